What follows belongs to an exercise in optimizing a design on an open flow for a short achievable clock period and few clock cycles per item; a production flow would make more cautious choices.
Function was checked by simulation only, so behaviour that the tests miss may differ from the original.
The runs stand in the order in which they began. Some may have run side by side, so a run need not build on the results above it, and the first need not be the original design.
Not every run is shown, and edits may drop behaviour that the tests do not exercise.
No activity file was given, so power comes from the tool's default toggle rates.

==> design/flow/design.v <==
package mdc_data_pkg;
    localparam int entry_w = 11;
    localparam int n_det2 = 9;
    localparam int n_det3 = 4;
    typedef logic signed [entry_w-1:0] entry_t;
    typedef logic signed [2*entry_w:0] det2_t;
    typedef logic signed [50:0] det3_t;
    typedef struct packed {
        entry_t [0:3][0:3] e;
    } matrix_t;
    localparam int result_w = 207;
    typedef logic [result_w-1:0] result_t;
endpackage
package mdc_ctrl_pkg;
    localparam int mode_w = 5;
    localparam int mode_code_w = 9;
    localparam int data_code_w = 15;
    typedef logic [mode_w-1:0] mode_t;
    localparam mode_t mode_det3 = 5'b00110;
    typedef enum logic [1:0] {
        IDLE,
        READ,
        CALC,
        OUT
    } phase_t;
    typedef logic [3:0] step_t;
    localparam int det2_steps = 9;
    localparam int det3_steps = 12;
    typedef struct packed {
        logic  det2_en;
        logic  det3_en;
        step_t step;
        logic  load;
        logic  sel_det3;
    } ctrl_t;
endpackage
`timescale 1ns/10ps
module hamming_decoder #(
    parameter int data_w = 11
) (
    input  logic [data_w+$clog2(data_w+$clog2(data_w)+1)-1:0] code,
    output logic [data_w-1:0]                                 data
);
    localparam int par_w = $clog2(data_w + $clog2(data_w) + 1);
    localparam int code_w = data_w + par_w;
    logic [par_w-1:0]  syndrome;
    logic [code_w-1:0] fixed;
    logic [data_w-1:0] bits;
    always_comb begin
        syndrome = '0;
        for (int pos = 1; pos <= code_w; pos++) begin
            if (code[code_w-pos]) begin
                syndrome = syndrome ^ par_w'(pos);
            end
        end
    end
    always_comb begin
        fixed = code;
        if (syndrome != '0 && syndrome <= code_w) begin
            fixed[code_w-syndrome] = ~code[code_w-syndrome];
        end
    end
    always_comb begin
        int k;
        k = data_w - 1;
        bits = '0;
        for (int pos = 1; pos <= code_w; pos++) begin
            if ((pos & (pos - 1)) != 0) begin
                bits[k] = fixed[code_w-pos];
                k = k - 1;
            end
        end
    end
    assign data = bits;
endmodule
`timescale 1ns/10ps
module mdc_ctrl (
    input  logic                   clk,
    input  logic                   rst_n,
    input  logic                   in_valid,
    input  logic [mdc_ctrl_pkg::mode_code_w-1:0] in_mode,
    output mdc_ctrl_pkg::ctrl_t                  ctrl
);
    mdc_ctrl_pkg::phase_t                 phase;
    mdc_ctrl_pkg::phase_t                 phase_nx;
    logic [mdc_ctrl_pkg::mode_code_w-1:0] mode_code;
    mdc_ctrl_pkg::mode_t                  mode;
    logic                   valid_q;
    logic                   sel_det3;
    mdc_ctrl_pkg::step_t                  step;
    logic                   calc_last;
    hamming_decoder #(.data_w(mdc_ctrl_pkg::mode_w)) u_mode_dec (
        .code (mode_code),
        .data (mode)
    );
    always_ff @(posedge clk or negedge rst_n) begin
        if (!rst_n) begin
            valid_q   <= 1'b0;
            mode_code <= '0;
        end else begin
            valid_q <= in_valid;
            if (phase == mdc_ctrl_pkg::IDLE && in_valid) begin
                mode_code <= in_mode;
            end
        end
    end
    assign calc_last = (step == (sel_det3 ? mdc_ctrl_pkg::step_t'(mdc_ctrl_pkg::det3_steps - 1) : mdc_ctrl_pkg::step_t'(mdc_ctrl_pkg::det2_steps - 1)));
    always_comb begin
        phase_nx = phase;
        case (phase)
            mdc_ctrl_pkg::IDLE: if (in_valid) phase_nx = mdc_ctrl_pkg::READ;
            mdc_ctrl_pkg::READ: if (!valid_q) phase_nx = mdc_ctrl_pkg::CALC;
            mdc_ctrl_pkg::CALC: if (calc_last) phase_nx = mdc_ctrl_pkg::OUT;
            mdc_ctrl_pkg::OUT:  phase_nx = mdc_ctrl_pkg::IDLE;
            default: phase_nx = mdc_ctrl_pkg::IDLE;
        endcase
    end
    always_ff @(posedge clk or negedge rst_n) begin
        if (!rst_n) begin
            phase    <= mdc_ctrl_pkg::IDLE;
            step     <= '0;
            sel_det3 <= 1'b0;
        end else begin
            phase <= phase_nx;
            if (phase == mdc_ctrl_pkg::CALC && !calc_last) begin
                step <= step + mdc_ctrl_pkg::step_t'(1);
            end else begin
                step <= '0;
            end
            if (phase == mdc_ctrl_pkg::READ && !valid_q) begin
                sel_det3 <= (mode == mdc_ctrl_pkg::mode_det3);
            end
        end
    end
    always_comb begin
        ctrl.det2_en  = (phase == mdc_ctrl_pkg::CALC) && !sel_det3;
        ctrl.det3_en  = (phase == mdc_ctrl_pkg::CALC) && sel_det3;
        ctrl.step     = step;
        ctrl.load     = (phase == mdc_ctrl_pkg::OUT);
        ctrl.sel_det3 = sel_det3;
    end
endmodule
`timescale 1ns/10ps
module matrix_store (
    input  logic                   clk,
    input  logic                   rst_n,
    input  logic                   in_valid,
    input  logic [mdc_ctrl_pkg::data_code_w-1:0] in_data,
    output mdc_data_pkg::matrix_t                matrix
);
    logic [mdc_ctrl_pkg::data_code_w-1:0] code_q;
    logic                   valid_d;
    logic [3:0]             wr_ptr;
    mdc_data_pkg::entry_t                 entry;
    mdc_data_pkg::matrix_t                mat_q;
    hamming_decoder #(.data_w(mdc_data_pkg::entry_w)) u_data_dec (
        .code (code_q),
        .data (entry)
    );
    always_ff @(posedge clk) begin
        if (in_valid) begin
            code_q <= in_data;
        end
    end
    always_ff @(posedge clk or negedge rst_n) begin
        if (!rst_n) begin
            valid_d <= 1'b0;
            wr_ptr  <= '0;
        end else begin
            valid_d <= in_valid;
            wr_ptr  <= valid_d ? wr_ptr + 4'd1 : 4'd0;
        end
    end
    always_ff @(posedge clk) begin
        if (valid_d) begin
            for (int i = 0; i < 16; i++) begin
                if (wr_ptr == 4'(i)) begin
                    mat_q[(15-i)*mdc_data_pkg::entry_w +: mdc_data_pkg::entry_w] <= entry;
                end
            end
        end
    end
    assign matrix = mat_q;
endmodule
`timescale 1ns/10ps
module det2_unit (
    input  logic                   clk,
    input  logic                   rst_n,
    input  mdc_ctrl_pkg::ctrl_t                  ctrl,
    input  mdc_data_pkg::matrix_t                matrix,
    output mdc_data_pkg::det2_t [0:mdc_data_pkg::n_det2-1]     det2_res
);
    logic [1:0] r;
    logic [1:0] c;
    mdc_data_pkg::entry_t     a;
    mdc_data_pkg::entry_t     b;
    mdc_data_pkg::entry_t     g;
    mdc_data_pkg::entry_t     d;
    mdc_data_pkg::det2_t      det;
    always_comb begin
        r = 2'(ctrl.step / 3);
        c = 2'(ctrl.step % 3);
        a = matrix.e[r][c];
        b = matrix.e[r][c + 2'd1];
        g = matrix.e[r + 2'd1][c];
        d = matrix.e[r + 2'd1][c + 2'd1];
        det = a * d - b * g;
    end
    always_ff @(posedge clk or negedge rst_n) begin
        if (!rst_n) begin
            det2_res <= '0;
        end else if (ctrl.det2_en) begin
            det2_res[ctrl.step] <= det;
        end
    end
endmodule
`timescale 1ns/10ps
module det3_unit (
    input  logic                   clk,
    input  logic                   rst_n,
    input  mdc_ctrl_pkg::ctrl_t                  ctrl,
    input  mdc_data_pkg::matrix_t                matrix,
    output mdc_data_pkg::det3_t [0:mdc_data_pkg::n_det3-1]     det3_res
);
    logic [1:0] k;
    logic [1:0] t;
    logic [1:0] rb;
    logic [1:0] cb;
    logic [1:0] ra;
    logic [1:0] rc;
    mdc_data_pkg::entry_t     coef;
    mdc_data_pkg::det2_t      minor;
    mdc_data_pkg::det3_t      term;
    always_comb begin
        k  = 2'(ctrl.step / 3);
        t  = 2'(ctrl.step % 3);
        rb = {1'b0, k[1]};
        cb = {1'b0, k[0]};
        ra = rb + ((t == 2'd0) ? 2'd1 : 2'd0);
        rc = rb + ((t == 2'd2) ? 2'd1 : 2'd2);
        coef  = matrix.e[rb + t][cb];
        minor = matrix.e[ra][cb + 2'd1] * matrix.e[rc][cb + 2'd2]
              - matrix.e[ra][cb + 2'd2] * matrix.e[rc][cb + 2'd1];
        term  = coef * minor;
    end
    always_ff @(posedge clk or negedge rst_n) begin
        if (!rst_n) begin
            det3_res <= '0;
        end else if (ctrl.det3_en) begin
            if (t == 2'd0) begin
                det3_res[k] <= term;
            end else if (t[0]) begin
                det3_res[k] <= det3_res[k] - term;
            end else begin
                det3_res[k] <= det3_res[k] + term;
            end
        end
    end
endmodule
`timescale 1ns/10ps
module result_reg (
    input  logic                 clk,
    input  logic                 rst_n,
    input  mdc_ctrl_pkg::ctrl_t                ctrl,
    input  mdc_data_pkg::det2_t [0:mdc_data_pkg::n_det2-1]   det2_res,
    input  mdc_data_pkg::det3_t [0:mdc_data_pkg::n_det3-1]   det3_res,
    output logic                 out_valid,
    output mdc_data_pkg::result_t              out_data
);
    always_ff @(posedge clk or negedge rst_n) begin
        if (!rst_n) begin
            out_valid <= 1'b0;
            out_data  <= '0;
        end else begin
            out_valid <= ctrl.load;
            if (ctrl.load) begin
                out_data <= ctrl.sel_det3 ? {3'b000, det3_res} : det2_res;
            end
        end
    end
endmodule
`timescale 1ns/10ps
module mdc_top (
    input  logic                   clk,
    input  logic                   rst_n,
    input  logic                   in_valid,
    input  logic [mdc_ctrl_pkg::data_code_w-1:0] in_data,
    input  logic [mdc_ctrl_pkg::mode_code_w-1:0] in_mode,
    output logic                   out_valid,
    output mdc_data_pkg::result_t                out_data
);
    mdc_ctrl_pkg::ctrl_t              ctrl;
    mdc_data_pkg::matrix_t            matrix;
    mdc_data_pkg::det2_t [0:mdc_data_pkg::n_det2-1] det2_res;
    mdc_data_pkg::det3_t [0:mdc_data_pkg::n_det3-1] det3_res;
    mdc_ctrl u_ctrl (
        .clk      (clk),
        .rst_n    (rst_n),
        .in_valid (in_valid),
        .in_mode  (in_mode),
        .ctrl     (ctrl)
    );
    matrix_store u_store (
        .clk      (clk),
        .rst_n    (rst_n),
        .in_valid (in_valid),
        .in_data  (in_data),
        .matrix   (matrix)
    );
    det2_unit u_det2 (
        .clk      (clk),
        .rst_n    (rst_n),
        .ctrl     (ctrl),
        .matrix   (matrix),
        .det2_res (det2_res)
    );
    det3_unit u_det3 (
        .clk      (clk),
        .rst_n    (rst_n),
        .ctrl     (ctrl),
        .matrix   (matrix),
        .det3_res (det3_res)
    );
    result_reg u_result (
        .clk       (clk),
        .rst_n     (rst_n),
        .ctrl      (ctrl),
        .det2_res  (det2_res),
        .det3_res  (det3_res),
        .out_valid (out_valid),
        .out_data  (out_data)
    );
endmodule
==> design/flow/run.sh <==
#!/bin/bash
# synth_recipe.tcl (not shown) runs the flow's synth.tcl, then flattens the netlist and writes it again
# the make line also repeats each setting of config.mk as NAME=value (left out here)
make -C /OpenROAD-flow-scripts/flow DESIGN_CONFIG=/design/flow/config.mk WORK_HOME=/design/flow/orfs CLKGATE_MAP_FILE= SYNTH_SCRIPT=/design/flow/synth_recipe.tcl finish
==> design/flow/config.mk <==
export PLATFORM = sky130hd
export DESIGN_NAME = mdc_top
export DESIGN_NICKNAME = mdc_top
export VERILOG_FILES = /design/flow/design.v
export SDC_FILE = /design/flow/constraint.sdc
export NUM_CORES = 8
export LEC_CHECK = 0
export CAP_MARGIN = 20
export CORE_MARGIN = 2
export CORE_UTILIZATION = 40
export SETUP_SLACK_MARGIN = 1.0
export SLEW_MARGIN = 20
==> design/flow/constraint.sdc <==
create_clock -name core_clock -period 25.0 [get_ports {clk}]
set_input_delay 5.0000 -clock core_clock [delete_from_list [all_inputs] [get_ports {clk}]]
set_output_delay 5.0000 -clock core_clock [all_outputs]
set_load 0.01 [all_outputs]
==> metrics.yaml, run 1 <==
yosys:
  synth.most_common_cell: "nand2_1"
  synth-edff-count: 191
  syn_area_per_cell_sq_um: 8.81
  syn_nets: 16700
  seq_area_frac_synth_pct: 16.0
  synthTopCellsByCount: "1693 x nand2_1, 1529 x mux2i_1, 1238 x nor2_1"
  syn_area_sq_um: 136000
  ys_ff_latch: 831
  ys_top_cells_by_area: "mux4_2 16%, dfrtp_1 12%, mux2i_1 11%"
  synthCells: 15500
  synthFlopType: "dfrtp_1"
  synthArstFlopShare_pct: 77.0
  yosysWarnings: 7
  netlist.area_leader.share_pct: 15.8
  synth_cell_types: 123
  yosysTopAreaCell: "mux4_2"
layout:
  final_layout_size_suffix_gt1_share_pct: 15.4
  ff_latch_area_sq_um: 21800
  multi_input_area_sq_um: 107000
  fin_nets: 16400
  fillers: 33600
  finalNonFillerCells: 19800
  synthToLayoutAreaGrowth_pct: 9.73
detailed_routing:
  vias: 139000
  ant_nets: 0
  dr.pass1.iters: 9
  drtIter0Drc: 21900
  drt_wl_total_um: 771000
  viasPerCell: 7.02
  route.detailed.drc: 0
  wl_per_cell_um: 38.9
critical_path:
  crit_family: "adder cells"
  cp.required_ps: 25570
  path_class: "register to register"
  arrival_ps: 23930
  rrSetupSlack_ps: 1650
  r2r_cells: 81
  cp_max_fo: 25
  cp_num_buf_inv: 14
  start_kind: "register"
  end_kind: "register"
  crit_path_top_delay_cell: "fa_2"
  crit_cells: 81
  slowest_delay_ps: 790
sta:
  worst_slack_ps: 1650
  slew_headroom_pct: 7.78
  rsz0062_at_grt: "false"
  finalCritPeriodShare_pct: 93.4
  setup-tns-final_ps: 0
  fin_worst_skew_ps: 89.7
  slew_viol_final: 0
  fmax_ghz: 0.0428
  final_hold_viol_count: 0
  tightest_slew_ps: 1370
  final.min_clock_period_ps: 23350
  finalSetupViolCount: 0
clock_network:
  numCtsBuffers: 91
  h-tree-depth: 3
  cts.sinks: 831
  cts_tree: "built"
  clkLatencyLatePin_ps: 770
  root_buffer: "clkbuf_16"
  ctsHoldBuffers: 0
  path_clk_slew_ps: 70
  clk_path_buf_depth: 3
place:
  dpl.hpwl_um: 580000
  dp_slack_ps: 67.1
  io_buffer_count: 234
  gp_congestion: 1.08
  place_inst: 19600
die:
  pin_count: 235
  fp.dieW_um: 588
  die_area_sq_um: 345000
  die_y_um: 588
  core_area_sq_um: 340000
  start_util_pct: 40.1
  rows: 214
min_path:
  hold_path_class: "register to register"
  whs_path_depth: 1
global_route:
  grt_overflow: 0
  antenna_found_initial: 92
  grt_pass1_vias: 130000
  grt_use_met1_pct: 54.3
  grt_pass1_wl_um: 1060000
  use_met3_pct: 16.8
  grt_max_degree: 148
  track_usage_pct: 43.2
  busiest_layer: "met2"
  globalRouteMet2Util_pct: 60.5
run:
  drv_cap: 0
run_status:
  status: "complete, no violations"
## placed cells by master, fill, tap and decap left out, drive strengths merged, types with 53 or more instances in the layout
| master | netlist | final |
|---|---|---|
| a211oi | 202 | 202 |
| a21boi | 63 | 63 |
| a21o | 93 | 93 |
| a21oi | 1126 | 1126 |
| a22oi | 121 | 121 |
| a31oi | 166 | 166 |
| and2 | 194 | 194 |
| and3 | 131 | 131 |
| buf | 422 | 713 |
| clkbuf | 939 | 119 |
| clkdlybuf4s50 | 0 | 233 |
| dfrtp | 640 | 640 |
| diode | 0 | 68 |
| edfxtp | 191 | 191 |
| fa | 707 | 707 |
| ha | 478 | 478 |
| inv | 954 | 958 |
| mux2 | 95 | 95 |
| mux2i | 1529 | 1529 |
| mux4 | 954 | 954 |
| nand2 | 1696 | 1696 |
| nand2b | 154 | 154 |
| nand3 | 228 | 228 |
| nand4 | 53 | 53 |
| nor2 | 1238 | 1238 |
| nor2b | 153 | 153 |
| nor3 | 273 | 273 |
| nor4 | 61 | 61 |
| o211ai | 120 | 120 |
| o21a | 81 | 81 |
| o21ai | 923 | 923 |
| o221ai | 94 | 94 |
| o22ai | 127 | 127 |
| o31ai | 68 | 68 |
| or2 | 82 | 82 |
| or3 | 64 | 64 |
| xnor2 | 252 | 252 |
| xor2 | 95 | 95 |
## registers in the layout, indices dropped and copies added, names as in the netlist, 4 cells and up
| register | count |
|---|---|
| u_store.mat_q | 176 |
| u_ctrl.mode_code | 9 |
| u_store.code_q | 15 |
| u_result.out_data | 207 |
| u_ctrl.step | 4 |
| u_store.wr_ptr | 4 |
| u_det3.det3_res | 204 |
| u_det2.det2_res | 207 |
## metal layers
layer  routed length, um  up-vias
met5                 728        -
met4               69900       64
met3              106000     2821
met2              311000    11200
met1              283000    69100
li1                    -    56000
## per-stage QoR
stage	cell area, sq um	util, %	hold WS [ps]
floorplan	136000	-	449
global placement	145000	42.7	459
detailed placement	145000	42.7	477
CTS	149000	43.8	497
global route	149000	44.0	525
finish	150000	44.1	502
## layout make-up
cell class	count	share of cell area, %
tap	4536	3.79
sequential	831	14.5
inverter	958	2.44
clock buffer	115	1.67
antenna	68	0.114
clock inverter	56	0.612
timing repair buffer	950	5.33
multi-input combinational	12300	71.5
## worst paths after layout
kind                                     from                     to
max reg2reg                    u_ctrl.step[2]    u_det3.det3_res[30]
min in group asynchronous               rst_n  u_result.out_data[77]
min                        u_det2.det2_res[0]     u_det2.det2_res[0]
min reg2reg                u_det2.det2_res[0]     u_det2.det2_res[0]
max                            u_ctrl.step[2]    u_det3.det3_res[30]
max in group asynchronous               rst_n  u_result.out_data[51]
## cell families after synthesis
kind of cell | share of synthesized area (%)
simple gates | 14.5
compound gates | 17.9
mux | 27.8
fa+ha+maj | 14.8
xor+xnor | 2.32
flops | 16.0
buf+inv | 6.76
## what timing repair did
action	4_1_cts	5_1_grt
pin swaps	3	15
endpoints found under the hold margin	0	0
setup buffers	3	19
gates resized for setup	30	122
setup endpoints to repair	146	196
cloned	0	0
## worst reg2reg max path, delay by kind of cell (launching register included)
kind	cells	cell delay (ps)
mux	3	1510
buf+inv	14	1550
flops	1	470
simple gates	12	2550
fa+ha+maj	20	8440
xor+xnor	3	790
compound gates	29	7930
Testbench counts, summed over its fixed seeds: cycles 11,352, matrices 384.
Power of run 1 is left out: the tool's default activity adds up to more than one toggle a clock period on the data nets, which glitch-free logic cannot reach.
==> run 2, diff against run 1 <==
==> design/flow/design.v (replaced) <==
package mdc_data_pkg;
    localparam int entry_w = 11;
    localparam int n_det2 = 9;
    localparam int n_det3 = 4;
    typedef logic signed [entry_w-1:0] entry_t;
    typedef logic signed [2*entry_w:0] det2_t;
    typedef logic signed [50:0] det3_t;
    typedef struct packed {
        entry_t [0:3][0:3] e;
    } matrix_t;
    localparam int result_w = 207;
    typedef logic [result_w-1:0] result_t;
endpackage
package mdc_ctrl_pkg;
    localparam int mode_w = 5;
    localparam int mode_code_w = 9;
    localparam int data_code_w = 15;
    typedef logic [mode_w-1:0] mode_t;
    localparam mode_t mode_det3 = 5'b00110;
    typedef enum logic [1:0] {
        IDLE,
        READ,
        CALC,
        OUT
    } phase_t;
    typedef logic [3:0] step_t;
    localparam int det2_steps = 9;
    localparam int det3_steps = 12;
    typedef struct packed {
        logic  det2_en;
        logic  det3_en;
        step_t step;
        logic  load;
        logic  sel_det3;
    } ctrl_t;
endpackage
`timescale 1ns/10ps
module hamming_decoder #(
    parameter int data_w = 11
) (
    input  logic [data_w+$clog2(data_w+$clog2(data_w)+1)-1:0] code,
    output logic [data_w-1:0]                                 data
);
    localparam int par_w = $clog2(data_w + $clog2(data_w) + 1);
    localparam int code_w = data_w + par_w;
    logic [par_w-1:0]  syndrome;
    logic [code_w-1:0] fixed;
    logic [data_w-1:0] bits;
    always_comb begin
        syndrome = '0;
        for (int pos = 1; pos <= code_w; pos++) begin
            if (code[code_w-pos]) begin
                syndrome = syndrome ^ par_w'(pos);
            end
        end
    end
    always_comb begin
        fixed = code;
        if (syndrome != '0 && syndrome <= code_w) begin
            fixed[code_w-syndrome] = ~code[code_w-syndrome];
        end
    end
    always_comb begin
        int k;
        k = data_w - 1;
        bits = '0;
        for (int pos = 1; pos <= code_w; pos++) begin
            if ((pos & (pos - 1)) != 0) begin
                bits[k] = fixed[code_w-pos];
                k = k - 1;
            end
        end
    end
    assign data = bits;
endmodule
`timescale 1ns/10ps
module mdc_ctrl (
    input  logic                   clk,
    input  logic                   rst_n,
    input  logic                   in_valid,
    input  logic [mdc_ctrl_pkg::mode_code_w-1:0] in_mode,
    output logic                   vq,
    output logic [3:0]             cnt,
    output logic                   mode3
);
    logic [mdc_ctrl_pkg::mode_code_w-1:0] mode_q;
    mdc_ctrl_pkg::mode_t                  mode;
    hamming_decoder #(.data_w(mdc_ctrl_pkg::mode_w)) u_mode_dec (
        .code (mode_q),
        .data (mode)
    );
    always_ff @(posedge clk or negedge rst_n) begin
        if (!rst_n) begin
            vq  <= 1'b0;
            cnt <= '0;
        end else begin
            vq  <= in_valid;
            cnt <= vq ? cnt + 4'd1 : 4'd0;
        end
    end
    always_ff @(posedge clk) begin
        mode_q <= in_mode;
        if (vq && cnt == 4'd0) begin
            mode3 <= (mode == mdc_ctrl_pkg::mode_det3);
        end
    end
endmodule
`timescale 1ns/10ps
module matrix_store (
    input  logic                   clk,
    input  logic [mdc_ctrl_pkg::data_code_w-1:0] in_data,
    input  logic                   vq,
    input  logic [3:0]             cnt,
    output logic [10:0]            e,
    output logic [16*11-1:0]       m
);
    logic [mdc_ctrl_pkg::data_code_w-1:0] code_q;
    logic [14:0][10:0]      st;
    hamming_decoder #(.data_w(mdc_data_pkg::entry_w)) u_data_dec (
        .code (code_q),
        .data (e)
    );
    always_ff @(posedge clk) begin
        code_q <= in_data;
    end
    always_ff @(posedge clk) begin
        for (int i = 0; i < 15; i++) begin
            if (vq && cnt == 4'(i)) begin
                st[i] <= e;
            end
        end
    end
    assign m = {11'd0, st};
endmodule
`timescale 1ns/10ps
module det2_unit (
    input  logic signed [10:0] p,
    input  logic signed [10:0] q,
    input  logic signed [10:0] r,
    input  logic signed [10:0] s,
    output logic signed [22:0] y
);
    assign y = p * q - r * s;
endmodule
`timescale 1ns/10ps
module det3_unit (
    input  logic signed [10:0] e,
    input  logic signed [22:0] y,
    input  logic signed [33:0] acc,
    output logic signed [33:0] r
);
    assign r = e * y + acc;
endmodule
`timescale 1ns/10ps
module result_reg (
    input  logic                   clk,
    input  logic                   rst_n,
    input  logic                   vq,
    input  logic [3:0]             cnt,
    input  logic                   mode3,
    input  logic signed [33:0]     r0,
    input  logic signed [33:0]     r1,
    output logic                   out_valid,
    output mdc_data_pkg::result_t  out_data
);
    logic [50:0] d0;
    logic [50:0] d1;
    assign d0 = {{17{r0[33]}}, r0};
    assign d1 = {{17{r1[33]}}, r1};
    always_ff @(posedge clk or negedge rst_n) begin
        if (!rst_n) begin
            out_valid <= 1'b0;
        end else begin
            out_valid <= vq && cnt == 4'd15;
        end
    end
    always_ff @(posedge clk) begin
        if (vq) begin
            if (mode3) begin
                case (cnt)
                    4'd10: out_data[206:153] <= {3'b000, d0};
                    4'd11: out_data[152:102] <= d1;
                    4'd14: out_data[101:51]  <= d0;
                    4'd15: out_data[50:0]    <= d1;
                    default: ;
                endcase
            end else begin
                case (cnt)
                    4'd5:  out_data[206:184] <= r0[22:0];
                    4'd6:  out_data[183:161] <= r1[22:0];
                    4'd7:  out_data[160:138] <= r0[22:0];
                    4'd9:  out_data[137:115] <= r0[22:0];
                    4'd10: out_data[114:92]  <= r1[22:0];
                    4'd11: out_data[91:69]   <= r0[22:0];
                    4'd13: out_data[68:46]   <= r1[22:0];
                    4'd14: out_data[45:23]   <= r0[22:0];
                    4'd15: out_data[22:0]    <= r1[22:0];
                    default: ;
                endcase
            end
        end
    end
endmodule
`timescale 1ns/10ps
module mdc_top (
    input  logic                   clk,
    input  logic                   rst_n,
    input  logic                   in_valid,
    input  logic [mdc_ctrl_pkg::data_code_w-1:0] in_data,
    input  logic [mdc_ctrl_pkg::mode_code_w-1:0] in_mode,
    output logic                   out_valid,
    output mdc_data_pkg::result_t                out_data
);
    logic              vq;
    logic [3:0]        cnt;
    logic              mode3;
    logic [10:0]       e;
    logic [16*11-1:0]  m;
    mdc_ctrl u_ctrl (
        .clk      (clk),
        .rst_n    (rst_n),
        .in_valid (in_valid),
        .in_mode  (in_mode),
        .vq       (vq),
        .cnt      (cnt),
        .mode3    (mode3)
    );
    matrix_store u_store (
        .clk      (clk),
        .in_data  (in_data),
        .vq       (vq),
        .cnt      (cnt),
        .e        (e),
        .m        (m)
    );
    logic [15:0][10:0] mv;
    assign mv = m;
    localparam logic [10:0] ONE  = 11'd1;
    localparam logic [10:0] ZERO = 11'd0;
    logic [10:0] p0, q0, s0, t0;
    logic [10:0] p1, q1, s1, t1;
    logic        c0_nx, c1_nx;
    logic signed [22:0] y0_nx, y1_nx;
    always_comb begin
        p0 = ZERO; q0 = ZERO; s0 = ZERO; t0 = ZERO; c0_nx = 1'b0;
        p1 = ZERO; q1 = ZERO; s1 = ZERO; t1 = ZERO; c1_nx = 1'b0;
        if (mode3) begin
            case (cnt + 4'd1)
                4'd8:  begin p0 = mv[1]; q0 = mv[6];  s0 = mv[2]; t0 = mv[5];  c0_nx = 1'b1; end
                4'd9:  begin p0 = mv[2]; q0 = mv[4];  s0 = mv[0]; t0 = mv[6];  end
                4'd10: begin p0 = mv[0]; q0 = mv[5];  s0 = mv[1]; t0 = mv[4];  end
                4'd12: begin p0 = mv[5]; q0 = mv[10]; s0 = mv[6]; t0 = mv[9];  c0_nx = 1'b1; end
                4'd13: begin p0 = mv[6]; q0 = mv[8];  s0 = mv[4]; t0 = mv[10]; end
                4'd14: begin p0 = mv[4]; q0 = mv[9];  s0 = mv[5]; t0 = mv[8];  end
                default: ;
            endcase
            case (cnt + 4'd1)
                4'd9:  begin p1 = mv[2]; q1 = mv[7];  s1 = mv[3]; t1 = mv[6];  c1_nx = 1'b1; end
                4'd10: begin p1 = mv[3]; q1 = mv[5];  s1 = mv[1]; t1 = mv[7];  end
                4'd11: begin p1 = mv[1]; q1 = mv[6];  s1 = mv[2]; t1 = mv[5];  end
                4'd13: begin p1 = mv[6]; q1 = mv[11]; s1 = mv[7]; t1 = mv[10]; c1_nx = 1'b1; end
                4'd14: begin p1 = mv[7]; q1 = mv[9];  s1 = mv[5]; t1 = mv[11]; end
                4'd15: begin p1 = mv[5]; q1 = mv[10]; s1 = mv[6]; t1 = mv[9];  end
                default: ;
            endcase
        end else begin
            case (cnt + 4'd1)
                4'd4:  begin s0 = mv[1];  t0 = ONE; c0_nx = 1'b1; end
                4'd5:  begin p0 = mv[0];  q0 = ONE; end
                4'd6:  begin s0 = mv[3];  t0 = ONE; c0_nx = 1'b1; end
                4'd7:  begin p0 = mv[2];  q0 = ONE; end
                4'd8:  begin s0 = mv[5];  t0 = ONE; c0_nx = 1'b1; end
                4'd9:  begin p0 = mv[4];  q0 = ONE; end
                4'd10: begin s0 = mv[7];  t0 = ONE; c0_nx = 1'b1; end
                4'd11: begin p0 = mv[6];  q0 = ONE; end
                4'd13: begin s0 = mv[10]; t0 = ONE; c0_nx = 1'b1; end
                4'd14: begin p0 = mv[9];  q0 = ONE; end
                default: ;
            endcase
            case (cnt + 4'd1)
                4'd5:  begin s1 = mv[2];  t1 = ONE; c1_nx = 1'b1; end
                4'd6:  begin p1 = mv[1];  q1 = ONE; end
                4'd9:  begin s1 = mv[6];  t1 = ONE; c1_nx = 1'b1; end
                4'd10: begin p1 = mv[5];  q1 = ONE; end
                4'd12: begin s1 = mv[9];  t1 = ONE; c1_nx = 1'b1; end
                4'd13: begin p1 = mv[8];  q1 = ONE; end
                4'd14: begin s1 = mv[11]; t1 = ONE; c1_nx = 1'b1; end
                4'd15: begin p1 = mv[10]; q1 = ONE; end
                default: ;
            endcase
        end
    end
    det2_unit u_cof0 (.p(p0), .q(q0), .r(s0), .s(t0), .y(y0_nx));
    det2_unit u_cof1 (.p(p1), .q(q1), .r(s1), .s(t1), .y(y1_nx));
    logic signed [22:0] y0, y1;
    logic               clr0, clr1;
    logic signed [33:0] acc0, acc1;
    logic signed [33:0] r0, r1;
    always_ff @(posedge clk) begin
        y0   <= y0_nx;
        y1   <= y1_nx;
        clr0 <= c0_nx;
        clr1 <= c1_nx;
        acc0 <= r0;
        acc1 <= r1;
    end
    det3_unit u_mac0 (.e(e), .y(y0), .acc(clr0 ? 34'sd0 : acc0), .r(r0));
    det3_unit u_mac1 (.e(e), .y(y1), .acc(clr1 ? 34'sd0 : acc1), .r(r1));
    result_reg u_result (
        .clk       (clk),
        .rst_n     (rst_n),
        .vq        (vq),
        .cnt       (cnt),
        .mode3     (mode3),
        .r0        (r0),
        .r1        (r1),
        .out_valid (out_valid),
        .out_data  (out_data)
    );
endmodule
==> run 2 against run 1 <==
  * Setup slack improved by 12000 ps
  * Worst hold slack gained 67 ps
  * Register-to-register slack better by 12000 ps
  * Final area is 55% lower
  * Flip-flop and latch count fell by 345
  * Sequential share of layout area rose by 5.0 points
  * Routed wire length down 78%
  * Critical endpoint is now u_result.out_data[49]
  * Synthesized cell count down 59%
==> metrics.yaml, run 2 <==
sta:
  finalCritPeriodShare_pct: 44.9
  fin_worst_skew_ps: 53.6
  setup-tns-final_ps: 0
  fmax_ghz: 0.0891
  final_hold_viol_count: 0
  whs_ps: 569
  tightest_slew_ps: 1160
  slew_viol_final: 0
  rsz0062_at_grt: "false"
  slew_headroom_pct: 23.0
  final.min_clock_period_ps: 11220
  finalSetupViolCount: 0
die:
  core_area_sq_um: 150000
  start_util_pct: 40.3
  rows: 142
  die_area_sq_um: 154000
  die_y_um: 393
  fp.dieW_um: 393
  pin_count: 235
yosys:
  yosysWarnings: 6
  synthTopCellsByCount: "1171 x inv_1, 990 x fa_1, 861 x nand2_1"
  seq_area_frac_synth_pct: 21.7
  synthCells: 6272
  synthArstFlopShare_pct: 1.23
  synth_cell_types: 83
  ys_ff_latch: 486
  netlist.area_leader.share_pct: 32.7
  yosysTopAreaCell: "fa_1"
  synth-edff-count: 340
  synthFlopType: "edfxtp_1"
  syn_area_per_cell_sq_um: 9.65
  syn_nets: 7705
  synth.most_common_cell: "inv_1"
  syn_area_sq_um: 60500
  ys_top_cells_by_area: "fa_1 33%, edfxtp_1 17%, ha_1 8.6%"
layout:
  largest_reg_flops: 207
  synthToLayoutAreaGrowth_pct: 11.0
  fillers: 14300
  layout_common_cells: "1171 x inv_1, 990 x fa_1, 861 x nand2_1"
  final_area_sq_um: 67200
  reg.largest.list: "u_result.out_data: 207 flops, u_store.st: 132 flops"
  layout_commonest_cell: "inv_1"
  fin_util_pct: 44.8
  top_register: "u_result.out_data"
  final_layout_size_suffix_gt1_share_pct: 4.58
  finalNonFillerCells: 8445
  fin_nets: 7810
critical_path:
  start_kind: "register"
  r2r_end: "u_result.out_data[49]"
  crit_cells: 30
  cp_max_fo: 40
  worstSetupStartpoint: "u_store.code_q[2]"
  crit_path_top_delay_cell: "nand2_1"
  crit_family: "adder cells"
  reg2reg_from: "u_store.code_q[2]"
  crit_end: "u_result.out_data[49]"
  cpMostUsedCell: "fa_1"
  end_kind: "register"
  arrival_ps: 11590
  cp_num_buf_inv: 4
  path_class: "register to register"
  r2r_cells: 30
  slowest_delay_ps: 790
  rrSetupSlack_ps: 13780
  cp.required_ps: 25370
global_route:
  grt_max_degree: 72
  grt_overflow: 0
  use_met3_pct: 3.14
  track_usage_pct: 22.2
  grt_pass1_vias: 46300
  grt_use_met1_pct: 29.8
  globalRouteMet2Util_pct: 37.7
  antenna_found_initial: 5
  busiest_layer: "met2"
  grt_pass1_wl_um: 267000
clock_network:
  cts_tree: "built"
  root_buffer: "clkbuf_16"
  clk_path_buf_depth: 3
  clkLatencyLatePin_ps: 700
  path_clk_slew_ps: 60
  h-tree-depth: 2
  ctsHoldBuffers: 0
  numCtsBuffers: 57
  cts.sinks: 486
  post_cts_buffers: 0
  ctsResizeCount: 0
place:
  dpl.hpwl_um: 134000
  gp_congestion: 0.902
  io_buffer_count: 234
  place_inst: 8332
  dpl-instance-area_sq_um: 65200
detailed_routing:
  drt_wl_total_um: 170000
  drtIter0Drc: 4165
  ant_nets: 0
  viasPerCell: 5.33
  vias: 45000
  route.detailed.drc: 0
  wl_per_cell_um: 20.1
  dr.pass1.iters: 6
run:
  drv_cap: 0
pwr:
  power_density_nw_per_um2: 65.5
  cellLeakagePower_nw: 28.4
  peakVddDrop_v: 0.0000832
run_status:
  status: "complete, no violations"
min_path:
  hold_path_class: "register to register"
[run 2: cell count changes after synthesis, sizes merged, moves of 217 or more]
| cell | previous run | this run |
|---|---|---|
| o21ai | 923 | 152 |
| clkbuf | 939 | 221 |
| nand2 | 1696 | 861 |
| nor2 | 1238 | 265 |
| nor3 | 273 | 42 |
| mux2i | 1529 | 11 |
| dfrtp | 640 | 6 |
| mux4 | 954 | 3 |
| a21oi | 1126 | 148 |
| buf | 422 | 67 |
| inv | 954 | 1171 |
| fa | 707 | 990 |
[run 2: cell type report]
| cell class | instances | area, sq um | share of cell area (%) |
|---|---|---|---|
| well taps | 2016 | 2520 | 3.75 |
| flip-flops and latches | 486 | 13200 | 19.6 |
| multi-input cells | 4325 | 42100 | 62.6 |
| inverters | 1173 | 4400 | 6.55 |
| clock buffers | 67 | 1500 | 2.23 |
| clock inverters | 41 | 428 | 0.637 |
| diodes | 3 | 7.51 | 0.0112 |
| repair buffers | 334 | 3090 | 4.60 |
[run 2: worst min path at each step]
stage,slack [ps],start,to,cells after the start
CTS,570,u_ctrl.cnt[0],u_ctrl.cnt[0],1
global route,610,u_ctrl.cnt[0],u_ctrl.cnt[0],1
detailed placement,560,u_ctrl.cnt[0],u_ctrl.cnt[0],1
floorplan,510,u_ctrl.cnt[0],u_ctrl.cnt[0],1
global placement,540,u_ctrl.cnt[0],u_ctrl.cnt[0],1
finish,570,u_ctrl.cnt[0],u_ctrl.cnt[0],1
[run 2: where the power goes]
part	leakage (nW)	internal, mW	switching, mW	total, mW
Clock	0.926	0.486	0.380	0.866
Sequential	4.31	1.10	0.0247	1.13
Combinational	23.2	0.805	1.60	2.41
[run 2: logic make-up (layout without fill, tap and decap cells)]
group                      Yosys count  in the layout  synth area share (%)
and+or+nand+nor                   1765           1765                  13.5
buffers and inverters             1461           1615                  9.20
adders and majority gates         1406           1406                  41.3
AOI/OAI and AO/OA                  890            890                  10.2
DFF                                486            486                  21.7
xor gates and xnor gates           247            247                  3.70
muxes                               17             17                 0.349
other                                0              3                     0
[run 2: per-layer routing]
layer	part of all wire, %	wire length (um)	vias to the layer above
li1	-	-	20100
met3	6.9	11700	264
met1	42	70500	23000
met5	0	0	-
met2	49	82800	1620
met4	2.6	4490	0
[run 2: stage by stage]
stage	total power, mW	setup slack [ps]
floorplan	2.69	16200
global placement	3.50	14020
detailed placement	3.53	13850
CTS	4.42	13810
global route	4.71	13100
finish	4.40	13780
Testbench counts for the RTL of run 2, summed over its fixed seeds: cycles 6,528, matrices 384.
==> run 3, diff against run 2 <==
==> design/flow/design.v (replaced) <==
package mdc_data_pkg;
    localparam int entry_w = 11;
    localparam int n_det2 = 9;
    localparam int n_det3 = 4;
    typedef logic signed [entry_w-1:0] entry_t;
    typedef logic signed [2*entry_w:0] det2_t;
    typedef logic signed [50:0] det3_t;
    typedef struct packed {
        entry_t [0:3][0:3] e;
    } matrix_t;
    localparam int result_w = 207;
    typedef logic [result_w-1:0] result_t;
endpackage
package mdc_ctrl_pkg;
    localparam int mode_w = 5;
    localparam int mode_code_w = 9;
    localparam int data_code_w = 15;
    typedef logic [mode_w-1:0] mode_t;
    localparam mode_t mode_det3 = 5'b00110;
    typedef enum logic [1:0] {
        IDLE,
        READ,
        CALC,
        OUT
    } phase_t;
    typedef logic [3:0] step_t;
    localparam int det2_steps = 9;
    localparam int det3_steps = 12;
    typedef struct packed {
        logic  det2_en;
        logic  det3_en;
        step_t step;
        logic  load;
        logic  sel_det3;
    } ctrl_t;
endpackage
`timescale 1ns/10ps
module hamming_decoder #(
    parameter int data_w = 11
) (
    input  logic [data_w+$clog2(data_w+$clog2(data_w)+1)-1:0] code,
    output logic [data_w-1:0]                                 data
);
    localparam int par_w = $clog2(data_w + $clog2(data_w) + 1);
    localparam int code_w = data_w + par_w;
    logic [par_w-1:0]  syndrome;
    logic [code_w-1:0] fixed;
    logic [data_w-1:0] bits;
    always_comb begin
        syndrome = '0;
        for (int pos = 1; pos <= code_w; pos++) begin
            if (code[code_w-pos]) begin
                syndrome = syndrome ^ par_w'(pos);
            end
        end
    end
    always_comb begin
        for (int pos = 1; pos <= code_w; pos++) begin
            fixed[code_w-pos] = code[code_w-pos] ^ (syndrome == par_w'(pos));
        end
    end
    always_comb begin
        int k;
        k = data_w - 1;
        bits = '0;
        for (int pos = 1; pos <= code_w; pos++) begin
            if ((pos & (pos - 1)) != 0) begin
                bits[k] = fixed[code_w-pos];
                k = k - 1;
            end
        end
    end
    assign data = bits;
endmodule
`timescale 1ns/10ps
module mdc_ctrl (
    input  logic                   clk,
    input  logic                   rst_n,
    input  logic                   in_valid,
    input  logic [mdc_ctrl_pkg::mode_code_w-1:0] in_mode,
    output logic [15:0]            step,
    output logic                   mode3
);
    logic [mdc_ctrl_pkg::mode_code_w-1:0] mode_q;
    mdc_ctrl_pkg::mode_t                  mode;
    hamming_decoder #(.data_w(mdc_ctrl_pkg::mode_w)) u_mode_dec (
        .code (mode_q),
        .data (mode)
    );
    always_ff @(posedge clk or negedge rst_n) begin
        if (!rst_n) begin
            step <= '0;
        end else begin
            step[0]    <= in_valid && (step[15:0] == '0 || step[15]);
            step[15:1] <= in_valid ? step[14:0] : 15'd0;
        end
    end
    always_ff @(posedge clk) begin
        mode_q <= in_mode;
        if (step[0]) begin
            mode3 <= (mode == mdc_ctrl_pkg::mode_det3);
        end
    end
endmodule
`timescale 1ns/10ps
module matrix_store (
    input  logic                   clk,
    input  logic [mdc_ctrl_pkg::data_code_w-1:0] in_data,
    input  logic [15:0]            step,
    output logic signed [10:0]     e,
    output logic [19:0]            d_r0,
    output logic [19:0]            d_r1,
    output logic [19:0]            d_r2,
    output logic [19:0]            d_b0,
    output logic [19:0]            d_b1,
    output logic [11:0][10:0]      m,
    output logic [11:0][12:0]      m3
);
    logic [mdc_data_pkg::entry_w-1:0] entry;
    logic [10:0]                      e_r0, e_r1, e_r2, e_b0, e_b1;
    hamming_decoder #(.data_w(mdc_data_pkg::entry_w)) u_data_dec (
        .code (in_data),
        .data (entry)
    );
    booth8_rec u_rec_r0 (.x(e_r0), .dig(d_r0));
    booth8_rec u_rec_r1 (.x(e_r1), .dig(d_r1));
    booth8_rec u_rec_r2 (.x(e_r2), .dig(d_r2));
    booth8_rec u_rec_b0 (.x(e_b0), .dig(d_b0));
    booth8_rec u_rec_b1 (.x(e_b1), .dig(d_b1));
    always_ff @(posedge clk) begin
        e    <= entry;
        e_r0 <= entry & {11{|step[6:3]}};
        e_r1 <= entry & {11{|step[10:7]}};
        e_r2 <= entry & {11{|step[14:11]}};
        e_b0 <= entry & {11{step[7] || step[8] || step[9] || step[11] || step[12] || step[13]}};
        e_b1 <= entry & {11{step[8] || step[9] || step[10] || step[12] || step[13] || step[14]}};
    end
    always_ff @(posedge clk) begin
        for (int i = 0; i < 12; i++) begin
            if (step[i]) begin
                m[i]  <= e;
                m3[i] <= {e[10], e[10], e} + {e[10], e, 1'b0};
            end
        end
    end
endmodule
`timescale 1ns/10ps
module det2_unit (
    input  logic               clk,
    input  logic               step1,
    input  logic               step2,
    input  logic               sel2,
    input  logic [19:0]        dig,
    input  logic signed [10:0] a,
    input  logic signed [10:0] b,
    input  logic signed [12:0] a3,
    input  logic signed [12:0] b3,
    output logic signed [22:0] r,
    output logic signed [22:0] y
);
    booth8_mac #(.W(23), .CW(11)) u_mac (
        .dig (dig),
        .c   (sel2 ? a : b),
        .c3  (sel2 ? a3 : b3),
        .add (step2 ? ~y : 23'sd0),
        .cin (step2),
        .negp(1'b0),
        .r   (r)
    );
    always_ff @(posedge clk) begin
        if (step1 || step2) begin
            y <= r;
        end
    end
endmodule
`timescale 1ns/10ps
module booth8_rec (
    input  logic [10:0] x,
    output logic [19:0] dig
);
    logic [12:0] xe;
    assign xe = {x[10], x, 1'b0};
    always_comb begin
        for (int i = 0; i < 4; i++) begin
            logic       n;
            logic [2:0] t;
            n = xe[3*i+3];
            t = xe[3*i+2 -: 3] ^ {3{n}};
            dig[5*i+4] = n;
            dig[5*i+3] = (t == 3'b111);
            dig[5*i+2] = (t == 3'b101) || (t == 3'b110);
            dig[5*i+1] = (t == 3'b011) || (t == 3'b100);
            dig[5*i+0] = (t == 3'b001) || (t == 3'b010);
        end
    end
endmodule
module booth8_mac #(
    parameter int W  = 34,
    parameter int CW = 23
) (
    input  logic [19:0]          dig,
    input  logic signed [CW-1:0] c,
    input  logic signed [CW+1:0] c3,
    input  logic signed [W-1:0]  add,
    input  logic                 cin,
    input  logic                 negp,
    output logic signed [W-1:0]  r
);
    logic signed [W-1:0] row [4];
    logic signed [W-1:0] ones;
    logic signed [W-1:0] ones0;
    logic [3:0]          neg;
    always_comb begin
        ones = '0;
        ones[0] = cin;
        for (int i = 0; i < 4; i++) begin
            neg[i] = dig[5*i+4] ^ negp;
        end
        for (int i = 0; i < 4; i++) begin
            logic signed [CW+1:0] mag;
            logic signed [W-1:0]  ext;
            mag = ({(CW+2){dig[5*i+0]}} & {{2{c[CW-1]}}, c})
                | ({(CW+2){dig[5*i+1]}} & {c[CW-1], c, 1'b0})
                | ({(CW+2){dig[5*i+2]}} & c3)
                | ({(CW+2){dig[5*i+3]}} & {c, 2'b00});
            ext = {{(W-CW-2){mag[CW+1]}}, mag} ^ {W{neg[i]}};
            row[i] = ext <<< (3*i);
        end
        for (int i = 1; i < 4; i++) begin
            ones[3*i] = neg[i];
        end
    end
    assign ones0 = {{(W-1){1'b0}}, neg[0]};
    assign r = row[0] + row[1] + row[2] + row[3] + add + ones + ones0;
endmodule
module det3_unit (
    input  logic               clk,
    input  logic               first,
    input  logic               negp,
    input  logic [19:0]        dig,
    input  logic signed [22:0] y,
    input  logic signed [24:0] y3,
    output logic signed [33:0] r,
    output logic signed [33:0] acc
);
    booth8_mac #(.W(34), .CW(23)) u_mac (
        .dig (dig),
        .c   (y),
        .c3  (y3),
        .add (first ? 34'sd0 : acc),
        .cin (1'b0),
        .negp(negp),
        .r   (r)
    );
    always_ff @(posedge clk) begin
        acc <= r;
    end
endmodule
`timescale 1ns/10ps
module result_reg (
    input  logic                   clk,
    input  logic                   rst_n,
    input  logic [15:0]            step,
    input  logic                   mode3,
    input  logic signed [33:0]     acc0,
    input  logic signed [33:0]     acc1,
    input  logic signed [33:0]     r1,
    input  logic [8:0][22:0]       win,
    output logic                   out_valid,
    output mdc_data_pkg::result_t  out_data
);
    logic signed [33:0] res0;
    logic signed [33:0] res1;
    always_ff @(posedge clk) begin
        if (step[11]) res0 <= acc0;    
        if (step[12]) res1 <= acc1;    
    end
    always_ff @(posedge clk or negedge rst_n) begin
        if (!rst_n) begin
            out_valid <= 1'b0;
        end else begin
            out_valid <= step[15];
        end
    end
    always_ff @(posedge clk) begin
        if (mode3) begin
            out_data <= {3'b000, {17{res0[33]}}, res0, {17{res1[33]}}, res1,
                         {17{acc0[33]}}, acc0, {17{r1[33]}}, r1};
        end else begin
            out_data <= win;
        end
    end
endmodule
`timescale 1ns/10ps
module mdc_top (
    input  logic                   clk,
    input  logic                   rst_n,
    input  logic                   in_valid,
    input  logic [mdc_ctrl_pkg::data_code_w-1:0] in_data,
    input  logic [mdc_ctrl_pkg::mode_code_w-1:0] in_mode,
    output logic                   out_valid,
    output mdc_data_pkg::result_t                out_data
);
    logic [15:0]        step;
    logic               mode3;
    logic signed [10:0] e;
    logic [19:0]        d_r0, d_r1, d_r2, d_b0, d_b1;
    logic [11:0][10:0]  m;
    logic [11:0][12:0]  m3;
    mdc_ctrl u_ctrl (
        .clk      (clk),
        .rst_n    (rst_n),
        .in_valid (in_valid),
        .in_mode  (in_mode),
        .step     (step),
        .mode3    (mode3)
    );
    matrix_store u_store (
        .clk      (clk),
        .in_data  (in_data),
        .step     (step),
        .e        (e),
        .d_r0     (d_r0),
        .d_r1     (d_r1),
        .d_r2     (d_r2),
        .d_b0     (d_b0),
        .d_b1     (d_b1),
        .m        (m),
        .m3       (m3)
    );
    logic signed [22:0] y0_01, y0_02, y0_12, y0_13, y0_23;
    logic signed [22:0] y1_01, y1_02, y1_12, y1_13, y1_23;
    logic signed [22:0] y2_01, y2_12, y2_23;
    logic signed [22:0] r2_23;
    logic [15:5]        sel;
    always_ff @(posedge clk) begin
        sel <= step[14:4];
    end
    logic signed [22:0] r_unused [12];
    det2_unit u_y0_01 (.clk(clk), .step1(step[4]),  .step2(step[5]),  .sel2(sel[5]),  .dig(d_r0), .a(m[0]), .b(m[1]), .a3(m3[0]), .b3(m3[1]), .r(r_unused[0]),  .y(y0_01));
    det2_unit u_y0_02 (.clk(clk), .step1(step[4]),  .step2(step[6]),  .sel2(sel[6]),  .dig(d_r0), .a(m[0]), .b(m[2]), .a3(m3[0]), .b3(m3[2]), .r(r_unused[1]),  .y(y0_02));
    det2_unit u_y0_12 (.clk(clk), .step1(step[5]),  .step2(step[6]),  .sel2(sel[6]),  .dig(d_r0), .a(m[1]), .b(m[2]), .a3(m3[1]), .b3(m3[2]), .r(r_unused[2]),  .y(y0_12));
    det2_unit u_y0_13 (.clk(clk), .step1(step[5]),  .step2(step[7]),  .sel2(sel[7]),  .dig(d_r0), .a(m[1]), .b(m[3]), .a3(m3[1]), .b3(m3[3]), .r(r_unused[3]),  .y(y0_13));
    det2_unit u_y0_23 (.clk(clk), .step1(step[6]),  .step2(step[7]),  .sel2(sel[7]),  .dig(d_r0), .a(m[2]), .b(m[3]), .a3(m3[2]), .b3(m3[3]), .r(r_unused[4]),  .y(y0_23));
    det2_unit u_y1_01 (.clk(clk), .step1(step[8]),  .step2(step[9]),  .sel2(sel[9]),  .dig(d_r1), .a(m[4]), .b(m[5]), .a3(m3[4]), .b3(m3[5]), .r(r_unused[5]),  .y(y1_01));
    det2_unit u_y1_02 (.clk(clk), .step1(step[8]),  .step2(step[10]), .sel2(sel[10]), .dig(d_r1), .a(m[4]), .b(m[6]), .a3(m3[4]), .b3(m3[6]), .r(r_unused[6]),  .y(y1_02));
    det2_unit u_y1_12 (.clk(clk), .step1(step[9]),  .step2(step[10]), .sel2(sel[10]), .dig(d_r1), .a(m[5]), .b(m[6]), .a3(m3[5]), .b3(m3[6]), .r(r_unused[7]),  .y(y1_12));
    det2_unit u_y1_13 (.clk(clk), .step1(step[9]),  .step2(step[11]), .sel2(sel[11]), .dig(d_r1), .a(m[5]), .b(m[7]), .a3(m3[5]), .b3(m3[7]), .r(r_unused[8]),  .y(y1_13));
    det2_unit u_y1_23 (.clk(clk), .step1(step[10]), .step2(step[11]), .sel2(sel[11]), .dig(d_r1), .a(m[6]), .b(m[7]), .a3(m3[6]), .b3(m3[7]), .r(r_unused[9]),  .y(y1_23));
    det2_unit u_y2_01 (.clk(clk), .step1(step[12]), .step2(step[13]), .sel2(sel[13]), .dig(d_r2), .a(m[8]), .b(m[9]), .a3(m3[8]), .b3(m3[9]), .r(r_unused[10]), .y(y2_01));
    det2_unit u_y2_12 (.clk(clk), .step1(step[13]), .step2(step[14]), .sel2(sel[14]), .dig(d_r2), .a(m[9]), .b(m[10]), .a3(m3[9]), .b3(m3[10]), .r(r_unused[11]), .y(y2_12));
    det2_unit u_y2_23 (.clk(clk), .step1(step[14]), .step2(step[15]), .sel2(sel[15]), .dig(d_r2), .a(m[10]), .b(m[11]), .a3(m3[10]), .b3(m3[11]), .r(r2_23),       .y(y2_23));
    logic signed [22:0] yb0, yb1;
    logic signed [22:0] yb0_nx, yb1_nx;
    logic signed [24:0] yb0_3, yb1_3;
    logic               first0, first1;
    logic               neg0, neg1;
    logic signed [33:0] rb0, rb1;
    logic signed [33:0] acc0, acc1;
    always_ff @(posedge clk) begin
        first0 <= step[7] || step[11];
        first1 <= step[8] || step[12];
        neg0   <= step[8] || step[12];
        neg1   <= step[9] || step[13];
        yb0   <= yb0_nx;
        yb1   <= yb1_nx;
        yb0_3 <= {yb0_nx[22], yb0_nx[22], yb0_nx} + {yb0_nx[22], yb0_nx, 1'b0};
        yb1_3 <= {yb1_nx[22], yb1_nx[22], yb1_nx} + {yb1_nx[22], yb1_nx, 1'b0};
    end
    always_comb begin
        case (1'b1)
            step[7]:  yb0_nx = y0_12;
            step[8]:  yb0_nx = y0_02;
            step[9]:  yb0_nx = y0_01;
            step[11]: yb0_nx = y1_12;
            step[12]: yb0_nx = y1_02;
            default:  yb0_nx = y1_01;
        endcase
        case (1'b1)
            step[8]:  yb1_nx = y0_23;
            step[9]:  yb1_nx = y0_13;
            step[10]: yb1_nx = y0_12;
            step[12]: yb1_nx = y1_23;
            step[13]: yb1_nx = y1_13;
            default:  yb1_nx = y1_12;
        endcase
    end
    det3_unit u_blk0 (.clk(clk), .first(first0), .negp(neg0), .dig(d_b0), .y(yb0), .y3(yb0_3), .r(rb0), .acc(acc0));
    det3_unit u_blk1 (.clk(clk), .first(first1), .negp(neg1), .dig(d_b1), .y(yb1), .y3(yb1_3), .r(rb1), .acc(acc1));
    result_reg u_result (
        .clk       (clk),
        .rst_n     (rst_n),
        .step      (step),
        .mode3     (mode3),
        .acc0      (acc0),
        .acc1      (acc1),
        .r1        (rb1),
        .win       ({y0_01, y0_12, y0_23, y1_01, y1_12, y1_23, y2_01, y2_12, r2_23}),
        .out_valid (out_valid),
        .out_data  (out_data)
    );
endmodule
==> design/flow/flow/run.sh (new file) <==
#!/bin/bash
# Standard ORFS layout (standard.sh, standard synthesis included),
# with repair_timing asked to keep a large setup margin so that it works
# on the paths that set the achieved period; the clock period and all
# constraints stay the design's.
set -euo pipefail
cd "$(dirname "$0")/.."
bash standard.sh SETUP_SLACK_MARGIN=19.3 finish > flow_make.log 2>&1
==> design/flow/standard.sh (new file) <==
#!/bin/bash
# synth_recipe.tcl (not shown) runs the flow's synth.tcl, then flattens the netlist and writes it again
# the make line also repeats each setting of config.mk as NAME=value (left out here)
make -C /OpenROAD-flow-scripts/flow DESIGN_CONFIG=/design/flow/config.mk WORK_HOME=/design/flow/orfs CLKGATE_MAP_FILE= SYNTH_SCRIPT=/design/flow/synth_recipe.tcl "${@:-finish}"
--- a/design/flow/config.mk
+++ b/design/flow/config.mk
@@ -9,3 +9,5 @@
 export CORE_MARGIN = 2
-export CORE_UTILIZATION = 40
+export CORE_UTILIZATION = 45
+export CTS_CLUSTER_DIAMETER = 150
+export CTS_CLUSTER_SIZE = 18
 export SETUP_SLACK_MARGIN = 1.0
removed: design/flow/run.sh
==> run 3 against run 2 <==
  * Worst hold slack got worse by 140 ps
  * Register-to-register slack improved by 5400 ps
  * Highest routed layer is now met5
  * Still clean on timing, DRC and antenna
  * Clock skew fell by 4.0 ps
  * Routed wire length rose to 2.7 times the previous value
  * Synthesized area rose by 83%
  * Final area rose by 95%
  * Largest power group is now sequential cells
  * Sequential share of layout area rose by 2.4 points
  * Core utilization rose by 9.0 points
==> metrics.yaml, run 3 <==
run_status:
  status: "complete, no violations"
yosys:
  syn_nets: 13600
  yosysTopAreaCell: "edfxtp_1"
  synthTopCellsByCount: "1346 x inv_1, 972 x xnor2_1, 847 x fa_1"
  synth.most_common_cell: "inv_1"
  ys_top_cells_by_area: "edfxtp_1 17%, fa_1 15%, ha_1 9.1%"
  netlist.area_leader.share_pct: 17.2
  syn_area_sq_um: 111000
  synthArstFlopShare_pct: 1.54
  seq_area_frac_synth_pct: 25.8
  yosysWarnings: 14
  syn_area_per_cell_sq_um: 9.23
  synthCells: 12000
  synth-edff-count: 632
  ys_ff_latch: 1103
  synthFlopType: "edfxtp_1"
  synth_cell_types: 102
place:
  gp_congestion: 0.978
  dpl.hpwl_um: 329000
  io_buffer_count: 234
min_path:
  hold_path_class: "register to register"
critical_path:
  path_cells: "buf_6"
  start_kind: "register"
  end_kind: "output pin"
  crit_family: "flip-flops"
  crit_path_top_delay_cell: "dfrtp_2"
  cp.required_ps: 20000
  arrival_ps: 1450
  cp_max_fo: 1
  cp_num_buf_inv: 1
  slowest_delay_ps: 520
  path_class: "register to output pin"
layout:
  reg.largest.list: "u_result.out_data: 207 flops, u_store.m3: 152 flops, u_store.m: 112 flops"
  top_register: "u_result.out_data"
  layout_common_cells: "1324 x inv_1, 889 x xnor2_1, 827 x fa_1"
  synthToLayoutAreaGrowth_pct: 18.6
  fin_nets: 13800
  largest_reg_flops: 207
  final_layout_size_suffix_gt1_share_pct: 19.9
  layout_commonest_cell: "inv_1"
sta:
  slew_viol_final: 0
  finalSetupViolCount: 0
  fin_worst_skew_ps: 49.6
  final.min_clock_period_ps: 6450
  fmax_ghz: 0.155
  slew_headroom_pct: 17.2
  whs_ps: 426
  finalCritPeriodShare_pct: 25.8
  final_hold_viol_count: 0
  setup-tns-final_ps: 0
  rsz0062_at_grt: "true"
  tightest_slew_ps: 1230
pwr:
  peakVddDrop_v: 0.0000623
  power_mw: 5.85
  cellLeakagePower_nw: 54.4
  power_density_nw_per_um2: 44.7
die:
  core_area_sq_um: 244000
  die_area_sq_um: 250000
  pin_count: 235
  rows: 181
  start_util_pct: 45.4
  fp.dieW_um: 500
  die_y_um: 500
clock_network:
  clk_path_buf_depth: 3
  h-tree-depth: 3
  cts_tree: "built"
  clkLatencyLatePin_ps: 810
  cts.sinks: 1103
  path_clk_slew_ps: 80
  ctsHoldBuffers: 0
  root_buffer: "clkbuf_16"
  numCtsBuffers: 74
global_route:
  grt_pass1_wl_um: 643000
  grt_max_degree: 93
  track_usage_pct: 34.8
  grt_pass1_vias: 93600
  grt_overflow: 0
  antenna_found_initial: 46
detailed_routing:
  route.detailed.drc: 0
  drtIter0Drc: 12800
  dr.pass1.iters: 10
  wl_per_cell_um: 30.0
  vias: 97800
  drt_wl_total_um: 463000
  ant_nets: 0
  viasPerCell: 6.33
run:
  drv_cap: 0
[run 3: cell types whose count changed in the layout (fill, tap and decap cells not counted), sizes merged, moves of 223 or more]
cell           before  now
o21ai             152  521
edfxtp            340  632
dfxtp             140  454
mux2                3  246
ha                416  804
nor2              265  664
o22ai              37  297
clkdlybuf4s50     234   11
a221oi             55  364
a21oi             148  670
xnor2             186  972
nor2b             125  406
buf                99  792
[run 3: kinds of logic after synthesis]
| group | after synthesis | share of synthesized area, % |
|---|---|---|
| AO/OA/AOI/OAI | 3036 | 18.6 |
| AND/OR/NAND/NOR | 2491 | 10.6 |
| buffers and inverters | 2092 | 7.14 |
| adder cells (fa/ha/maj) | 1651 | 24.4 |
| XOR/XNOR | 1169 | 9.28 |
| flip-flops | 1103 | 25.8 |
| multiplexers | 426 | 4.19 |
[run 3: worst register-to-register path: stages (launching register included)]
cell	delay, ps
dfxtp_4	470
buf_12	230
buf_4	200
nand2b_4	390
o22ai_1	170
o21ai_0	240
o31ai_1	190
fa_1	530
inv_1	50
fa_1	390
fa_1	590
ha_4	230
o21a_1	220
o2111a_1	270
a221o_1	370
o31a_1	340
o31ai_4	260
a21oi_2	120
mux2i_1	220
nand4_1	120
[run 3: path summary, 6_finish.rpt]
| kind | start | endpoint | slack [ps] | depth (start not counted) |
|---|---|---|---|---|
| max | u_result.out_valid | out_valid | 18550 | 1 |
| min | u_blk1.acc[10] | u_result.res1[10] | 430 | 0 |
| max reg2reg | u_store.e_r1[1] | u_y1_12.y[21] | 19140 | 19 |
| min reg2reg | u_blk1.acc[10] | u_result.res1[10] | 430 | 0 |
| max in group asynchronous | rst_n | u_result.out_valid | 20110 | 2 |
| min in group asynchronous | rst_n | u_ctrl.step[4] | 4580 | 2 |
[run 3: power breakdown]
group	internal, mW	switching, mW
clock network	0.580	0.755
registers	2.18	0.245
logic	0.849	1.25
total	3.61	2.25
[run 3: what timing repair did]
action / 4_1_cts / 5_1_grt
setup buffers: 149 / 219
pin swaps: 114 / 255
resized for setup: 1887 / 976
endpoints found under the setup margin: 552 / 405
gates cloned: 39 / 38
[run 3: layout make-up]
class,count,area (sq um)
Multi-Input combinational cell,8778,80800
Inverter,1353,5140
Sequential cell,1103,28900
Clock inverter,14,204
Tap cell,3202,4010
Antenna cell,24,60.1
Timing Repair Buffer,860,9910
Fill cell,21900,113000
Clock buffer,123,2060
[run 3: metal layers]
| metal | part of all wire [%] | global-route usage (%) | up-vias | wire (um) |
|---|---|---|---|---|
| met5 | 0.026 | 0 | - | 120 |
| met3 | 11 | 7.62 | 1535 | 51800 |
| met2 | 43 | 53.5 | 6104 | 199000 |
| met4 | 8.1 | 21.0 | 16 | 37400 |
| li1 | - | - | 42100 | - |
| met1 | 38 | 44.9 | 48100 | 175000 |
[run 3: stage by stage]
| stage | area (sq um) | utilization [%] | setup slack (ps) | std cells |
|---|---|---|---|---|
| floorplan | 111000 | - | 18560 | 12000 |
| global placement | 116000 | 47.6 | 17310 | 14900 |
| detailed placement | 116000 | 47.6 | 17330 | 14900 |
| CTS | 124000 | 50.8 | 18520 | 15200 |
| global route | 131000 | 53.8 | 18540 | 15400 |
| finish | 131000 | 53.8 | 18550 | 15500 |
Testbench counts for the RTL of run 3, summed over its fixed seeds: cycles 6,528, matrices 384.
==> run 4, diff against run 3 <==
--- a/design/flow/design.v
+++ b/design/flow/design.v
@@ -119,7 +119,22 @@
     logic [mdc_data_pkg::entry_w-1:0] entry;
+    logic [10:0]                      x_r0, x_r1, x_r2, x_b0, x_b1;
     logic [10:0]                      e_r0, e_r1, e_r2, e_b0, e_b1;
-    hamming_decoder #(.data_w(mdc_data_pkg::entry_w)) u_data_dec (
-        .code (in_data),
-        .data (entry)
-    );
+    logic                             en_r0, en_r1, en_r2, en_b0, en_b1;
+    assign en_r0 = |step[6:3];
+    assign en_r1 = |step[10:7];
+    assign en_r2 = |step[14:11];
+    assign en_b0 = step[7] || step[8] || step[9] || step[11] || step[12] || step[13];
+    assign en_b1 = step[8] || step[9] || step[10] || step[12] || step[13] || step[14];
+    hamming_decoder #(.data_w(mdc_data_pkg::entry_w)) u_dec (
+        .code (in_data), .data (entry));
+    hamming_decoder #(.data_w(mdc_data_pkg::entry_w)) u_dec_r0 (
+        .code (in_data & {15{en_r0}}), .data (x_r0));
+    hamming_decoder #(.data_w(mdc_data_pkg::entry_w)) u_dec_r1 (
+        .code (in_data & {15{en_r1}}), .data (x_r1));
+    hamming_decoder #(.data_w(mdc_data_pkg::entry_w)) u_dec_r2 (
+        .code (in_data & {15{en_r2}}), .data (x_r2));
+    hamming_decoder #(.data_w(mdc_data_pkg::entry_w)) u_dec_b0 (
+        .code (in_data & {15{en_b0}}), .data (x_b0));
+    hamming_decoder #(.data_w(mdc_data_pkg::entry_w)) u_dec_b1 (
+        .code (in_data & {15{en_b1}}), .data (x_b1));
     booth8_rec u_rec_r0 (.x(e_r0), .dig(d_r0));
@@ -131,7 +146,7 @@
         e    <= entry;
-        e_r0 <= entry & {11{|step[6:3]}};
-        e_r1 <= entry & {11{|step[10:7]}};
-        e_r2 <= entry & {11{|step[14:11]}};
-        e_b0 <= entry & {11{step[7] || step[8] || step[9] || step[11] || step[12] || step[13]}};
-        e_b1 <= entry & {11{step[8] || step[9] || step[10] || step[12] || step[13] || step[14]}};
+        e_r0 <= x_r0;
+        e_r1 <= x_r1;
+        e_r2 <= x_r2;
+        e_b0 <= x_b0;
+        e_b1 <= x_b1;
     end
==> design/flow/flow/run.sh (replaced) <==
#!/bin/bash
# Standard ORFS layout (standard.sh, standard synthesis included),
# with two changes to how the layout is made; the clock period and all
# constraints stay the design's:
# - repair_timing is asked to keep a large setup margin, so that it works
#   on the paths that set the achieved period;
# - before detailed placement, each register that drives an output port's
#   buffer is put next to that buffer (place_outs.tcl).
set -euo pipefail
cd "$(dirname "$0")/.."
bash standard.sh SETUP_SLACK_MARGIN=19.3 \
  PRE_DETAIL_PLACE_TCL="$PWD/flow/place_outs.tcl" \
  finish > flow_make.log 2>&1
==> design/flow/flow/place_outs.tcl (new file) <==
# Before detailed placement (which then legalizes them), put each register
# that drives an output port's buffer next to that buffer: the path from
# these registers to the ports is the tightest in the design.
set block [ord::get_db_block]
set moved 0
foreach bt [$block getBTerms] {
  if {[$bt getIoType] ne "OUTPUT"} { continue }
  set net [$bt getNet]
  if {$net eq "NULL"} { continue }
  set buf ""
  foreach it [$net getITerms] {
    if {[$it isOutputSignal]} { set buf [$it getInst] }
  }
  if {$buf eq ""} { continue }
  set ff ""
  foreach it [$buf getITerms] {
    if {[$it isInputSignal] && [$it getNet] ne "NULL"} {
      foreach jt [[$it getNet] getITerms] {
        if {[$jt isOutputSignal]} { set ff [$jt getInst] }
      }
    }
  }
  if {$ff eq "" || ![[$ff getMaster] isSequential]} { continue }
  lassign [$buf getLocation] x y
  $ff setLocation $x $y
  incr moved
}
puts "PLACE_OUTS: moved $moved registers next to their output buffers"
==> run 4 against run 3 <==
  * Still clean on timing, DRC and antenna
  * Global-route usage grew 0.79 points
  * Final area shrank 0.94%
  * Via count shrank 2.2%
  * Sequential power shrank 2%
  * Combinational power shrank 5%
  * Fmax grew 2.4%
  * Critical path depth is the same
  * Core utilization grew 0.24 points
  * Setup slack gained 150 ps
  * Total power shrank 2.8%
  * Clock-buffer cell count shrank 1
  * Critical endpoint unchanged
==> metrics.yaml, run 4 <==
global_route:
  grt_max_degree: 115
  grt_pass1_vias: 92900
  grt_overflow: 0
  antenna_found_initial: 51
  grt_pass1_wl_um: 642000
  track_usage_pct: 35.6
place:
  dpl-instance-area_sq_um: 114000
  io_buffer_count: 234
  gp_congestion: 1.02
  dpl.hpwl_um: 320000
clock_network:
  clk_path_buf_depth: 3
  cts_tree: "built"
  ctsHoldBuffers: 0
  path_clk_slew_ps: 90
  cts.sinks: 1103
  h-tree-depth: 3
  root_buffer: "clkbuf_16"
  clkLatencyLatePin_ps: 820
  numCtsBuffers: 73
yosys:
  netlist.area_leader.share_pct: 17.5
  synth_compound_area_share_pct: 17.7
  seq_area_frac_synth_pct: 26.2
  synth_cell_types: 83
  synthArstFlopShare_pct: 1.54
  syn_nets: 13400
  syn_area_per_cell_sq_um: 9.24
  synth.most_common_cell: "inv_1"
  yosysTopAreaCell: "edfxtp_1"
  syn_area_sq_um: 109000
  synth-edff-count: 632
  synth.mux.area_fraction_pct: 3.82
  synthCells: 11800
  synthTopCellsByCount: "1350 x inv_1, 973 x xnor2_1, 847 x fa_1"
  ys_top_cells_by_area: "edfxtp_1 17%, fa_1 16%, ha_1 9.3%"
  yosysWarnings: 14
  ys_ff_latch: 1103
  synth_comb_area_leader: "adder cells"
  synthSimpleGateAreaFrac_pct: 10.4
  synthAdderAreaFrac_pct: 24.9
  synth_xor_area_share_pct: 9.79
  synthFlopType: "edfxtp_1"
critical_path:
  end_kind: "output pin"
  start_kind: "register"
  cp_num_buf_inv: 1
  r2r_end: "u_result.out_data[22]"
  cp.required_ps: 20000
  r2r_cells: 22
  path_cells: "buf_2"
  worstSetupStartpoint: "u_result.out_valid"
  path_class: "register to output pin"
  cp_max_fo: 1
  crit_family: "flip-flops"
  reg2reg_from: "u_store.e_r2[2]"
  rrSetupSlack_ps: 19170
  arrival_ps: 1300
  crit_path_top_delay_cell: "dfrtp_1"
  slowest_delay_ps: 380
sta:
  tightest_slew_ps: 1300
  rsz0062_at_grt: "true"
  fmax_ghz: 0.159
  finalSetupViolCount: 0
  final_hold_viol_count: 0
  final.min_clock_period_ps: 6300
  fin_worst_skew_ps: 55.2
  slew_viol_final: 0
  slew_headroom_pct: 12.7
  whs_ps: 434
  finalCritPeriodShare_pct: 25.2
  setup-tns-final_ps: 0
die:
  rows: 180
  core_area_sq_um: 240000
  die_area_sq_um: 245000
  start_util_pct: 45.2
  pin_count: 235
  fp.dieW_um: 495
  die_y_um: 495
min_path:
  whs_path_depth: 0
  min_from: "u_blk1.acc[2]"
  holdPathEnd: "u_result.res1[2]"
  hold_path_class: "register to register"
pwr:
  power_frac_comb_pct: 35.1
  peakVddDrop_v: 0.0000569
  clkPwrFrac_pct: 23.1
  power_density_nw_per_um2: 43.8
  switchingPower_mw: 2.14
  swShare_pct: 37.6
  seq_power_share_pct: 41.8
  internal_power_mw: 3.55
  cellLeakagePower_nw: 54.1
  power_mw: 5.69
layout:
  fin_nets: 13700
  reg.largest.list: "u_result.out_data: 207 flops, u_store.m3: 146 flops, u_store.m: 118 flops"
  synthToLayoutAreaGrowth_pct: 19.5
  final_layout_size_suffix_gt1_share_pct: 20.2
  largest_reg_flops: 207
  final_area_sq_um: 130000
  layout_commonest_cell: "inv_1"
  top_register: "u_result.out_data"
  layout_common_cells: "1318 x inv_1, 909 x xnor2_1, 827 x fa_1"
detailed_routing:
  vias: 95600
  route.detailed.drc: 0
  wl_per_cell_um: 29.9
  viasPerCell: 6.25
  ant_nets: 0
  drtIter0Drc: 12000
  dr.pass1.iters: 11
  drt_wl_total_um: 457000
run:
  drv_cap: 0
run_status:
  status: "complete, no violations"
run 4: cell count changes after synthesis, sizes merged, moves of 20 or more:
cell | before | now
nor2 | 664 | 588
mux2i | 175 | 147
a22o | 117 | 90
o211ai | 74 | 46
a21oi | 670 | 788
o21ai | 521 | 466
o31ai | 56 | 29
a211oi | 127 | 107
xor2 | 196 | 240
a22oi | 233 | 204
nand2 | 825 | 800
nand2b | 169 | 201
run 4: how the worst max path moves through the flow:
| stage | slack [ps] | to | cells past startpoint |
|---|---|---|---|
| after floorplan | 18480 | u_store.e_r1[5] | 8 |
| after global routing | 18660 | out_valid | 1 |
| after global placement | 17350 | u_y1_23.y[22] | 23 |
| final | 18700 | out_valid | 1 |
| after CTS | 18670 | out_valid | 1 |
| after detailed placement | 17240 | u_y1_23.y[22] | 23 |
run 4: layout make-up:
class	instances	area (sq um)
Timing Repair Buffer	931	10700
Clock buffer	122	2030
Tap cell	3185	3990
Sequential cell	1103	28900
Multi-Input combinational cell	8566	78900
Fill cell	21300	110000
Clock inverter	12	184
Timing Repair inverter	1	5.00
Antenna cell	24	60.1
Inverter	1352	5120
run 4: through the flow:
| step | utilization [%] | std cells | setup WS [ps] |
|---|---|---|---|
| 5_1_grt | 54.0 | 15300 | 18660 |
| 2_1_floorplan | - | 11800 | 18480 |
| 3_3_place_gp | 47.5 | 14600 | 17350 |
| 3_5_place_dp | 47.5 | 14600 | 17240 |
| 4_1_cts | 51.4 | 15100 | 18670 |
| 6_report | 54.0 | 15300 | 18700 |
run 4: repair_timing:
item | 4_1_cts | 5_1_grt
setup buffers | 224 | 190
endpoints found under the setup margin | 560 | 411
hold endpoints to repair | 0 | 0
resized for setup | 1913 | 907
pin swaps | 163 | 298
gates cloned | 58 | 26
run 4: kinds of logic after synthesis:
logic type,after synthesis
adder cells (fa/ha/maj),1651
multiplexers,382
XOR/XNOR,1214
flip-flops,1103
buffers and inverters,2098
AND/OR/NAND/NOR,2392
AO/OA/AOI/OAI,2918
run 4: layer usage:
layer	GRT usage, %	share of wire (%)
met1	45.6	38
met2	52.2	42
met4	25.7	9.2
met5	0	0.027
met3	8.94	11
run 4: power groups by stage:
stage	clock network (mW)	logic [mW]	registers, mW
after detailed placement	0	1.72	2.39
final	1.31	2.00	2.38
after floorplan	0	1.08	2.30
after CTS	1.33	1.84	2.36
after global placement	0	1.68	2.40
after global routing	1.38	2.16	2.38
Testbench counts for the RTL of run 4, summed over its fixed seeds: cycles 6,528, matrices 384.
==> run 5, diff against run 4 <==
--- a/design/flow/design.v
+++ b/design/flow/design.v
@@ -110,14 +110,29 @@
     output logic signed [10:0]     e,
-    output logic [19:0]            d_r0,
-    output logic [19:0]            d_r1,
-    output logic [19:0]            d_r2,
+    output logic signed [10:0]     e_r0,
+    output logic signed [10:0]     e_r1,
+    output logic signed [10:0]     e_r2,
     output logic [19:0]            d_b0,
     output logic [19:0]            d_b1,
-    output logic [11:0][10:0]      m,
-    output logic [11:0][12:0]      m3
+    output logic [11:0][10:0]      m
 );
-    logic [mdc_data_pkg::entry_w-1:0] entry;
-    logic [10:0]                      x_r0, x_r1, x_r2, x_b0, x_b1;
-    logic [10:0]                      e_r0, e_r1, e_r2, e_b0, e_b1;
-    logic                             en_r0, en_r1, en_r2, en_b0, en_b1;
+    localparam int code_w = mdc_ctrl_pkg::data_code_w;
+    logic [3:0]        syn;
+    logic [code_w-1:0] flip;
+    logic [10:0]       c_in, f_in;
+    logic              en_r0, en_r1, en_r2, en_b0, en_b1;
+    logic [10:0]       c_q, c_r0, c_r1, c_r2, c_b0, c_b1;
+    logic [10:0]       f_q, f_r0, f_r1, f_r2, f_b0, f_b1;
+    always_comb begin
+        syn = '0;
+        for (int p = 1; p <= code_w; p++) begin
+            if (in_data[code_w-p]) begin
+                syn = syn ^ 4'(p);
+            end
+        end
+        for (int p = 1; p <= code_w; p++) begin
+            flip[code_w-p] = (syn == 4'(p));
+        end
+    end
+    assign c_in = {in_data[12], in_data[10:8], in_data[6:0]};
+    assign f_in = {flip[12], flip[10:8], flip[6:0]};
     assign en_r0 = |step[6:3];
@@ -127,27 +142,22 @@
     assign en_b1 = step[8] || step[9] || step[10] || step[12] || step[13] || step[14];
-    hamming_decoder #(.data_w(mdc_data_pkg::entry_w)) u_dec (
-        .code (in_data), .data (entry));
-    hamming_decoder #(.data_w(mdc_data_pkg::entry_w)) u_dec_r0 (
-        .code (in_data & {15{en_r0}}), .data (x_r0));
-    hamming_decoder #(.data_w(mdc_data_pkg::entry_w)) u_dec_r1 (
-        .code (in_data & {15{en_r1}}), .data (x_r1));
-    hamming_decoder #(.data_w(mdc_data_pkg::entry_w)) u_dec_r2 (
-        .code (in_data & {15{en_r2}}), .data (x_r2));
-    hamming_decoder #(.data_w(mdc_data_pkg::entry_w)) u_dec_b0 (
-        .code (in_data & {15{en_b0}}), .data (x_b0));
-    hamming_decoder #(.data_w(mdc_data_pkg::entry_w)) u_dec_b1 (
-        .code (in_data & {15{en_b1}}), .data (x_b1));
-    booth8_rec u_rec_r0 (.x(e_r0), .dig(d_r0));
-    booth8_rec u_rec_r1 (.x(e_r1), .dig(d_r1));
-    booth8_rec u_rec_r2 (.x(e_r2), .dig(d_r2));
-    booth8_rec u_rec_b0 (.x(e_b0), .dig(d_b0));
-    booth8_rec u_rec_b1 (.x(e_b1), .dig(d_b1));
     always_ff @(posedge clk) begin
-        e    <= entry;
-        e_r0 <= x_r0;
-        e_r1 <= x_r1;
-        e_r2 <= x_r2;
-        e_b0 <= x_b0;
-        e_b1 <= x_b1;
+        c_q  <= c_in;
+        f_q  <= f_in;
+        c_r0 <= c_in & {11{en_r0}};
+        f_r0 <= f_in & {11{en_r0}};
+        c_r1 <= c_in & {11{en_r1}};
+        f_r1 <= f_in & {11{en_r1}};
+        c_r2 <= c_in & {11{en_r2}};
+        f_r2 <= f_in & {11{en_r2}};
+        c_b0 <= c_in & {11{en_b0}};
+        f_b0 <= f_in & {11{en_b0}};
+        c_b1 <= c_in & {11{en_b1}};
+        f_b1 <= f_in & {11{en_b1}};
     end
+    assign e    = c_q ^ f_q;
+    assign e_r0 = c_r0 ^ f_r0;
+    assign e_r1 = c_r1 ^ f_r1;
+    assign e_r2 = c_r2 ^ f_r2;
+    booth8_rec u_rec_b0 (.x(c_b0 ^ f_b0), .dig(d_b0));
+    booth8_rec u_rec_b1 (.x(c_b1 ^ f_b1), .dig(d_b1));
     always_ff @(posedge clk) begin
@@ -155,4 +165,3 @@
             if (step[i]) begin
-                m[i]  <= e;
-                m3[i] <= {e[10], e[10], e} + {e[10], e, 1'b0};
+                m[i] <= e;
             end
@@ -167,7 +176,5 @@
     input  logic               sel2,
-    input  logic [19:0]        dig,
+    input  logic signed [10:0] e,
     input  logic signed [10:0] a,
     input  logic signed [10:0] b,
-    input  logic signed [12:0] a3,
-    input  logic signed [12:0] b3,
     output logic signed [22:0] r,
@@ -175,11 +182,29 @@
 );
-    booth8_mac #(.W(23), .CW(11)) u_mac (
-        .dig (dig),
-        .c   (sel2 ? a : b),
-        .c3  (sel2 ? a3 : b3),
-        .add (step2 ? ~y : 23'sd0),
-        .cin (step2),
-        .negp(1'b0),
-        .r   (r)
-    );
+    logic [10:0]         coef;
+    logic [12:0]         ce;
+    logic signed [22:0]  row [6];
+    logic signed [22:0]  negs;
+    logic signed [22:0]  addend;
+    assign coef = sel2 ? a : b;
+    assign ce   = {coef[10], coef, 1'b0};
+    always_comb begin
+        negs = '0;
+        for (int i = 0; i < 6; i++) begin
+            logic b2, b1, b0, one, two;
+            logic signed [12:0] mag;
+            logic signed [22:0] ext;
+            b2  = ce[2*i+2];
+            b1  = ce[2*i+1];
+            b0  = ce[2*i];
+            one = b1 ^ b0;
+            two = (b2 & ~b1 & ~b0) | (~b2 & b1 & b0);
+            mag = ({13{one}} & {{2{e[10]}}, e}) | ({13{two}} & {e[10], e, 1'b0});
+            ext = {{10{mag[12]}}, mag} ^ {23{b2}};
+            row[i] = ext <<< (2*i);
+            negs[2*i] = b2;
+        end
+    end
+    assign addend = step2 ? ~y : 23'sd0;
+    assign r = row[0] + row[1] + row[2] + row[3] + row[4] + row[5] + negs + addend
+             + {22'd0, step2};
     always_ff @(posedge clk) begin
@@ -321,5 +346,5 @@
     logic signed [10:0] e;
-    logic [19:0]        d_r0, d_r1, d_r2, d_b0, d_b1;
+    logic signed [10:0] e_r0, e_r1, e_r2;
+    logic [19:0]        d_b0, d_b1;
     logic [11:0][10:0]  m;
-    logic [11:0][12:0]  m3;
     mdc_ctrl u_ctrl (
@@ -337,9 +362,8 @@
         .e        (e),
-        .d_r0     (d_r0),
-        .d_r1     (d_r1),
-        .d_r2     (d_r2),
+        .e_r0     (e_r0),
+        .e_r1     (e_r1),
+        .e_r2     (e_r2),
         .d_b0     (d_b0),
         .d_b1     (d_b1),
-        .m        (m),
-        .m3       (m3)
+        .m        (m)
     );
@@ -354,15 +378,15 @@
     logic signed [22:0] r_unused [12];
-    det2_unit u_y0_01 (.clk(clk), .step1(step[4]),  .step2(step[5]),  .sel2(sel[5]),  .dig(d_r0), .a(m[0]), .b(m[1]), .a3(m3[0]), .b3(m3[1]), .r(r_unused[0]),  .y(y0_01));
-    det2_unit u_y0_02 (.clk(clk), .step1(step[4]),  .step2(step[6]),  .sel2(sel[6]),  .dig(d_r0), .a(m[0]), .b(m[2]), .a3(m3[0]), .b3(m3[2]), .r(r_unused[1]),  .y(y0_02));
-    det2_unit u_y0_12 (.clk(clk), .step1(step[5]),  .step2(step[6]),  .sel2(sel[6]),  .dig(d_r0), .a(m[1]), .b(m[2]), .a3(m3[1]), .b3(m3[2]), .r(r_unused[2]),  .y(y0_12));
-    det2_unit u_y0_13 (.clk(clk), .step1(step[5]),  .step2(step[7]),  .sel2(sel[7]),  .dig(d_r0), .a(m[1]), .b(m[3]), .a3(m3[1]), .b3(m3[3]), .r(r_unused[3]),  .y(y0_13));
-    det2_unit u_y0_23 (.clk(clk), .step1(step[6]),  .step2(step[7]),  .sel2(sel[7]),  .dig(d_r0), .a(m[2]), .b(m[3]), .a3(m3[2]), .b3(m3[3]), .r(r_unused[4]),  .y(y0_23));
-    det2_unit u_y1_01 (.clk(clk), .step1(step[8]),  .step2(step[9]),  .sel2(sel[9]),  .dig(d_r1), .a(m[4]), .b(m[5]), .a3(m3[4]), .b3(m3[5]), .r(r_unused[5]),  .y(y1_01));
-    det2_unit u_y1_02 (.clk(clk), .step1(step[8]),  .step2(step[10]), .sel2(sel[10]), .dig(d_r1), .a(m[4]), .b(m[6]), .a3(m3[4]), .b3(m3[6]), .r(r_unused[6]),  .y(y1_02));
-    det2_unit u_y1_12 (.clk(clk), .step1(step[9]),  .step2(step[10]), .sel2(sel[10]), .dig(d_r1), .a(m[5]), .b(m[6]), .a3(m3[5]), .b3(m3[6]), .r(r_unused[7]),  .y(y1_12));
-    det2_unit u_y1_13 (.clk(clk), .step1(step[9]),  .step2(step[11]), .sel2(sel[11]), .dig(d_r1), .a(m[5]), .b(m[7]), .a3(m3[5]), .b3(m3[7]), .r(r_unused[8]),  .y(y1_13));
-    det2_unit u_y1_23 (.clk(clk), .step1(step[10]), .step2(step[11]), .sel2(sel[11]), .dig(d_r1), .a(m[6]), .b(m[7]), .a3(m3[6]), .b3(m3[7]), .r(r_unused[9]),  .y(y1_23));
-    det2_unit u_y2_01 (.clk(clk), .step1(step[12]), .step2(step[13]), .sel2(sel[13]), .dig(d_r2), .a(m[8]), .b(m[9]), .a3(m3[8]), .b3(m3[9]), .r(r_unused[10]), .y(y2_01));
-    det2_unit u_y2_12 (.clk(clk), .step1(step[13]), .step2(step[14]), .sel2(sel[14]), .dig(d_r2), .a(m[9]), .b(m[10]), .a3(m3[9]), .b3(m3[10]), .r(r_unused[11]), .y(y2_12));
-    det2_unit u_y2_23 (.clk(clk), .step1(step[14]), .step2(step[15]), .sel2(sel[15]), .dig(d_r2), .a(m[10]), .b(m[11]), .a3(m3[10]), .b3(m3[11]), .r(r2_23),       .y(y2_23));
+    det2_unit u_y0_01 (.clk(clk), .step1(step[4]),  .step2(step[5]),  .sel2(sel[5]),  .e(e_r0), .a(m[0]), .b(m[1]), .r(r_unused[0]),  .y(y0_01));
+    det2_unit u_y0_02 (.clk(clk), .step1(step[4]),  .step2(step[6]),  .sel2(sel[6]),  .e(e_r0), .a(m[0]), .b(m[2]), .r(r_unused[1]),  .y(y0_02));
+    det2_unit u_y0_12 (.clk(clk), .step1(step[5]),  .step2(step[6]),  .sel2(sel[6]),  .e(e_r0), .a(m[1]), .b(m[2]), .r(r_unused[2]),  .y(y0_12));
+    det2_unit u_y0_13 (.clk(clk), .step1(step[5]),  .step2(step[7]),  .sel2(sel[7]),  .e(e_r0), .a(m[1]), .b(m[3]), .r(r_unused[3]),  .y(y0_13));
+    det2_unit u_y0_23 (.clk(clk), .step1(step[6]),  .step2(step[7]),  .sel2(sel[7]),  .e(e_r0), .a(m[2]), .b(m[3]), .r(r_unused[4]),  .y(y0_23));
+    det2_unit u_y1_01 (.clk(clk), .step1(step[8]),  .step2(step[9]),  .sel2(sel[9]),  .e(e_r1), .a(m[4]), .b(m[5]), .r(r_unused[5]),  .y(y1_01));
+    det2_unit u_y1_02 (.clk(clk), .step1(step[8]),  .step2(step[10]), .sel2(sel[10]), .e(e_r1), .a(m[4]), .b(m[6]), .r(r_unused[6]),  .y(y1_02));
+    det2_unit u_y1_12 (.clk(clk), .step1(step[9]),  .step2(step[10]), .sel2(sel[10]), .e(e_r1), .a(m[5]), .b(m[6]), .r(r_unused[7]),  .y(y1_12));
+    det2_unit u_y1_13 (.clk(clk), .step1(step[9]),  .step2(step[11]), .sel2(sel[11]), .e(e_r1), .a(m[5]), .b(m[7]), .r(r_unused[8]),  .y(y1_13));
+    det2_unit u_y1_23 (.clk(clk), .step1(step[10]), .step2(step[11]), .sel2(sel[11]), .e(e_r1), .a(m[6]), .b(m[7]), .r(r_unused[9]),  .y(y1_23));
+    det2_unit u_y2_01 (.clk(clk), .step1(step[12]), .step2(step[13]), .sel2(sel[13]), .e(e_r2), .a(m[8]), .b(m[9]), .r(r_unused[10]), .y(y2_01));
+    det2_unit u_y2_12 (.clk(clk), .step1(step[13]), .step2(step[14]), .sel2(sel[14]), .e(e_r2), .a(m[9]), .b(m[10]), .r(r_unused[11]), .y(y2_12));
+    det2_unit u_y2_23 (.clk(clk), .step1(step[14]), .step2(step[15]), .sel2(sel[15]), .e(e_r2), .a(m[10]), .b(m[11]), .r(r2_23),       .y(y2_23));
     logic signed [22:0] yb0, yb1;
==> design/flow/flow/run.sh (replaced) <==
#!/bin/bash
# Standard ORFS layout (standard.sh, standard synthesis included),
# with these changes to how the layout is made; the clock period and all
# constraints stay the design's:
# - repair_timing is asked to keep a large setup margin, so that it works
#   on the paths that set the achieved period;
# - before detailed placement, each register that drives an output port's
#   buffer is put next to that buffer (place_outs.tcl);
set -euo pipefail
cd "$(dirname "$0")/.."
KNOBS=(SETUP_SLACK_MARGIN=19.3 "PRE_DETAIL_PLACE_TCL=$PWD/flow/place_outs.tcl")
bash standard.sh "${KNOBS[@]}" "PRE_GLOBAL_ROUTE_TCL=$PWD/flow/bypass_root.tcl" BYPASS_MAX=4 \
  finish > flow_make.log 2>&1
openroad -no_init -exit flow/clk_pins.tcl > clk_pins.log 2>&1
n=$(sed -n 's/^CLKPINS //p' clk_pins.log)
if [[ -z "$n" || "$n" -gt 4 ]]; then
  mv orfs orfs_bypass
  rm -f out/final.def
  bash standard.sh "${KNOBS[@]}" finish > flow_make_nobypass.log 2>&1
fi
==> design/flow/flow/bypass_root.tcl (new file) <==
# Drive the clock tree's first level straight from the clock port: the
# port's only load is the root buffer; when that buffer drives at most
# 3 pins, they are moved onto the port's net and the buffer is removed.
set block [ord::get_db_block]
set clknet [[$block findBTerm clk] getNet]
set loads {}
foreach it [$clknet getITerms] {
  if {[$it isInputSignal]} { lappend loads $it }
}
puts "BYPASS: clock port loads: [llength $loads]"
if {[llength $loads] == 1} {
  set buf [[lindex $loads 0] getInst]
  set outnet [[$buf findITerm X] getNet]
  set sinks {}
  foreach it [$outnet getITerms] {
    if {[$it getInst] != $buf} { lappend sinks $it }
  }
  puts "BYPASS: root [$buf getName] drives [llength $sinks] pins"
  if {[llength $sinks] <= $::env(BYPASS_MAX)} {
    foreach it $sinks {
      $it disconnect
      $it connect $clknet
    }
    [$buf findITerm A] disconnect
    [$buf findITerm X] disconnect
    odb::dbInst_destroy $buf
    odb::dbNet_destroy $outnet
    puts "BYPASS: done"
  }
}
==> design/flow/flow/clk_pins.tcl (new file) <==
# Print how many cell pins the clock port's net feeds in the final layout.
read_db orfs/results/sky130hd/mdc_top/base/6_final.odb
set net [[[ord::get_db_block] findBTerm clk] getNet]
puts "CLKPINS [llength [$net getITerms]]"
--- a/design/flow/config.mk
+++ b/design/flow/config.mk
@@ -11,3 +11,3 @@
 export CTS_CLUSTER_DIAMETER = 150
-export CTS_CLUSTER_SIZE = 18
+export CTS_CLUSTER_SIZE = 22
 export SETUP_SLACK_MARGIN = 1.0
==> run 5 against run 4 <==
  * Synthesized cell count rose by 14%
  * Critical path depth did not move
  * Synthesized area rose by 6.7%
  * Global-route usage fell by 1.7 points
  * Still clean
  * Largest power group is now combinational cells
  * Highest routed layer unchanged
  * Clock skew rose by 0.91 ps
==> metrics.yaml, run 5 <==
run_status:
  status: "complete, no violations"
die:
  die_y_um: 512
  core_area_sq_um: 257000
  die_area_sq_um: 262000
  pin_count: 235
  start_util_pct: 45.2
  rows: 186
  fp.dieW_um: 512
detailed_routing:
  route.detailed.drc: 0
  ant_nets: 0
  dr.pass1.iters: 9
  drtIter0Drc: 14000
  drt_wl_total_um: 477000
  viasPerCell: 6.22
  vias: 109000
  wl_per_cell_um: 27.3
clock_network:
  path_clk_slew_ps: 100
  numCtsBuffers: 57
  cts_tree: "built"
  clk_path_buf_depth: 3
  root_buffer: "clkbuf_16"
  cts.sinks: 1037
  clkLatencyLatePin_ps: 820
  h-tree-depth: 2
place:
  gp_congestion: 0.984
  io_buffer_count: 234
  dpl.hpwl_um: 327000
  dpl-instance-area_sq_um: 122000
yosys:
  synth_compound_area_share_pct: 20.6
  yosysWarnings: 12
  ys_ff_latch: 1037
  seq_area_frac_synth_pct: 22.3
  synth_cell_types: 89
  yosysTopAreaCell: "fa_1"
  synthArstFlopShare_pct: 1.64
  synth_comb_area_leader: "adder cells"
  syn_nets: 15400
  syn_area_sq_um: 116000
  synthFlopType: "dfxtp_1"
  netlist.area_leader.share_pct: 20.4
  synth.most_common_cell: "inv_1"
  synth-edff-count: 500
  syn_area_per_cell_sq_um: 8.69
  synthCells: 13300
  synthTopCellsByCount: "1699 x inv_1, 1195 x a21oi_1, 1184 x fa_1"
  ys_top_cells_by_area: "fa_1 20%, edfxtp_1 13%, dfxtp_1 9.0%"
  synth.mux.area_fraction_pct: 2.55
  synthAdderAreaFrac_pct: 29.5
  synth_xor_area_share_pct: 6.55
  synthSimpleGateAreaFrac_pct: 9.92
global_route:
  grt_pass1_vias: 104000
  antenna_found_initial: 45
  grt_pass1_wl_um: 673000
  grt_overflow: 0
  grt_max_degree: 109
  track_usage_pct: 34.0
layout:
  final_area_sq_um: 146000
  final_layout_size_suffix_gt1_share_pct: 25.6
  layout_commonest_cell: "inv_1"
  top_register: "u_result.out_data"
  fin_nets: 16000
  reg.largest.list: "u_result.out_data: 207 flops, u_store.m: 132 flops"
  synthToLayoutAreaGrowth_pct: 25.5
  largest_reg_flops: 207
  layout_common_cells: "1610 x inv_1, 1132 x fa_1, 986 x nor2_1"
sta:
  tightest_slew_ps: 1190
  finalSetupViolCount: 0
  slew_headroom_pct: 20.9
  fmax_ghz: 0.158
  setup-tns-final_ps: 0
  fin_worst_skew_ps: 56.1
  finalCritPeriodShare_pct: 25.3
  final.min_clock_period_ps: 6330
  rsz0062_at_grt: "true"
  final_hold_viol_count: 0
  slew_viol_final: 0
min_path:
  min_from: "u_blk1.acc[9]"
  whs_path_depth: 0
  holdPathEnd: "u_result.res1[9]"
  hold_path_class: "register to register"
critical_path:
  path_cells: "buf_2"
  end_kind: "output pin"
  arrival_ps: 1330
  r2r_end: "u_result.out_data[46]"
  reg2reg_from: "u_store.f_b1[2]"
  rrSetupSlack_ps: 18880
  worstSetupStartpoint: "u_result.out_valid"
  slowest_delay_ps: 380
  r2r_cells: 26
  cp.required_ps: 20000
  crit_path_top_delay_cell: "dfrtp_1"
  cp_max_fo: 1
  crit_family: "flip-flops"
  start_kind: "register"
  path_class: "register to output pin"
  cp_num_buf_inv: 1
pwr:
  cellLeakagePower_nw: 61.0
  peakVddDrop_v: 0.000111
  power_density_nw_per_um2: 53.0
run:
  drv_cap: 0
run 5: cell count changes after synthesis, moves of 84 or more:
cell	before	now
o21ai_0	454	1151
a22oi_1	204	120
a221oi_1	357	200
nor2b_1	414	209
clkbuf_1	645	864
xnor2_1	973	629
o221ai_1	11	316
edfxtp_1	632	500
nor2_1	588	1128
fa_1	847	1184
nand2_1	800	657
inv_1	1350	1699
a21oi_1	785	1195
run 5: layer usage:
layer	track usage (%)	wire (um)	up-vias
met5	0	95	-
met4	25.2	46500	14
met3	6.48	47600	1922
met2	52.0	206000	6699
met1	42.7	177000	52900
li1	-	-	47000
run 5: repair_timing:
item | in CTS | in global routing
pin swaps | 322 | 576
hold buffers | 0 | 0
endpoints found under the setup margin | 554 | 439
gates resized for setup | 2659 | 1289
setup buffers | 532 | 412
gates cloned | 81 | 48
run 5: cells by family after synthesis:
| group | count (synthesis) |
|---|---|
| AO/OA/AOI/OAI | 3895 |
| multiplexers | 276 |
| XOR/XNOR | 864 |
| adder cells (fa/ha/maj) | 2025 |
| AND/OR/NAND/NOR | 2577 |
| buffers and inverters | 2673 |
| flip-flops | 1037 |
run 5: layout make-up:
| type | instances | area [sq um] |
|---|---|---|
| inverter | 1725 | 6730 |
| fill | 22000 | 111000 |
| tap | 3384 | 4230 |
| timing repair inverter | 12 | 86.3 |
| multi-input combinational | 9687 | 91800 |
| clock buffer | 90 | 1580 |
| timing repair buffer | 1485 | 14700 |
| antenna | 20 | 50.0 |
| sequential | 1037 | 26200 |
| clock inverter | 17 | 200 |
run 5: worst max-delay path by stage:
stage | end | slack [ps] | cells after the start
floorplan | u_store.f_r0[4] | 18760 | 7
finish | out_valid | 18670 | 1
global placement | u_y1_13.y[21] | 17500 | 23
detailed placement | u_y1_13.y[21] | 17380 | 23
CTS | out_valid | 18620 | 1
global route | out_valid | 18630 | 1
run 5: power breakdown:
part,total [mW],internal (mW),switching (mW)
logic,4.30,1.97,2.34
clock network,1.12,0.451,0.669
registers,2.29,2.11,0.180
run 5: metrics by stage:
stage / power (mW) / hold slack, ps / std cells / utilization, % / setup WS (ps)
2_1_floorplan: 4.83 / 401 / 13300 / - / 18760
3_3_place_gp: 5.76 / 416 / 16300 / 47.7 / 17500
3_5_place_dp: 5.84 / 420 / 16300 / 47.7 / 17380
4_1_cts: 7.23 / 436 / 17000 / 52.9 / 18620
5_1_grt: 8.21 / 457 / 17400 / 56.7 / 18630
6_report: 7.72 / 431 / 17500 / 56.7 / 18670
Testbench counts for the RTL of run 5, summed over its fixed seeds: cycles 6,528, matrices 384.
==> run 6, diff against run 5 <==
--- a/design/flow/design.v
+++ b/design/flow/design.v
@@ -175,3 +175,3 @@
     input  logic               step2,
-    input  logic               sel2,
+    input  logic               pre2,
     input  logic signed [10:0] e,
@@ -184,2 +184,4 @@
     logic [12:0]         ce;
+    logic [17:0]         dig_nx;
+    logic [17:0]         dig;
     logic signed [22:0]  row [6];
@@ -187,19 +189,27 @@
     logic signed [22:0]  addend;
-    assign coef = sel2 ? a : b;
+    assign coef = pre2 ? a : b;
     assign ce   = {coef[10], coef, 1'b0};
     always_comb begin
+        for (int i = 0; i < 6; i++) begin
+            logic b2, b1, b0;
+            b2 = ce[2*i+2];
+            b1 = ce[2*i+1];
+            b0 = ce[2*i];
+            dig_nx[3*i+2] = b2;
+            dig_nx[3*i+1] = (b2 & ~b1 & ~b0) | (~b2 & b1 & b0);
+            dig_nx[3*i+0] = b1 ^ b0;
+        end
+    end
+    always_ff @(posedge clk) begin
+        dig <= dig_nx;
+    end
+    always_comb begin
         negs = '0;
         for (int i = 0; i < 6; i++) begin
-            logic b2, b1, b0, one, two;
             logic signed [12:0] mag;
             logic signed [22:0] ext;
-            b2  = ce[2*i+2];
-            b1  = ce[2*i+1];
-            b0  = ce[2*i];
-            one = b1 ^ b0;
-            two = (b2 & ~b1 & ~b0) | (~b2 & b1 & b0);
-            mag = ({13{one}} & {{2{e[10]}}, e}) | ({13{two}} & {e[10], e, 1'b0});
-            ext = {{10{mag[12]}}, mag} ^ {23{b2}};
+            mag = ({13{dig[3*i+0]}} & {{2{e[10]}}, e}) | ({13{dig[3*i+1]}} & {e[10], e, 1'b0});
+            ext = {{10{mag[12]}}, mag} ^ {23{dig[3*i+2]}};
             row[i] = ext <<< (2*i);
-            negs[2*i] = b2;
+            negs[2*i] = dig[3*i+2];
         end
@@ -275,3 +285,5 @@
 endmodule
-module det3_unit (
+module det3_unit #(
+    parameter int W = 34
+) (
     input  logic               clk,
@@ -282,6 +294,6 @@
     input  logic signed [24:0] y3,
-    output logic signed [33:0] r,
+    output logic signed [W-1:0] r,
     output logic signed [33:0] acc
 );
-    booth8_mac #(.W(34), .CW(23)) u_mac (
+    booth8_mac #(.W(W), .CW(23)) u_mac (
         .dig (dig),
@@ -289,3 +301,3 @@
         .c3  (y3),
-        .add (first ? 34'sd0 : acc),
+        .add (first ? {W{1'b0}} : {{(W-34){acc[33]}}, acc}),
         .cin (1'b0),
@@ -295,3 +307,3 @@
     always_ff @(posedge clk) begin
-        acc <= r;
+        acc <= r[33:0];
     end
@@ -306,3 +318,3 @@
     input  logic signed [33:0]     acc1,
-    input  logic signed [33:0]     r1,
+    input  logic signed [50:0]     r1,
     input  logic [8:0][22:0]       win,
@@ -327,3 +339,3 @@
             out_data <= {3'b000, {17{res0[33]}}, res0, {17{res1[33]}}, res1,
-                         {17{acc0[33]}}, acc0, {17{r1[33]}}, r1};
+                         {17{acc0[33]}}, acc0, r1};
         end else begin
@@ -373,20 +385,16 @@
     logic signed [22:0] r2_23;
-    logic [15:5]        sel;
-    always_ff @(posedge clk) begin
-        sel <= step[14:4];
-    end
     logic signed [22:0] r_unused [12];
-    det2_unit u_y0_01 (.clk(clk), .step1(step[4]),  .step2(step[5]),  .sel2(sel[5]),  .e(e_r0), .a(m[0]), .b(m[1]), .r(r_unused[0]),  .y(y0_01));
-    det2_unit u_y0_02 (.clk(clk), .step1(step[4]),  .step2(step[6]),  .sel2(sel[6]),  .e(e_r0), .a(m[0]), .b(m[2]), .r(r_unused[1]),  .y(y0_02));
-    det2_unit u_y0_12 (.clk(clk), .step1(step[5]),  .step2(step[6]),  .sel2(sel[6]),  .e(e_r0), .a(m[1]), .b(m[2]), .r(r_unused[2]),  .y(y0_12));
-    det2_unit u_y0_13 (.clk(clk), .step1(step[5]),  .step2(step[7]),  .sel2(sel[7]),  .e(e_r0), .a(m[1]), .b(m[3]), .r(r_unused[3]),  .y(y0_13));
-    det2_unit u_y0_23 (.clk(clk), .step1(step[6]),  .step2(step[7]),  .sel2(sel[7]),  .e(e_r0), .a(m[2]), .b(m[3]), .r(r_unused[4]),  .y(y0_23));
-    det2_unit u_y1_01 (.clk(clk), .step1(step[8]),  .step2(step[9]),  .sel2(sel[9]),  .e(e_r1), .a(m[4]), .b(m[5]), .r(r_unused[5]),  .y(y1_01));
-    det2_unit u_y1_02 (.clk(clk), .step1(step[8]),  .step2(step[10]), .sel2(sel[10]), .e(e_r1), .a(m[4]), .b(m[6]), .r(r_unused[6]),  .y(y1_02));
-    det2_unit u_y1_12 (.clk(clk), .step1(step[9]),  .step2(step[10]), .sel2(sel[10]), .e(e_r1), .a(m[5]), .b(m[6]), .r(r_unused[7]),  .y(y1_12));
-    det2_unit u_y1_13 (.clk(clk), .step1(step[9]),  .step2(step[11]), .sel2(sel[11]), .e(e_r1), .a(m[5]), .b(m[7]), .r(r_unused[8]),  .y(y1_13));
-    det2_unit u_y1_23 (.clk(clk), .step1(step[10]), .step2(step[11]), .sel2(sel[11]), .e(e_r1), .a(m[6]), .b(m[7]), .r(r_unused[9]),  .y(y1_23));
-    det2_unit u_y2_01 (.clk(clk), .step1(step[12]), .step2(step[13]), .sel2(sel[13]), .e(e_r2), .a(m[8]), .b(m[9]), .r(r_unused[10]), .y(y2_01));
-    det2_unit u_y2_12 (.clk(clk), .step1(step[13]), .step2(step[14]), .sel2(sel[14]), .e(e_r2), .a(m[9]), .b(m[10]), .r(r_unused[11]), .y(y2_12));
-    det2_unit u_y2_23 (.clk(clk), .step1(step[14]), .step2(step[15]), .sel2(sel[15]), .e(e_r2), .a(m[10]), .b(m[11]), .r(r2_23),       .y(y2_23));
+    det2_unit u_y0_01 (.clk(clk), .step1(step[4]),  .step2(step[5]),  .pre2(step[4]),  .e(e_r0), .a(m[0]), .b(m[1]), .r(r_unused[0]),  .y(y0_01));
+    det2_unit u_y0_02 (.clk(clk), .step1(step[4]),  .step2(step[6]),  .pre2(step[5]),  .e(e_r0), .a(m[0]), .b(m[2]), .r(r_unused[1]),  .y(y0_02));
+    det2_unit u_y0_12 (.clk(clk), .step1(step[5]),  .step2(step[6]),  .pre2(step[5]),  .e(e_r0), .a(m[1]), .b(m[2]), .r(r_unused[2]),  .y(y0_12));
+    det2_unit u_y0_13 (.clk(clk), .step1(step[5]),  .step2(step[7]),  .pre2(step[6]),  .e(e_r0), .a(m[1]), .b(m[3]), .r(r_unused[3]),  .y(y0_13));
+    det2_unit u_y0_23 (.clk(clk), .step1(step[6]),  .step2(step[7]),  .pre2(step[6]),  .e(e_r0), .a(m[2]), .b(m[3]), .r(r_unused[4]),  .y(y0_23));
+    det2_unit u_y1_01 (.clk(clk), .step1(step[8]),  .step2(step[9]),  .pre2(step[8]),  .e(e_r1), .a(m[4]), .b(m[5]), .r(r_unused[5]),  .y(y1_01));
+    det2_unit u_y1_02 (.clk(clk), .step1(step[8]),  .step2(step[10]), .pre2(step[9]), .e(e_r1), .a(m[4]), .b(m[6]), .r(r_unused[6]),  .y(y1_02));
+    det2_unit u_y1_12 (.clk(clk), .step1(step[9]),  .step2(step[10]), .pre2(step[9]), .e(e_r1), .a(m[5]), .b(m[6]), .r(r_unused[7]),  .y(y1_12));
+    det2_unit u_y1_13 (.clk(clk), .step1(step[9]),  .step2(step[11]), .pre2(step[10]), .e(e_r1), .a(m[5]), .b(m[7]), .r(r_unused[8]),  .y(y1_13));
+    det2_unit u_y1_23 (.clk(clk), .step1(step[10]), .step2(step[11]), .pre2(step[10]), .e(e_r1), .a(m[6]), .b(m[7]), .r(r_unused[9]),  .y(y1_23));
+    det2_unit u_y2_01 (.clk(clk), .step1(step[12]), .step2(step[13]), .pre2(step[12]), .e(e_r2), .a(m[8]), .b(m[9]), .r(r_unused[10]), .y(y2_01));
+    det2_unit u_y2_12 (.clk(clk), .step1(step[13]), .step2(step[14]), .pre2(step[13]), .e(e_r2), .a(m[9]), .b(m[10]), .r(r_unused[11]), .y(y2_12));
+    det2_unit u_y2_23 (.clk(clk), .step1(step[14]), .step2(step[15]), .pre2(step[14]), .e(e_r2), .a(m[10]), .b(m[11]), .r(r2_23),       .y(y2_23));
     logic signed [22:0] yb0, yb1;
@@ -396,3 +404,4 @@
     logic               neg0, neg1;
-    logic signed [33:0] rb0, rb1;
+    logic signed [33:0] rb0;
+    logic signed [50:0] rb1;
     logic signed [33:0] acc0, acc1;
@@ -427,3 +436,3 @@
     det3_unit u_blk0 (.clk(clk), .first(first0), .negp(neg0), .dig(d_b0), .y(yb0), .y3(yb0_3), .r(rb0), .acc(acc0));
-    det3_unit u_blk1 (.clk(clk), .first(first1), .negp(neg1), .dig(d_b1), .y(yb1), .y3(yb1_3), .r(rb1), .acc(acc1));
+    det3_unit #(.W(51)) u_blk1 (.clk(clk), .first(first1), .negp(neg1), .dig(d_b1), .y(yb1), .y3(yb1_3), .r(rb1), .acc(acc1));
     result_reg u_result (
--- a/design/flow/flow/run.sh
+++ b/design/flow/flow/run.sh
@@ -11,3 +11,3 @@
 KNOBS=(SETUP_SLACK_MARGIN=19.3 "PRE_DETAIL_PLACE_TCL=$PWD/flow/place_outs.tcl")
-bash standard.sh "${KNOBS[@]}" "PRE_GLOBAL_ROUTE_TCL=$PWD/flow/bypass_root.tcl" BYPASS_MAX=4 \
+bash standard.sh "${KNOBS[@]}" "PRE_GLOBAL_ROUTE_TCL=$PWD/flow/clk_top.tcl" \
   finish > flow_make.log 2>&1
@@ -16,5 +16,5 @@
 if [[ -z "$n" || "$n" -gt 4 ]]; then
-  mv orfs orfs_bypass
+  mv orfs orfs_clk_top
   rm -f out/final.def
-  bash standard.sh "${KNOBS[@]}" finish > flow_make_nobypass.log 2>&1
+  bash standard.sh "${KNOBS[@]}" finish > flow_make_plain.log 2>&1
 fi
==> design/flow/flow/clk_top.tcl (new file) <==
# Shorten the top of the clock tree. CTS builds an H-tree: the clock port
# drives a root buffer at the middle of the core, which drives the
# first-level buffers (4 or 8), which drive the leaf buffers. Here the
# root and the first level are replaced by 4 buffers placed where the
# root was, each driving the leaf buffers of one quadrant, and the clock
# port drives those 4 buffers directly: one level less, the same for
# every register. The port's net is a single short trunk to the middle.
set block [ord::get_db_block]
set clknet [[$block findBTerm clk] getNet]
set loads {}
foreach it [$clknet getITerms] {
  if {[$it isInputSignal]} { lappend loads $it }
}
proc out_net {inst} {
  foreach it [$inst getITerms] {
    if {[$it isOutputSignal]} { return [$it getNet] }
  }
  return "NULL"
}
proc sinks {net drv} {
  set s {}
  foreach it [$net getITerms] {
    if {[$it getInst] ne $drv} { lappend s $it }
  }
  return $s
}
if {[llength $loads] != 1} {
  puts "CLK_TOP: clock port has [llength $loads] loads, left as it is"
  return
}
set root [[lindex $loads 0] getInst]
set n0 [out_net $root]
set mids {}
foreach it [sinks $n0 $root] {
  set m [$it getInst]
  if {![string match "*clkbuf*" [[$m getMaster] getName]]} {
    puts "CLK_TOP: root drives [[$m getMaster] getName], left as it is"
    return
  }
  lappend mids $m
}
set nm [llength $mids]
if {$nm != 4 && $nm != 8} {
  puts "CLK_TOP: root drives $nm buffers, left as it is"
  return
}
lassign [$root getLocation] rx ry
set master [$root getMaster]
# quadrant of each first-level buffer, by its position against the root's
array set group {}
foreach m $mids {
  lassign [$m getLocation] mx my
  set q [expr {($mx > $rx ? 1 : 0) + ($my > $ry ? 2 : 0)}]
  lappend group($q) $m
}
foreach q {0 1 2 3} {
  if {![info exists group($q)] || [llength $group($q)] != $nm / 4} {
    puts "CLK_TOP: uneven quadrants, left as it is"
    return
  }
}
set w [$master getWidth]
foreach q {0 1 2 3} {
  set t [odb::dbInst_create $block $master "clkbuf_top_$q"]
  $t setLocation [expr {$rx + ($q - 2) * $w}] $ry
  $t setPlacementStatus PLACED
  set n [odb::dbNet_create $block "clknet_top_$q"]
  $n setSigType CLOCK
  [$t findITerm A] connect $clknet
  [$t findITerm X] connect $n
  foreach m $group($q) {
    set mn [out_net $m]
    foreach it [sinks $mn $m] {
      $it disconnect
      $it connect $n
    }
    foreach it [$m getITerms] { $it disconnect }
    odb::dbInst_destroy $m
    odb::dbNet_destroy $mn
  }
}
foreach it [$root getITerms] { $it disconnect }
odb::dbInst_destroy $root
odb::dbNet_destroy $n0
detailed_placement
puts "CLK_TOP: replaced the root and $nm first-level buffers by 4 buffers driven by the port"
removed: design/flow/flow/bypass_root.tcl
==> run 6 against run 5 <==
  * Flip-flop and latch count rose by 212
  * Clock power increased by 15%
  * Final cell count down 15%
  * Routed wire length decreased by 14%
  * Synthesized area decreased by 2.6%
  * Die area shrank 2.6%
  * Still clean on timing, DRC and antenna
  * Sequential share of layout area grew 5.5 points
  * Fmax grew 3.4%
  * Core utilization is 4.7 points lower
  * Setup slack better by 210 ps
  * Highest routed layer unchanged
  * Critical endpoint unchanged
  * Clock skew is 1.6 ps higher
==> metrics.yaml, run 6 <==
yosys:
  syn_area_per_cell_sq_um: 9.93
  yosysTopAreaCell: "fa_1"
  synthFlopType: "dfxtp_1"
  yosysWarnings: 15
  seq_area_frac_synth_pct: 26.6
  netlist.area_leader.share_pct: 21.1
  ys_ff_latch: 1249
  ys_top_cells_by_area: "fa_1 21%, edfxtp_1 13%, dfxtp_1 13%"
  synth-edff-count: 500
  synthArstFlopShare_pct: 1.36
  synth_cell_types: 81
  syn_nets: 13400
  synthTopCellsByCount: "1375 x inv_1, 1190 x fa_1, 1021 x xnor2_1"
  synthCells: 11400
  synth.most_common_cell: "inv_1"
  syn_area_sq_um: 113000
clock_network:
  ctsHoldBuffers: 0
  clkLatencyLatePin_ps: 610
  cts_tree: "built"
  clk_path_buf_depth: 3
  path_clk_slew_ps: 110
  cts.sinks: 1249
  numCtsBuffers: 69
  root_buffer: "clkbuf_16"
  h-tree-depth: 3
place:
  dpl.hpwl_um: 291000
  gp_congestion: 0.955
  io_buffer_count: 234
global_route:
  grt_max_degree: 127
  antenna_found_initial: 35
  grt_pass1_vias: 85500
  track_usage_pct: 30.1
  grt_pass1_wl_um: 574000
  grt_overflow: 0
sta:
  finalCritPeriodShare_pct: 24.5
  tightest_slew_ps: 1220
  rsz0062_at_grt: "true"
  whs_ps: 445
  setup-tns-final_ps: 0
  slew_viol_final: 0
  fmax_ghz: 0.163
  final.min_clock_period_ps: 6120
  slew_headroom_pct: 18.6
  fin_worst_skew_ps: 57.7
  final_hold_viol_count: 0
  finalSetupViolCount: 0
die:
  die_area_sq_um: 255000
  die_y_um: 505
  start_util_pct: 45.3
  fp.dieW_um: 505
  rows: 183
  pin_count: 235
  core_area_sq_um: 249000
layout:
  largest_reg_flops: 207
  synthToLayoutAreaGrowth_pct: 14.7
  top_register: "u_result.out_data"
  final_layout_size_suffix_gt1_share_pct: 14.9
  layout_commonest_cell: "inv_1"
  fin_nets: 13500
  reg.largest.list: "u_result.out_data: 207 flops, u_store.m: 132 flops"
  layout_common_cells: "1344 x inv_1, 1176 x fa_1, 956 x xnor2_1"
detailed_routing:
  ant_nets: 0
  vias: 85900
  route.detailed.drc: 0
  dr.pass1.iters: 7
  drtIter0Drc: 9918
  drt_wl_total_um: 411000
  wl_per_cell_um: 27.6
  viasPerCell: 5.78
run_status:
  status: "complete, no violations"
critical_path:
  crit_family: "flip-flops"
  path_cells: "buf_6"
  cp.required_ps: 20000
  crit_path_top_delay_cell: "dfrtp_1"
  slowest_delay_ps: 400
  cp_max_fo: 1
  end_kind: "output pin"
  r2r_cells: 24
  path_class: "register to output pin"
  arrival_ps: 1120
  cp_num_buf_inv: 1
  crit_cells: 1
  start_kind: "register"
run:
  drv_cap: 0
min_path:
  whs_path_depth: 0
  hold_path_class: "register to register"
pwr:
  power_density_nw_per_um2: 60.2
  peakVddDrop_v: 0.000128
  cellLeakagePower_nw: 53.6
==> run 6: cell count changes after synthesis, moves of 336 or more <==
cell,before,now
a22oi_1,120,699
xor2_1,233,660
nor2_1,1128,677
a21oi_1,1195,486
o22ai_1,341,5
o21ai_0,1151,314
xnor2_1,629,1021
==> run 6: kinds of logic after synthesis <==
group | after synthesis | synth area share [%]
AOI/OAI and AO/OA | 2161 | 13.0
xor gates and xnor gates | 1683 | 13.1
adders and majority gates | 2024 | 30.3
buffers and inverters | 2051 | 6.82
DFF | 1249 | 26.6
muxes | 255 | 2.43
and+or+nand+nor | 1951 | 7.74
==> run 6: what timing repair did <==
action                                  4_1_cts  5_1_grt
endpoints found under the setup margin      470      406
cloned                                       29       34
setup buffers                                99      150
pin swaps                                   130      258
resized for setup                          1605      634
==> run 6: final timing paths <==
kind | startpoint | endpoint | slack (ps)
setup / recovery | u_result.out_valid | out_valid | 18880
hold reg to reg | u_blk1.acc[1] | u_result.res1[1] | 440
min in group asynchronous | rst_n | u_ctrl.step[15] | 4880
max in group asynchronous | rst_n | u_ctrl.step[8] | 19670
hold / removal | u_blk1.acc[1] | u_result.res1[1] | 440
setup reg to reg | u_store.f_b1[2] | u_result.out_data[43] | 18960
==> run 6: power by group <==
part	leakage, nW	internal, mW	switching [mW]	total, mW
clock network	0.958	0.526	0.763	1.29
registers	10.9	2.45	0.234	2.68
logic	41.8	1.73	2.10	3.83
total	53.6	4.70	3.10	7.80
==> run 6: cell type report <==
cell class	instances	area [sq um]
antenna	18	45.0
buffer	4	100
clock buffer	101	1750
clock inverter	12	149
fill	22200	120000
inverter	1409	5310
multi-input combinational	8077	79600
sequential	1249	30400
tap	3330	4170
timing repair buffer	667	8010
==> run 6: per-layer routing <==
layer	share of wire (%)	track usage [%]
met1	40	40.1
met2	45	47.7
met3	8.8	4.99
met4	6.4	14.3
met5	0.020	0
==> run 6: stage by stage <==
stage          util (%)  setup WS [ps]  area [sq um]  total power [mW]  instances
2_1_floorplan         -          18920        113000              5.09      11400
3_3_place_gp       47.8          17440        119000              6.05      14400
3_5_place_dp       47.8          17280        119000              6.12      14400
4_1_cts            50.2          18670        125000              7.61      14700
5_1_grt            52.0          18770        130000              8.29      14900
6_report           52.0          18880        130000              7.80      14900
Testbench counts for the RTL of run 6, summed over its fixed seeds: cycles 6,528, matrices 384.
==> run 7, diff against run 6 <==
--- a/design/flow/flow/clk_top.tcl
+++ b/design/flow/flow/clk_top.tcl
@@ -3,6 +3,8 @@
 # first-level buffers (4 or 8), which drive the leaf buffers. Here the
-# root and the first level are replaced by 4 buffers placed where the
-# root was, each driving the leaf buffers of one quadrant, and the clock
-# port drives those 4 buffers directly: one level less, the same for
-# every register. The port's net is a single short trunk to the middle.
+# root and the first level are replaced by 4 buffers (buf_16, the
+# strongest buffer) placed where the root was, each driving the leaf
+# buffers of one quadrant, and the clock port drives those 4 buffers
+# directly: one level less, the same for every register. The port's net
+# is a single trunk to the middle. CLK_TOP_FRAC, if set, moves each of
+# the 4 buffers that fraction of the way towards its quadrant's leaves.
 set block [ord::get_db_block]
@@ -47,3 +49,3 @@
 lassign [$root getLocation] rx ry
-set master [$root getMaster]
+set master [[ord::get_db] findMaster sky130_fd_sc_hd__buf_16]
 # quadrant of each first-level buffer, by its position against the root's
@@ -62,5 +64,19 @@
 set w [$master getWidth]
+set frac [expr {[info exists ::env(CLK_TOP_FRAC)] ? $::env(CLK_TOP_FRAC) : 0.0}]
 foreach q {0 1 2 3} {
+  # centroid of the quadrant's leaf buffers
+  set sx 0; set sy 0; set ns 0
+  foreach m $group($q) {
+    foreach it [sinks [out_net $m] $m] {
+      lassign [[$it getInst] getLocation] lx ly
+      set sx [expr {$sx + $lx}]; set sy [expr {$sy + $ly}]; incr ns
+    }
+  }
+  set tx $rx; set ty $ry
+  if {$ns > 0} {
+    set tx [expr {int($rx + $frac * ($sx / $ns - $rx))}]
+    set ty [expr {int($ry + $frac * ($sy / $ns - $ry))}]
+  }
   set t [odb::dbInst_create $block $master "clkbuf_top_$q"]
-  $t setLocation [expr {$rx + ($q - 2) * $w}] $ry
+  $t setLocation $tx $ty
   $t setPlacementStatus PLACED
==> run 7 against run 6 <==
  * Non-clock buffer count decreased by 6
  * Clock power barely moved
  * Via count increased by 0.10%
==> metrics.yaml, run 7 <==
detailed_routing:
  route.detailed.drc: 0
  ant_nets: 0
  wl_per_cell_um: 27.6
  drt_wl_total_um: 411000
  drtIter0Drc: 9639
  dr.pass1.iters: 7
  vias: 86000
  viasPerCell: 5.79
critical_path:
  arrival_ps: 1090
  rrSetupSlack_ps: 18970
  reg2reg_from: "u_store.f_b1[2]"
  worstSetupStartpoint: "u_result.out_valid"
  crit_family: "flip-flops"
  end_kind: "output pin"
  crit_path_top_delay_cell: "dfrtp_1"
  path_cells: "buf_6"
  path_class: "register to output pin"
  cp.required_ps: 20000
  cp_num_buf_inv: 1
  slowest_delay_ps: 400
  start_kind: "register"
  cp_max_fo: 1
yosys:
  synthTopCellsByCount: "1375 x inv_1, 1190 x fa_1, 1021 x xnor2_1"
  netlist.area_leader.share_pct: 21.1
  synth_cell_types: 81
  syn_nets: 13400
  seq_area_frac_synth_pct: 26.6
  ys_ff_latch: 1249
  syn_area_per_cell_sq_um: 9.93
  syn_area_sq_um: 113000
  synth.most_common_cell: "inv_1"
  synth-edff-count: 500
  synthCells: 11400
  ys_top_cells_by_area: "fa_1 21%, edfxtp_1 13%, dfxtp_1 13%"
  synthFlopType: "dfxtp_1"
  synthArstFlopShare_pct: 1.36
  yosysTopAreaCell: "fa_1"
  yosysWarnings: 15
sta:
  finalCritPeriodShare_pct: 24.4
  slew_headroom_pct: 18.1
  tightest_slew_ps: 1230
  fin_worst_skew_ps: 61.6
  fmax_ghz: 0.164
  final_hold_viol_count: 0
  whs_ps: 444
  final.min_clock_period_ps: 6090
  finalSetupViolCount: 0
  rsz0062_at_grt: "true"
  slew_viol_final: 0
  setup-tns-final_ps: 0
clock_network:
  cts.sinks: 1249
  path_clk_slew_ps: 110
  numCtsBuffers: 69
  clkLatencyLatePin_ps: 580
  ctsHoldBuffers: 0
  root_buffer: "clkbuf_16"
  cts_tree: "built"
  h-tree-depth: 3
  clk_path_buf_depth: 3
layout:
  fillers: 22300
  largest_reg_flops: 207
  synthToLayoutAreaGrowth_pct: 14.6
  layout_commonest_cell: "inv_1"
  fin_nets: 13500
  finalNonFillerCells: 14900
  reg.largest.list: "u_result.out_data: 207 flops, u_store.m: 132 flops"
  layout_common_cells: "1341 x inv_1, 1178 x fa_1, 959 x xnor2_1"
  fin_util_pct: 51.9
  top_register: "u_result.out_data"
  final_layout_size_suffix_gt1_share_pct: 14.9
global_route:
  track_usage_pct: 30.1
  grt_pass1_wl_um: 574000
  grt_pass1_vias: 85500
  antenna_found_initial: 32
  grt_max_degree: 127
  grt_overflow: 0
die:
  die_area_sq_um: 255000
  die_y_um: 505
  core_area_sq_um: 249000
  start_util_pct: 45.3
  pin_count: 235
  fp.dieW_um: 505
  rows: 183
min_path:
  min_from: "u_blk1.acc[1]"
  hold_path_class: "register to register"
run:
  drv_cap: 0
place:
  place_inst: 14400
  dpl.hpwl_um: 291000
  gp_congestion: 0.955
  io_buffer_count: 234
run_status:
  status: "complete, no violations"
pwr:
  power_density_nw_per_um2: 60.2
  cellLeakagePower_nw: 53.6
  peakVddDrop_v: 0.0000891
-- run 7: repair_timing --
item                       4_1_cts  5_1_grt
resized for setup             1605      629
pin swaps                      130      253
gates cloned                    29       34
setup buffers                   99      144
setup endpoints to repair      470      407
-- run 7: metrics by stage --
| stage | setup slack, ps | cell area (sq um) | power, mW |
|---|---|---|---|
| floorplan | 18920 | 113000 | 5.09 |
| global placement | 17440 | 119000 | 6.05 |
| detailed placement | 17280 | 119000 | 6.12 |
| CTS | 18670 | 125000 | 7.61 |
| global route | 18780 | 129000 | 8.28 |
| finish | 18910 | 129000 | 7.79 |
-- run 7: final cells by class --
cell class,count,area (sq um),area share (%)
Multi-Input combinational cell,8077,79600,61.5
Antenna cell,22,55.1,0.0425
Inverter,1409,5310,4.11
Tap cell,3330,4170,3.22
Timing Repair Buffer,661,7880,6.09
Sequential cell,1249,30400,23.5
Clock buffer,101,1750,1.35
Clock inverter,12,149,0.115
Buffer,4,110,0.0851
-- run 7: path summary, 6_finish.rpt --
check | end | depth (start not counted)
setup / recovery | out_valid | 1
hold / removal | u_result.res1[1] | 0
setup reg to reg | u_result.out_data[49] | 24
hold reg to reg | u_result.res1[1] | 0
max in group asynchronous | u_ctrl.step[8] | 2
min in group asynchronous | u_ctrl.step[5] | 2
-- run 7: cells by family after synthesis --
| group | share of synthesized area (%) |
|---|---|
| AO/OA/AOI/OAI | 13.0 |
| XOR/XNOR | 13.1 |
| adder cells (fa/ha/maj) | 30.3 |
| buffers and inverters | 6.82 |
| flip-flops | 26.6 |
| multiplexers | 2.43 |
| AND/OR/NAND/NOR | 7.74 |
-- run 7: power by group --
| group | internal, mW | switching [mW] | total (mW) |
|---|---|---|---|
| clock | 0.533 | 0.757 | 1.29 |
| combinational | 1.71 | 2.10 | 3.82 |
| sequential | 2.45 | 0.232 | 2.68 |
-- run 7: per-layer routing --
| metal | track usage, % | vias up | share of wire (%) |
|---|---|---|---|
| li1 | - | 37900 | - |
| met1 | 40.0 | 43500 | 40 |
| met2 | 47.7 | 3865 | 45 |
| met3 | 5.11 | 784 | 8.8 |
| met4 | 14.2 | 10 | 6.5 |
| met5 | 0 | - | 0.027 |

## port drivers added, routing unchanged
Ports are ideal in the flow. The routed layouts listed here were re-timed in OpenROAD.
Step 1, drivers: a clkbuf_16 drives clk and a buf_2 each remaining input, both assumed.
Step 2 times the ports against the registers' clock, not the clock port: input delays grow and output delays shrink by t, the midpoint of the rising clock arrivals with the driver on.
Three values: ideal, step 1, step 2; two values: the first two.
run | t (ns) | slack for setup (ns) | latest minus earliest clock arrival (ns) | worst data-port slew with drivers (ns) | cell pins on the clock port's net
run 1 | 0.833 | 1.649 / 1.649 / 1.649 | 0.090 / 0.090 | 0.28 | 1
run 2 | 0.747 | 13.776 / 13.776 / 13.776 | 0.055 / 0.054 | 0.04 | 1
run 3 | 0.885 | 18.545 / 18.448 / 17.912 | 0.055 / 0.056 | 0.31 | 1
run 4 | 0.896 | 18.698 / 18.594 / 18.139 | 0.058 / 0.058 | 0.22 | 1
run 5 | 0.895 | 18.672 / 18.570 / 18.235 | 0.058 / 0.058 | 0.18 | 1
run 6 | 0.711 | 18.881 / 18.748 / 18.452 | 0.064 / 0.064 | 0.09 | 4
run 7 | 0.693 | 18.911 / 18.768 / 18.508 | 0.064 / 0.064 | 0.10 | 4
After both steps every run listed still meets setup and hold. For run 3, which loses most, drivers alone change the setup slack by -0.097 ns; drivers and shift together by -0.633 ns.
